What follows belongs to an exercise in optimizing a design on an open flow for small area; a production flow would make more cautious choices.
RTL that was checked went through simulation tests only; none was proved equivalent to the original.
The runs stand in the order in which they began. Some may have run side by side, so a run need not build on the results above it, and the first need not be the original design.
Not every run is shown, and edits may drop behaviour that the tests do not exercise.
The RTL of runs 1 and 5 was laid out without a check of its function.
Power and IR drop assume default switching activity.

<file path="design.v">
package ssf_pkg;
  localparam int unsigned CHUNK_MAX_DEF   = 256;
  localparam int unsigned QUEUE_DEPTH_DEF = 2;
  localparam int unsigned PKT_LEN = 14;
  localparam logic [7:0]  HDR0    = 8'hAA;
  localparam logic [7:0]  HDR1    = 8'hBB;
  localparam logic [9:0] MV_PER_VOLT = 10'd1000;
  localparam logic [31:0] GAIN_HIGH_RST = 32'd818241123;
  localparam logic [31:0] GAIN_MID_RST  = 32'd314988190;
  localparam logic [31:0] GAIN_LOW_RST  = 32'd135601952;
  localparam logic [27:0] OFF_HIGH_RST  = 28'd90706372;
  localparam logic [27:0] OFF_MID_RST   = 28'd87672737;
  localparam logic [27:0] OFF_LOW_RST   = 28'd81147724;
  localparam logic [15:0] PERIOD_RST    = 16'd100;
  localparam logic [15:0] WINDOW_RST    = 16'd1000;
  localparam logic [2:0] CFG_GAIN_HIGH = 3'd0;
  localparam logic [2:0] CFG_GAIN_MID  = 3'd1;
  localparam logic [2:0] CFG_GAIN_LOW  = 3'd2;
  localparam logic [2:0] CFG_OFF_HIGH  = 3'd3;
  localparam logic [2:0] CFG_OFF_MID   = 3'd4;
  localparam logic [2:0] CFG_OFF_LOW   = 3'd5;
  localparam logic [2:0] CFG_PERIOD    = 3'd6;
  localparam logic [2:0] CFG_WINDOW    = 3'd7;
  localparam logic [1:0] RANGE_HIGH = 2'd0;
  localparam logic [1:0] RANGE_MID  = 2'd1;
  localparam logic [1:0] RANGE_LOW  = 2'd2;
  localparam int unsigned ENTRY_W = 78;
  localparam int unsigned PKT_W = 96;
  localparam int unsigned TIMING_W = 32;
  localparam int unsigned CAL_W = 180;
endpackage
module ssf_front #(
  parameter int unsigned CHUNK_MAX = ssf_pkg::CHUNK_MAX_DEF
) (
  input  logic                 clk_i,
  input  logic                 rst_ni,
  input  logic                 push_i,
  output logic                 full_o,
  input  logic                 first_i,
  input  logic [63:0]          now_i,
  input  logic [8:0]           count_i,
  input  logic [1:0]           mode_i,
  input  logic                 ok_i,
  input  logic [11:0]          mv_i,
  input  logic [ssf_pkg::TIMING_W-1:0] tcfg_i,
  output logic                 q_push_o,
  output logic [ssf_pkg::ENTRY_W-1:0]  q_entry_o,
  input  logic                 q_full_i
);
  logic        en;
  logic        accept;
  logic [8:0]  count_c;
  logic [1:0]  mode_c;
  logic [24:0] prod_c;
  logic        s1_vld_q;
  logic        s1_first_q;
  logic [63:0] s1_now_q;
  logic [24:0] s1_prod_q;
  logic        s1_ok_q;
  logic [1:0]  s1_mode_q;
  logic [11:0] s1_mv_q;
  logic        s2_vld_q;
  logic        s2_first_q;
  logic [63:0] s2_now_q;
  logic [63:0] s2_base_q;
  logic [63:0] s2_basep_q;
  logic        s2_ok_q;
  logic [1:0]  s2_mode_q;
  logic [11:0] s2_mv_q;
  logic [63:0] stamp_q, stamp_d;
  logic [63:0] stamp_use;
  logic [64:0] stamp_ext, now_ext, win_ext;
  logic        over;
  logic        resync;
  assign en     = !(s2_vld_q && s2_ok_q && q_full_i);
  assign full_o = !en;
  assign accept = push_i && en;
  always_comb begin
    count_c = count_i;
    if (32'(count_i) > CHUNK_MAX) begin
      count_c = 9'(CHUNK_MAX);
    end
    case (mode_i)
      ssf_pkg::RANGE_HIGH: mode_c = ssf_pkg::RANGE_HIGH;
      ssf_pkg::RANGE_MID:  mode_c = ssf_pkg::RANGE_MID;
      default:    mode_c = ssf_pkg::RANGE_LOW;
    endcase
    prod_c = 25'(count_c) * 25'(tcfg_i[31:16]);
  end
  always_comb begin
    stamp_ext = {1'b0, stamp_q};
    now_ext   = {1'b0, s2_now_q};
    win_ext   = 65'(tcfg_i[15:0]);
    over      = (now_ext > stamp_ext + win_ext) || (stamp_ext > now_ext + win_ext);
    resync    = s2_first_q && ((stamp_q == '0) || over);
    stamp_use = resync ? s2_base_q : stamp_q;
    stamp_d   = resync ? s2_basep_q : stamp_q + 64'(tcfg_i[31:16]);
  end
  assign q_push_o  = en && s2_vld_q && s2_ok_q;
  assign q_entry_o = {stamp_use, s2_mv_q, s2_mode_q};
  always_ff @(posedge clk_i or negedge rst_ni) begin
    if (!rst_ni) begin
      s1_vld_q <= 1'b0;
      s2_vld_q <= 1'b0;
      stamp_q  <= '0;
    end else if (en) begin
      s1_vld_q <= accept;
      s2_vld_q <= s1_vld_q;
      if (s2_vld_q) begin
        stamp_q <= stamp_d;
      end
    end
  end
  always_ff @(posedge clk_i) begin
    if (en) begin
      s1_first_q <= first_i;
      s1_now_q   <= now_i;
      s1_prod_q  <= prod_c;
      s1_ok_q    <= ok_i;
      s1_mode_q  <= mode_c;
      s1_mv_q    <= mv_i;
      s2_first_q <= s1_first_q;
      s2_now_q   <= s1_now_q;
      s2_base_q  <= s1_now_q - 64'(s1_prod_q);
      s2_basep_q <= s1_now_q - 64'(s1_prod_q) + 64'(tcfg_i[31:16]);
      s2_ok_q    <= s1_ok_q;
      s2_mode_q  <= s1_mode_q;
      s2_mv_q    <= s1_mv_q;
    end
  end
endmodule
module ssf_queue #(
  parameter int unsigned DEPTH = ssf_pkg::QUEUE_DEPTH_DEF
) (
  input  logic                clk_i,
  input  logic                rst_ni,
  input  logic                push_i,
  input  logic [ssf_pkg::ENTRY_W-1:0] data_i,
  output logic                full_o,
  input  logic                pop_i,
  output logic [ssf_pkg::ENTRY_W-1:0] data_o,
  output logic                empty_o
);
  localparam int unsigned PTR_W = (DEPTH > 1) ? $clog2(DEPTH) : 1;
  localparam int unsigned CNT_W = $clog2(DEPTH + 1);
  logic [ssf_pkg::ENTRY_W-1:0] mem_q [DEPTH];
  logic [PTR_W-1:0] wr_ptr_q, rd_ptr_q;
  logic [CNT_W-1:0] cnt_q;
  logic             do_push, do_pop;
  assign full_o  = (cnt_q == CNT_W'(DEPTH));
  assign empty_o = (cnt_q == '0);
  assign do_push = push_i && !full_o;
  assign do_pop  = pop_i && !empty_o;
  assign data_o  = mem_q[rd_ptr_q];
  always_ff @(posedge clk_i or negedge rst_ni) begin
    if (!rst_ni) begin
      wr_ptr_q <= '0;
      rd_ptr_q <= '0;
      cnt_q    <= '0;
    end else begin
      if (do_push) begin
        wr_ptr_q <= (wr_ptr_q == PTR_W'(DEPTH - 1)) ? '0 : wr_ptr_q + 1'b1;
      end
      if (do_pop) begin
        rd_ptr_q <= (rd_ptr_q == PTR_W'(DEPTH - 1)) ? '0 : rd_ptr_q + 1'b1;
      end
      if (do_push && !do_pop) begin
        cnt_q <= cnt_q + 1'b1;
      end else if (do_pop && !do_push) begin
        cnt_q <= cnt_q - 1'b1;
      end
    end
  end
  always_ff @(posedge clk_i) begin
    if (do_push) begin
      mem_q[wr_ptr_q] <= data_i;
    end
  end
endmodule
module ssf_float (
  input  logic                clk_i,
  input  logic                rst_ni,
  input  logic                in_vld_i,
  output logic                in_rdy_o,
  input  logic [ssf_pkg::ENTRY_W-1:0] entry_i,
  input  logic [ssf_pkg::CAL_W-1:0] cal_i,
  output logic                out_vld_o,
  input  logic                out_rdy_i,
  output logic [ssf_pkg::PKT_W-1:0] out_pkt_o
);
  localparam logic [2:0] NORM_STEPS = 3'd6;
  localparam logic [1:0] DIV_STEPS  = 2'd3;
  localparam logic [7:0] EXP_BASE   = 8'd139;
  localparam logic [31:0] RECIP_125 = 32'd2199023255;
  localparam logic [7:0]  DIV_125   = 8'd125;
  logic        a_vld_q, a_rdy;
  logic        a_sign_q;
  logic [27:0] a_mag_q;
  logic [31:0] a_gain_q;
  logic [63:0] a_stamp_q;
  logic [27:0] mvs, off_sel;
  logic [31:0] gain_sel;
  logic        neg;
  logic        b_vld_q, b_rdy;
  logic        b_sign_q;
  logic [59:0] b_m_q;
  logic [63:0] b_stamp_q;
  logic        c_vld_q, c_rdy, c_done;
  logic [2:0]  c_cnt_q;
  logic [62:0] c_word_q, word_n;
  logic [5:0]  c_sh_q, sh_n;
  logic        c_sign_q, c_zero_q;
  logic [63:0] c_stamp_q;
  logic        d_vld_q, d_rdy, d_done;
  logic [1:0]  d_cnt_q;
  logic [31:0] d_y_q;
  logic [63:0] d_prod_q;
  logic [25:0] d_quot_q, quot_est;
  logic [7:0]  d_rem_q, rem_est;
  logic        d_lownz_q;
  logic [5:0]  d_sh_q;
  logic        d_sign_q, d_zero_q;
  logic [63:0] d_stamp_q;
  logic        hi, guard, sticky, up;
  logic [23:0] mant;
  logic [24:0] mant_r;
  logic [7:0]  expo;
  logic [31:0] fbits;
  assign d_done   = (d_cnt_q == DIV_STEPS);
  assign d_rdy    = !d_vld_q || (d_done && out_rdy_i);
  assign c_done   = (c_cnt_q == NORM_STEPS);
  assign c_rdy    = !c_vld_q || (c_done && d_rdy);
  assign b_rdy    = !b_vld_q || c_rdy;
  assign a_rdy    = !a_vld_q || b_rdy;
  assign in_rdy_o = a_rdy;
  always_comb begin
    case (entry_i[1:0])
      2'd0:    begin off_sel = cal_i[27:0];  gain_sel = cal_i[115:84];  end
      2'd1:    begin off_sel = cal_i[55:28]; gain_sel = cal_i[147:116]; end
      default: begin off_sel = cal_i[83:56]; gain_sel = cal_i[179:148]; end
    endcase
    mvs      = {entry_i[13:2], 16'b0};
    neg      = (mvs < off_sel);
  end
  always_comb begin
    word_n = c_word_q;
    sh_n   = c_sh_q;
    case (c_cnt_q)
      3'd0: if (c_word_q[62:31] == '0) begin
        word_n = c_word_q << 32;
        sh_n   = c_sh_q + 6'd32;
      end
      3'd1: if (c_word_q[62:47] == '0) begin
        word_n = c_word_q << 16;
        sh_n   = c_sh_q + 6'd16;
      end
      3'd2: if (c_word_q[62:55] == '0) begin
        word_n = c_word_q << 8;
        sh_n   = c_sh_q + 6'd8;
      end
      3'd3: if (c_word_q[62:59] == '0) begin
        word_n = c_word_q << 4;
        sh_n   = c_sh_q + 6'd4;
      end
      3'd4: if (c_word_q[62:61] == '0) begin
        word_n = c_word_q << 2;
        sh_n   = c_sh_q + 6'd2;
      end
      3'd5: if (!c_word_q[62]) begin
        word_n = c_word_q << 1;
        sh_n   = c_sh_q + 6'd1;
      end
      default: ;
    endcase
  end
  always_comb begin
    quot_est = d_prod_q[63:38];
    rem_est  = 8'(d_y_q - 32'(quot_est) * 32'(DIV_125));
  end
  always_comb begin
    hi     = d_quot_q[25];
    mant   = hi ? d_quot_q[25:2] : d_quot_q[24:1];
    guard  = hi ? d_quot_q[1] : d_quot_q[0];
    sticky = (hi && d_quot_q[0]) || (d_rem_q != '0) || d_lownz_q;
    up     = guard && (sticky || mant[0]);
    mant_r = {1'b0, mant} + 25'(up);
    expo   = EXP_BASE - {2'b0, d_sh_q} + {7'b0, hi} + {7'b0, mant_r[24]};
    fbits  = d_zero_q ? '0 : {d_sign_q, expo, mant_r[22:0]};
  end
  assign out_vld_o = d_vld_q && d_done;
  assign out_pkt_o = {fbits, d_stamp_q};
  always_ff @(posedge clk_i or negedge rst_ni) begin
    if (!rst_ni) begin
      a_vld_q <= 1'b0;
      b_vld_q <= 1'b0;
      c_vld_q <= 1'b0;
      c_cnt_q <= '0;
      d_vld_q <= 1'b0;
      d_cnt_q <= '0;
    end else begin
      if (a_rdy) begin
        a_vld_q <= in_vld_i;
      end
      if (b_rdy) begin
        b_vld_q <= a_vld_q;
      end
      if (c_rdy) begin
        c_vld_q <= b_vld_q;
        c_cnt_q <= '0;
      end else if (c_vld_q && !c_done) begin
        c_cnt_q <= c_cnt_q + 1'b1;
      end
      if (d_rdy) begin
        d_vld_q <= c_vld_q && c_done;
        d_cnt_q <= '0;
      end else if (d_vld_q && !d_done) begin
        d_cnt_q <= d_cnt_q + 1'b1;
      end
    end
  end
  always_ff @(posedge clk_i) begin
    if (a_rdy && in_vld_i) begin
      a_sign_q  <= neg;
      a_mag_q   <= neg ? off_sel - mvs : mvs - off_sel;
      a_gain_q  <= gain_sel;
      a_stamp_q <= entry_i[77:14];
    end
    if (b_rdy && a_vld_q) begin
      b_sign_q  <= a_sign_q;
      b_m_q     <= 60'(a_mag_q) * 60'(a_gain_q);
      b_stamp_q <= a_stamp_q;
    end
    if (c_rdy && b_vld_q) begin
      c_word_q  <= {3'b0, b_m_q};
      c_sh_q    <= '0;
      c_sign_q  <= b_sign_q;
      c_zero_q  <= (b_m_q == '0);
      c_stamp_q <= b_stamp_q;
    end else if (c_vld_q && !c_done) begin
      c_word_q <= word_n;
      c_sh_q   <= sh_n;
    end
    if (d_rdy && c_vld_q && c_done) begin
      d_y_q     <= c_word_q[62:31];
      d_lownz_q <= (c_word_q[30:0] != '0);
      d_sh_q    <= c_sh_q;
      d_sign_q  <= c_sign_q;
      d_zero_q  <= c_zero_q;
      d_stamp_q <= c_stamp_q;
    end else if (d_vld_q && !d_done) begin
      case (d_cnt_q)
        2'd0: d_prod_q <= 64'(d_y_q) * 64'(RECIP_125);
        2'd1: begin
          d_quot_q <= quot_est;
          d_rem_q  <= rem_est;
        end
        default: if (d_rem_q >= DIV_125) begin
          d_quot_q <= d_quot_q + 1'b1;
          d_rem_q  <= d_rem_q - DIV_125;
        end
      endcase
    end
  end
endmodule
module ssf_serial (
  input  logic              clk_i,
  input  logic              rst_ni,
  input  logic              in_vld_i,
  output logic              in_rdy_o,
  input  logic [ssf_pkg::PKT_W-1:0] pkt_i,
  input  logic              pop_i,
  output logic              empty_o,
  output logic [7:0]        byte_o,
  output logic              last_o
);
  localparam logic [3:0] LAST_IDX = 4'(ssf_pkg::PKT_LEN - 1);
  logic         pkt_vld_q;
  logic [3:0]   idx_q;
  logic [ssf_pkg::PKT_W-1:0] pkt_q;
  logic         out_vld_q;
  logic [7:0]   out_byte_q;
  logic         out_last_q;
  logic         adv, issue, last_idx;
  logic [111:0] pkt_bytes;
  logic [7:0]   byte_c;
  assign adv      = !out_vld_q || pop_i;
  assign issue    = adv && pkt_vld_q;
  assign last_idx = (idx_q == LAST_IDX);
  assign in_rdy_o = !pkt_vld_q || (issue && last_idx);
  assign pkt_bytes = {pkt_q[63:0], pkt_q[95:64], ssf_pkg::HDR1, ssf_pkg::HDR0};
  assign byte_c    = pkt_bytes[8*idx_q +: 8];
  assign empty_o = !out_vld_q;
  assign byte_o  = out_byte_q;
  assign last_o  = out_last_q;
  always_ff @(posedge clk_i or negedge rst_ni) begin
    if (!rst_ni) begin
      pkt_vld_q <= 1'b0;
      idx_q     <= '0;
      out_vld_q <= 1'b0;
    end else begin
      if (in_rdy_o && in_vld_i) begin
        pkt_vld_q <= 1'b1;
        idx_q     <= '0;
      end else if (issue) begin
        if (last_idx) begin
          pkt_vld_q <= 1'b0;
        end else begin
          idx_q <= idx_q + 1'b1;
        end
      end
      if (adv) begin
        out_vld_q <= pkt_vld_q;
      end
    end
  end
  always_ff @(posedge clk_i) begin
    if (in_rdy_o && in_vld_i) begin
      pkt_q <= pkt_i;
    end
    if (adv) begin
      out_byte_q <= byte_c;
      out_last_q <= last_idx;
    end
  end
endmodule
module scope_sample_framer #(
  parameter int unsigned CHUNK_MAX   = ssf_pkg::CHUNK_MAX_DEF,
  parameter int unsigned QUEUE_DEPTH = ssf_pkg::QUEUE_DEPTH_DEF
) (
  input  logic        clk_i,
  input  logic        rst_ni,
  input  logic        push,
  output logic        full,
  input  logic        first_of_chunk_i,
  input  logic [63:0] current_time_us_i,
  input  logic [8:0]  chunk_samples_i,
  input  logic [1:0]  gain_mode_i,
  input  logic        channel_ok_i,
  input  logic [11:0] calibrated_mv_i,
  output logic        empty,
  input  logic        pop,
  output logic [7:0]  out_byte_o,
  output logic        last_of_packet_o,
  input  logic        cfg_we_i,
  input  logic [2:0]  cfg_idx_i,
  input  logic [31:0] cfg_wdata_i
);
  logic [ssf_pkg::CAL_W-1:0]    cal_q;
  logic [ssf_pkg::TIMING_W-1:0] tcfg_q;
  logic        q_push, q_full, q_empty, flt_rdy;
  logic [ssf_pkg::ENTRY_W-1:0]  q_in, q_out;
  logic        flt_vld, ser_rdy;
  logic [ssf_pkg::PKT_W-1:0]    flt_pkt;
  always_ff @(posedge clk_i or negedge rst_ni) begin
    if (!rst_ni) begin
      cal_q[115:84]  <= ssf_pkg::GAIN_HIGH_RST;
      cal_q[147:116] <= ssf_pkg::GAIN_MID_RST;
      cal_q[179:148] <= ssf_pkg::GAIN_LOW_RST;
      cal_q[27:0]    <= ssf_pkg::OFF_HIGH_RST;
      cal_q[55:28]   <= ssf_pkg::OFF_MID_RST;
      cal_q[83:56]   <= ssf_pkg::OFF_LOW_RST;
      tcfg_q[31:16]  <= ssf_pkg::PERIOD_RST;
      tcfg_q[15:0]   <= ssf_pkg::WINDOW_RST;
    end else if (cfg_we_i) begin
      unique case (cfg_idx_i)
        ssf_pkg::CFG_GAIN_HIGH:  cal_q[115:84]  <= cfg_wdata_i;
        ssf_pkg::CFG_GAIN_MID:   cal_q[147:116] <= cfg_wdata_i;
        ssf_pkg::CFG_GAIN_LOW:   cal_q[179:148] <= cfg_wdata_i;
        ssf_pkg::CFG_OFF_HIGH:   cal_q[27:0]    <= cfg_wdata_i[27:0];
        ssf_pkg::CFG_OFF_MID:    cal_q[55:28]   <= cfg_wdata_i[27:0];
        ssf_pkg::CFG_OFF_LOW:    cal_q[83:56]   <= cfg_wdata_i[27:0];
        ssf_pkg::CFG_PERIOD:     tcfg_q[31:16]  <= cfg_wdata_i[15:0];
        ssf_pkg::CFG_WINDOW:     tcfg_q[15:0]   <= cfg_wdata_i[15:0];
        default: ;
      endcase
    end
  end
  ssf_front #(
    .CHUNK_MAX (CHUNK_MAX)
  ) u_front (
    .clk_i     (clk_i),
    .rst_ni    (rst_ni),
    .push_i    (push),
    .full_o    (full),
    .first_i   (first_of_chunk_i),
    .now_i     (current_time_us_i),
    .count_i   (chunk_samples_i),
    .mode_i    (gain_mode_i),
    .ok_i      (channel_ok_i),
    .mv_i      (calibrated_mv_i),
    .tcfg_i    (tcfg_q),
    .q_push_o  (q_push),
    .q_entry_o (q_in),
    .q_full_i  (q_full)
  );
  ssf_queue #(
    .DEPTH (QUEUE_DEPTH)
  ) u_queue (
    .clk_i   (clk_i),
    .rst_ni  (rst_ni),
    .push_i  (q_push),
    .data_i  (q_in),
    .full_o  (q_full),
    .pop_i   (flt_rdy),
    .data_o  (q_out),
    .empty_o (q_empty)
  );
  ssf_float u_float (
    .clk_i     (clk_i),
    .rst_ni    (rst_ni),
    .in_vld_i  (!q_empty),
    .in_rdy_o  (flt_rdy),
    .entry_i   (q_out),
    .cal_i     (cal_q),
    .out_vld_o (flt_vld),
    .out_rdy_i (ser_rdy),
    .out_pkt_o (flt_pkt)
  );
  ssf_serial u_serial (
    .clk_i    (clk_i),
    .rst_ni   (rst_ni),
    .in_vld_i (flt_vld),
    .in_rdy_o (ser_rdy),
    .pkt_i    (flt_pkt),
    .pop_i    (pop),
    .empty_o  (empty),
    .byte_o   (out_byte_o),
    .last_o   (last_of_packet_o)
  );
endmodule
</file>
<file path="constraint.sdc">
create_clock -name core_clock -period 10.0 [get_ports {clk_i}]
set_input_delay 2.0000 -clock core_clock [delete_from_list [all_inputs] [get_ports {clk_i}]]
set_output_delay 2.0000 -clock core_clock [all_outputs]
set_load 0.01 [all_outputs]
</file>
<file path="config.mk">
export PLATFORM = sky130hd
export DESIGN_NAME = scope_sample_framer
export DESIGN_NICKNAME = scope_sample_framer
export VERILOG_FILES = /design/flow/design.v
export SDC_FILE = /design/flow/constraint.sdc
export NUM_CORES = 4
export LEC_CHECK = 0
export CAP_MARGIN = 20
export CORE_MARGIN = 2
export CORE_UTILIZATION = 40
export SLEW_MARGIN = 20
</file>
<file path="run.sh">
#!/bin/bash
# synth_recipe.tcl (not shown) runs the flow's synth.tcl, then flattens the netlist and writes it again
# the make line also repeats each setting of config.mk as NAME=value (left out here)
make -C /OpenROAD-flow-scripts/flow DESIGN_CONFIG=/design/flow/config.mk WORK_HOME=/design/flow/orfs CLKGATE_MAP_FILE= SYNTH_SCRIPT=/design/flow/synth_recipe.tcl finish
</file>
==> out/results.ini, run 1 <==
[run_status]
status = no timing/DRC/antenna violations

[cts]
clock_sink_total = 1421
htree_num_levels = 4
number_of_cts_inserted_buffers = 161
clkSlewWorstSetupHoldPaths_ps = 60
clk_path_buf_depth = 4
cts_resized = 0
post_cts_buffers = 0
cts_tree = built
insertion_delay_ps = 870
clk_root_buffer_cell = sky130_fd_sc_hd__clkbuf_16
postCtsHoldBufs = 0

[die]
die_y_um = 545.7
design.die.area_um2 = 297800
core_area_um2 = 291300
placementRows = 198
start_util_pct = 40.29
width_of_the_die_um = 545.7
ioPinCount = 140

[synthesis]
synthCells = 10813
synth_enable_flop_cells = 1115
synth-main-ff-cell = sky130_fd_sc_hd__edfxtp_1
netlist-cell-type-count = 82
syn_avg_cell_area_um2 = 10.86
synth.cell_area_um2 = 117400
synth.net_count = 13140
postSynthRegisterBits = 1421
yosys_warnings = 5
synth_async_sr_flop_share_pct = 20.90
synth.yosys.seq_area_share_pct = 35.10

[route]
route.final.wire_length_um = 316500
drt_pass1_iterations = 6
detail_route.drc_violations = 0
avgViaCountPerCell = 5.283
vias = 78480
drt_iter0_markers = 5750
ant_nets = 0
routed_length_per_instance_um = 21.31

[finish]
fillerInstances = 27228
layout_cells_excl_fill = 14854
multi_input_area_um2 = 67550
synthToLayoutAreaGrowth_pct = 9.722
final_common_cell = sky130_fd_sc_hd__inv_1
final_cell_mix = sky130_fd_sc_hd__inv_1, sky130_fd_sc_hd__fa_1, sky130_fd_sc_hd__edfxtp_1
layout.nets = 13152
register_area_um2 = 41210
ratio_of_cells_with_drive_above_1_in_the_final_layout_pct = 8.259
final_core_util_pct = 44.21

[timing]
slew_viols_final = 0
timing.final.setup_violations = 0
fin_tns_setup_ps = 0
tightestPinTransition_ps = 1211
timing.final.ws_setup_ps = 975.7
timing_hold_violations_final = 0
fmax_mhz = 110.8
max-slew-margin-rel_pct = 19.25
finalCriticalPeriod_ps = 9024
fin_worst_skew_ps = 112.8
finalCritPeriodShare_pct = 90.24
grt_setup_unrepaired = false

[placed_design]
place.gp.congestion = 0.9364
post-place-cells = 14559
dp_hpwl_um = 243400
buffers_added_on_ports = 139
place_ws_ps = 882.6

[setup_path]
cpMaxStageDelayCell = sky130_fd_sc_hd__edfxtp_1
worstSetupEndpointType = register
startpoint_class = register
worst-endpoint-required_ps = 10510
slowest_delay_ps = 1150
critPathKind = register to register
cp_top_family = adder cells
cp_max_fo = 23
crit_top_cell = sky130_fd_sc_hd__fa_1
worst-path-buf-inv = 4
cp_data_arrival_time_ps = 9530

[global_route]
track_usage_pct = 21.37
grt_pass1_wl_um = 496200
grt_overflow = 0
grt_start_max_net_pins = 155
antenna_found_initial = 15
first_global_vias = 83522

[worst_hold_path]
timing.hold.worst.class = register to register

[run]
max_cap_viol_count = 0

-- area by class of cell --
class                      instances  share of cell area [%]
antenna                            8                 0.01554
clock buffer                     190                   3.285
clock inverter                    94                  0.8316
inverter                        1887                   5.503
multi-input combinational       7053                   52.45
sequential                      1421                   32.00
tap                             3900                   3.789
timing repair buffer             301                   2.128
-- through the flow --
step	area, µm²	hold slack (ps)
after floorplan	117400	400.3
after global placement	123300	400.8
after detailed placement	123400	404.5
after CTS	128700	360.4
after global routing	128800	373.5
final	128800	378.6
-- logic make-up (layout without fill, tap and decap cells) --
logic type | after synthesis | count (layout) | synth area share [%]
AO/OA/AOI/OAI | 1245 | 1245 | 6.874
XOR/XNOR | 445 | 445 | 3.320
adder cells (fa/ha/maj) | 2198 | 2198 | 31.45
buffers and inverters | 2339 | 2472 | 7.482
flip-flops | 1421 | 1421 | 35.10
multiplexers | 470 | 470 | 4.534
other | 0 | 8 | 0
AND/OR/NAND/NOR | 2695 | 2695 | 11.24
-- worst reg2reg max path, delay by kind of cell (launching register included) --
| kind | cells | cell delay (ps) |
|---|---|---|
| and+or+nand+nor | 2 | 500 |
| DFF | 1 | 1150 |
| buffers and inverters | 4 | 190 |
| adders and majority gates | 8 | 3830 |
| AOI/OAI and AO/OA | 10 | 2940 |
| xor gates and xnor gates | 1 | 90 |
-- layer usage --
metal / global-route usage (%) / part of all wire (%)
met4: 7.620 / 4.0
met1: 28.69 / 43
met2: 35.22 / 47
met5: 0 / 0.023
met3: 3.076 / 5.8
-- sequential cells by signal (all words and copies together), names as in the netlist, 60 cells and up --
name                cells
u_front.s2_basep_q     64
u_serial.pkt_q         96
u_float.c_stamp_q      64
u_front.s1_now_q       64
u_float.a_stamp_q      64
u_float.b_m_q          60
u_front.s2_now_q       64
cal_q                 180
u_queue.mem_q         156
u_float.c_word_q       63
u_front.stamp_q        64
u_float.d_stamp_q      64
u_front.s2_base_q      64
u_float.b_stamp_q      64
-- worst paths after layout --
check | startpoint | end | slack (ps) | cells past startpoint
max in group asynchronous | rst_ni | u_serial.idx_q[0] | 6810 | 3
max reg2reg | u_float.a_gain_q[13] | u_float.b_m_q[57] | 980 | 25
max | u_float.a_gain_q[13] | u_float.b_m_q[57] | 980 | 25
min in group asynchronous | rst_ni | cal_q[132] | 1170 | 1
min | u_float.a_stamp_q[34] | u_float.b_stamp_q[34] | 380 | 0
min reg2reg | u_float.a_stamp_q[34] | u_float.b_stamp_q[34] | 380 | 0
-- cell usage after synthesis, drive strengths merged (87+ instances only) --
master,count,share of area [%]
a21o,152,0.97
a21oi,310,1.3
a22oi,112,0.72
and2,544,2.9
clkbuf,402,1.3
dfrtp,210,4.5
dfstp,87,1.9
edfxtp,1115,29
fa,1254,21
ha,944,10
inv,1885,6.0
mux2,323,3.1
mux2i,130,1.1
nand2,1016,3.2
nand3,132,0.56
nand4,105,0.56
nor2,407,1.3
nor3,122,0.52
o21ai,287,1.2
xnor2,295,2.2
xor2,150,1.1
Power of run 1 is left out: the tool's default activity adds up to more than one toggle a clock period on the data nets, which glitch-free logic cannot reach.
==> run 2, diff against run 1 <==
==> design.v (replaced) <==
package ssf_pkg;
  localparam int unsigned PKT_LEN = 14;
  localparam logic [7:0]  HDR0    = 8'hAA;
  localparam logic [7:0]  HDR1    = 8'hBB;
  localparam logic [31:0] GAIN_HIGH_RST = 32'd818241123;
  localparam logic [31:0] GAIN_MID_RST  = 32'd314988190;
  localparam logic [31:0] GAIN_LOW_RST  = 32'd135601952;
  localparam logic [27:0] OFF_HIGH_RST  = 28'd90706372;
  localparam logic [27:0] OFF_MID_RST   = 28'd87672737;
  localparam logic [27:0] OFF_LOW_RST   = 28'd81147724;
  localparam logic [15:0] PERIOD_RST    = 16'd100;
  localparam logic [15:0] WINDOW_RST    = 16'd1000;
  localparam logic [31:0] GNRM_HIGH_RST = 32'hC315798C;   
  localparam logic [31:0] GNRM_MID_RST  = 32'h9632B4F0;   
  localparam logic [31:0] GNRM_LOW_RST  = 32'h8151F200;   
  localparam logic [4:0]  GLZ_HIGH_RST  = 5'd2;
  localparam logic [4:0]  GLZ_MID_RST   = 5'd3;
  localparam logic [4:0]  GLZ_LOW_RST   = 5'd4;
endpackage
module ssf_front (
  input  logic        clk_i,
  input  logic        rst_ni,
  input  logic        acc_i,
  input  logic        first_i,
  input  logic [63:0] now_i,
  input  logic [8:0]  cnt_i,
  input  logic        ok_i,
  input  logic [15:0] per_i,
  input  logic [15:0] win_i,
  input  logic        start_i,
  output logic        pend_o,
  output logic [63:0] stamp_o
);
  logic [63:0] s_q, s_d;
  logic [23:0] np;
  logic [15:0] pg;
  logic [63:0] d, e;
  logic        b, over, resync;
  logic [63:0] base, step;
  always_comb begin
    np = cnt_i[8] ? {per_i, 8'b0} : 24'(cnt_i[7:0] * per_i);
    {b, d} = {1'b0, now_i} - {1'b0, s_q};
    e      = b ? ~d : d;
    over   = (e[63:16] != '0) || ({e[15:0], b} > {win_i, 1'b0});
    resync = first_i && ((s_q == '0) || over);
    pg     = ok_i ? 16'd0 : per_i;
    base   = now_i - 64'(np) + 64'(pg);
    step   = s_q + 64'(per_i);
    s_d    = s_q;
    if (acc_i && resync) begin
      s_d = base;
    end else if ((acc_i && !ok_i) || start_i) begin
      s_d = step;
    end
  end
  always_ff @(posedge clk_i or negedge rst_ni) begin
    if (!rst_ni) begin
      s_q    <= '0;
      pend_o <= 1'b0;
    end else begin
      s_q <= s_d;
      if (acc_i && ok_i) begin
        pend_o <= 1'b1;
      end else if (start_i) begin
        pend_o <= 1'b0;
      end
    end
  end
  assign stamp_o = s_q;
endmodule
module ssf_norm (
  input  logic [31:0] d_i,
  output logic [31:0] n_o,
  output logic [4:0]  lz_o
);
  logic [31:0] s16, s8, s4, s2;
  always_comb begin
    lz_o[4] = (d_i[31:16] == '0);
    s16     = lz_o[4] ? {d_i[15:0], 16'b0} : d_i;
    lz_o[3] = (s16[31:24] == '0);
    s8      = lz_o[3] ? {s16[23:0], 8'b0} : s16;
    lz_o[2] = (s8[31:28] == '0);
    s4      = lz_o[2] ? {s8[27:0], 4'b0} : s8;
    lz_o[1] = (s4[31:30] == '0);
    s2      = lz_o[1] ? {s4[29:0], 2'b0} : s4;
    lz_o[0] = !s2[31];
    n_o     = lz_o[0] ? {s2[30:0], 1'b0} : s2;
  end
endmodule
module ssf_float (
  input  logic        clk_i,
  input  logic        rst_ni,
  input  logic        load_i,
  input  logic [11:0] mv_i,
  input  logic [1:0]  mode_i,
  input  logic [95:0] gn_i,
  input  logic [14:0] glz_i,
  input  logic [83:0] off_i,
  input  logic        f_free_i,
  output logic        free_o,
  output logic        f_wr_o,
  output logic [31:0] f_o
);
  localparam logic [1:0] PH_IDLE = 2'd0;
  localparam logic [1:0] PH_MUL  = 2'd1;
  localparam logic [1:0] PH_DIV  = 2'd2;
  localparam logic [1:0] PH_DONE = 2'd3;
  logic [1:0]  ph_q;
  logic [2:0]  dc_q;
  logic [31:0] acc_q;
  logic [27:0] x_q;
  logic        l1_q, stk_q;
  logic [6:0]  rem_q;
  logic [1:0]  r_q;
  logic        sgn_q, zero_q;
  logic [7:0]  e0_q;
  logic [1:0]  r;
  logic [27:0] off, mvs, mag;
  logic        neg;
  logic [4:0]  pd;
  logic [1:0]  sh;
  logic [27:0] xl;
  always_comb begin
    r   = (mode_i == 2'd3) ? 2'd2 : mode_i;
    off = off_i[28*r +: 28];
    mvs = {mv_i, 16'b0};
    neg = (mvs < off);
    mag = neg ? off - mvs : mvs - off;
    pd  = '0;
    for (int i = 0; i < 28; i++) begin
      if (mag[i]) pd = 5'(i);
    end
    sh  = ~pd[1:0];
    xl  = mag << sh;
  end
  logic [31:0] g;
  logic [35:0] sum;
  logic        mul_last;
  always_comb begin
    g        = gn_i[32*r_q +: 32];
    sum      = {4'b0, acc_q} + 36'(x_q[3:0]) * 36'(g);
    mul_last = (x_q[27:4] == '0);
  end
  logic        dfirst;
  logic [6:0]  rin;
  logic [4:0]  din, q5;
  logic [6:0]  rr;
  logic [7:0]  t;
  always_comb begin
    dfirst = (dc_q == 3'd0);
    rin    = dfirst ? {1'b0, acc_q[31:26]} : rem_q;
    din    = dfirst ? acc_q[25:21] : acc_q[29:25];
    rr     = rin;
    for (int i = 4; i >= 0; i--) begin
      t = {rr, din[i]};
      if (t >= 8'd125) begin
        q5[i] = 1'b1;
        rr    = 7'(t - 8'd125);
      end else begin
        q5[i] = 1'b0;
        rr    = t[6:0];
      end
    end
  end
  logic [29:0] qv;
  logic [23:0] mant;
  logic        guard, sticky, up;
  logic [24:0] mr;
  logic [1:0]  lq;
  logic [7:0]  ex;
  always_comb begin
    qv = acc_q[29:0];
    if (qv[29]) begin
      lq = 2'd2; mant = qv[29:6]; guard = qv[5]; sticky = |qv[4:0];
    end else if (qv[28]) begin
      lq = 2'd1; mant = qv[28:5]; guard = qv[4]; sticky = |qv[3:0];
    end else begin
      lq = 2'd0; mant = qv[27:4]; guard = qv[3]; sticky = |qv[2:0];
    end
    sticky = sticky || (rem_q != '0) || stk_q;
    up     = guard && (sticky || mant[0]);
    mr     = {1'b0, mant} + 25'(up);
    ex     = e0_q + 8'(lq) + 8'(mr[24]);
    f_o    = zero_q ? '0 : {sgn_q, ex, mr[22:0]};
  end
  assign free_o = (ph_q == PH_IDLE) || ((ph_q == PH_DONE) && f_free_i);
  assign f_wr_o = (ph_q == PH_DONE) && f_free_i;
  always_ff @(posedge clk_i or negedge rst_ni) begin
    if (!rst_ni) begin
      ph_q <= PH_IDLE;
      dc_q <= '0;
    end else begin
      if (load_i) begin
        ph_q <= PH_MUL;
        dc_q <= '0;
      end else begin
        case (ph_q)
          PH_MUL: if (mul_last) ph_q <= PH_DIV;
          PH_DIV: begin
            dc_q <= dc_q + 1'b1;
            if (dc_q == 3'd5) ph_q <= PH_DONE;
          end
          PH_DONE: if (f_free_i) ph_q <= PH_IDLE;
          default: ;
        endcase
      end
    end
  end
  always_ff @(posedge clk_i) begin
    if (load_i) begin
      acc_q  <= '0;
      x_q    <= xl;
      l1_q   <= 1'b0;
      stk_q  <= 1'b0;
      r_q    <= r;
      sgn_q  <= neg;
      zero_q <= (mag == '0) || !gn_i[32*r + 31];
      e0_q   <= 8'd108 + 8'(pd) - 8'(glz_i[5*r +: 5]);
    end else if (ph_q == PH_MUL) begin
      acc_q <= sum[35:4];
      x_q   <= x_q >> 4;
      l1_q  <= sum[3];
      stk_q <= stk_q || l1_q || (sum[2:0] != '0);
    end else if (ph_q == PH_DIV) begin
      rem_q <= rr;
      if (dfirst) begin
        acc_q[29:0] <= {acc_q[20:0], l1_q, 3'b000, q5};
      end else begin
        acc_q[29:0] <= {acc_q[24:0], q5};
      end
    end
  end
endmodule
module ssf_serial (
  input  logic        clk_i,
  input  logic        rst_ni,
  input  logic        pend_i,
  input  logic [63:0] stamp_i,
  output logic        start_o,
  input  logic        f_wr_i,
  input  logic [31:0] f_i,
  output logic        f_free_o,
  input  logic        pop_i,
  output logic        empty_o,
  output logic [7:0]  byte_o,
  output logic        last_o
);
  logic        act_q, fv_q;
  logic [3:0]  idx_q;
  logic [63:0] t_q;
  logic [31:0] f_q;
  logic        fwait, take, last;
  logic [111:0] bytes;
  assign last     = (idx_q == 4'd13);
  assign fwait    = !fv_q && (idx_q >= 4'd2) && (idx_q <= 4'd5);
  assign empty_o  = !act_q || fwait;
  assign take     = pop_i && !empty_o;
  assign start_o  = pend_i && (!act_q || (take && last));
  assign f_free_o = !fv_q;
  assign last_o   = last;
  assign bytes  = {t_q, f_q, ssf_pkg::HDR1, ssf_pkg::HDR0};
  assign byte_o = bytes[8*idx_q +: 8];
  always_ff @(posedge clk_i or negedge rst_ni) begin
    if (!rst_ni) begin
      act_q <= 1'b0;
      fv_q  <= 1'b0;
      idx_q <= '0;
    end else begin
      if (start_o) begin
        act_q <= 1'b1;
        idx_q <= '0;
      end else if (take) begin
        if (last) begin
          act_q <= 1'b0;
        end
        idx_q <= idx_q + 1'b1;
      end
      if (f_wr_i) begin
        fv_q <= 1'b1;
      end else if (take && (idx_q == 4'd5)) begin
        fv_q <= 1'b0;
      end
    end
  end
  always_ff @(posedge clk_i) begin
    if (start_o) begin
      t_q <= stamp_i;
    end
    if (f_wr_i) begin
      f_q <= f_i;
    end
  end
endmodule
module scope_sample_framer (
  input  logic        clk_i,
  input  logic        rst_ni,
  input  logic        push,
  output logic        full,
  input  logic        first_of_chunk_i,
  input  logic [63:0] current_time_us_i,
  input  logic [8:0]  chunk_samples_i,
  input  logic [1:0]  gain_mode_i,
  input  logic        channel_ok_i,
  input  logic [11:0] calibrated_mv_i,
  output logic        empty,
  input  logic        pop,
  output logic [7:0]  out_byte_o,
  output logic        last_of_packet_o,
  input  logic        cfg_we_i,
  input  logic [2:0]  cfg_idx_i,
  input  logic [31:0] cfg_wdata_i
);
  logic [95:0] gn_q;
  logic [14:0] glz_q;
  logic [83:0] off_q;
  logic [15:0] per_q, win_q;
  logic [31:0] wn;
  logic [4:0]  wlz;
  logic        pend, eng_free, accept, m_accept, start;
  logic [63:0] stamp;
  logic        f_free, f_wr;
  logic [31:0] fbits;
  ssf_norm u_norm (
    .d_i  (cfg_wdata_i),
    .n_o  (wn),
    .lz_o (wlz)
  );
  always_ff @(posedge clk_i or negedge rst_ni) begin
    if (!rst_ni) begin
      gn_q[31:0]  <= ssf_pkg::GNRM_HIGH_RST;
      gn_q[63:32]  <= ssf_pkg::GNRM_MID_RST;
      gn_q[95:64]  <= ssf_pkg::GNRM_LOW_RST;
      glz_q[4:0] <= ssf_pkg::GLZ_HIGH_RST;
      glz_q[9:5] <= ssf_pkg::GLZ_MID_RST;
      glz_q[14:10] <= ssf_pkg::GLZ_LOW_RST;
      off_q[27:0] <= ssf_pkg::OFF_HIGH_RST;
      off_q[55:28] <= ssf_pkg::OFF_MID_RST;
      off_q[83:56] <= ssf_pkg::OFF_LOW_RST;
      per_q    <= ssf_pkg::PERIOD_RST;
      win_q    <= ssf_pkg::WINDOW_RST;
    end else if (cfg_we_i) begin
      case (cfg_idx_i)
        3'd0: begin gn_q[31:0] <= wn; glz_q[4:0] <= wlz; end
        3'd1: begin gn_q[63:32] <= wn; glz_q[9:5] <= wlz; end
        3'd2: begin gn_q[95:64] <= wn; glz_q[14:10] <= wlz; end
        3'd3: off_q[27:0] <= cfg_wdata_i[27:0];
        3'd4: off_q[55:28] <= cfg_wdata_i[27:0];
        3'd5: off_q[83:56] <= cfg_wdata_i[27:0];
        3'd6: per_q    <= cfg_wdata_i[15:0];
        default: win_q <= cfg_wdata_i[15:0];
      endcase
    end
  end
  assign full     = pend || !eng_free;
  assign accept   = push && !full;
  assign m_accept = accept && channel_ok_i;
  ssf_front u_front (
    .clk_i   (clk_i),
    .rst_ni  (rst_ni),
    .acc_i   (accept),
    .first_i (first_of_chunk_i),
    .now_i   (current_time_us_i),
    .cnt_i   (chunk_samples_i),
    .ok_i    (channel_ok_i),
    .per_i   (per_q),
    .win_i   (win_q),
    .start_i (start),
    .pend_o  (pend),
    .stamp_o (stamp)
  );
  ssf_float u_float (
    .clk_i    (clk_i),
    .rst_ni   (rst_ni),
    .load_i   (m_accept),
    .mv_i     (calibrated_mv_i),
    .mode_i   (gain_mode_i),
    .gn_i     (gn_q),
    .glz_i    (glz_q),
    .off_i    (off_q),
    .f_free_i (f_free),
    .free_o   (eng_free),
    .f_wr_o   (f_wr),
    .f_o      (fbits)
  );
  ssf_serial u_serial (
    .clk_i    (clk_i),
    .rst_ni   (rst_ni),
    .pend_i   (pend),
    .stamp_i  (stamp),
    .start_o  (start),
    .f_wr_i   (f_wr),
    .f_i      (fbits),
    .f_free_o (f_free),
    .pop_i    (pop),
    .empty_o  (empty),
    .byte_o   (out_byte_o),
    .last_o   (last_of_packet_o)
  );
endmodule
==> out/results.ini, run 2 <==
[power]
power.ir.vdd_worst_mv = 0.2731
report.power.total_w = 0.01283
p_leak_nw = 23.61
power_per_cell_area_nw_per_um2 = 246.7

[run]
max_cap_viol_count = 0

[synthesis]
syn_avg_cell_area_um2 = 8.851
synth-main-ff-cell = sky130_fd_sc_hd__dfrtp_1
synth_fa_ha_area_share_pct = 17.18
synth.cell_area_um2 = 45740
synth_compound_area_share_pct = 16.01
yosys.area_share.xor_xnor_pct = 5.990
postSynthRegisterBits = 480
synth.area.top_cells = sky130_fd_sc_hd__dfrtp_1, sky130_fd_sc_hd__edfxtp_1, sky130_fd_sc_hd__fa_1
synthDominantCellAreaShare_pct = 11.60
synth.net_count = 5807
synth_comb_area_leader = adder cells
netlist-cell-type-count = 92
post-synth-top-area-cell = sky130_fd_sc_hd__dfrtp_1
yosys_warnings = 5
yosys-mux-area-fraction_pct = 11.49
synthCells = 5168
synth_most_common_cell = sky130_fd_sc_hd__nand2_1
synth.yosys.seq_area_share_pct = 27.70
synth_commonest_cells = sky130_fd_sc_hd__nand2_1, sky130_fd_sc_hd__inv_1, sky130_fd_sc_hd__o21ai_0
synth_async_sr_flop_share_pct = 63.13
synth-simple-area-share_pct = 16.10
synth_enable_flop_cells = 143

[finish]
finish.instance_area_um2 = 52010
largest_register_ff_count = 96
largest_registers = gn_q: 96 flops, off_q: 84 flops
final_common_cell = sky130_fd_sc_hd__nand2_1
regMostFlops = gn_q
layout.nets = 5939
final_cell_mix = sky130_fd_sc_hd__nand2_1, sky130_fd_sc_hd__inv_1, sky130_fd_sc_hd__o21ai_0
ratio_of_cells_with_drive_above_1_in_the_final_layout_pct = 12.62
diode_count = 0
synthToLayoutAreaGrowth_pct = 13.70

[setup_path]
worst-endpoint-required_ps = 10560
worstSetupEndpointType = register
reg2reg_setup_slack_ps = 760
cp_max_fo = 6
cp_data_arrival_time_ps = 10180
rr_startpoint = u_float.dc_q[0]
slowest_delay_ps = 540
reg2reg_depth = 31
cpMaxStageDelayCell = sky130_fd_sc_hd__fa_1
r2r-end = u_float.rem_q[2]
critPathKind = primary input to register
startpoint_class = primary input

[cts]
postCtsHoldBufs = 0
clk_root_buffer_cell = sky130_fd_sc_hd__clkbuf_16
number_of_cts_inserted_buffers = 58
insertion_delay_ps = 680
clock_sink_total = 480
htree_num_levels = 2
clkSlewWorstSetupHoldPaths_ps = 60
clk_path_buf_depth = 3
cts_tree = built

[global_route]
met1_usage_pct = 31.01
grt_start_max_net_pins = 137
first_global_vias = 37509
grt_overflow = 0
antenna_found_initial = 2
grt_pass1_wl_um = 209200
groute.layer.met3.usage_pct = 2.253
global_route.peak_usage_layer = met2
track_usage_pct = 22.34
grt_use_met2_pct = 36.92

[timing]
timing_hold_violations_final = 0
timing.final.ws_setup_ps = 375.5
max-slew-margin-rel_pct = 27.70
finalCriticalPeriod_ps = 9625
fin_worst_skew_ps = 63.16
slew_viols_final = 0
fmax_mhz = 103.9
tightestPinTransition_ps = 1081
whs_ps = 475.3
fin_tns_setup_ps = 0
timing.final.setup_violations = 0
finalCritPeriodShare_pct = 96.25

[die]
width_of_the_die_um = 342.2
design.die.area_um2 = 117100
core_area_um2 = 113900
placementRows = 124
start_util_pct = 40.17
ioPinCount = 140
die_y_um = 342.2

[route]
drt_pass1_iterations = 5
avgViaCountPerCell = 5.527
ant_nets = 0
drt_iter0_markers = 2700
route.final.wire_length_um = 132400
detail_route.drc_violations = 0
vias = 37926
routed_length_per_instance_um = 19.29

[placed_design]
dpl-instance-area_um2 = 49560
buffers_added_on_ports = 139
dp_hpwl_um = 101500
place_ws_ps = -1470
place.gp.congestion = 0.9139

[worst_hold_path]
timing.hold.worst.start = gn_q[57]
timing.hold.worst.class = register to register
hold-path-cell-count = 2
hold_path_end = gn_q[57]

[run_status]
status = no timing/DRC/antenna violations

run 2: power by group:
group	switching [W]	internal [W]
clock	0.000915	0.00141
sequential	0.000168	0.00228
combinational	0.00422	0.00384
run 2: through the flow:
| stage | std cells | utilization (%) |
|---|---|---|
| global placement | 6743 | 43.51 |
| global route | 6862 | 45.67 |
| finish | 6862 | 45.67 |
| detailed placement | 6744 | 43.52 |
| CTS | 6857 | 45.43 |
| floorplan | 5168 | - |
run 2: final cells by class:
cell class,instances,area [µm²]
clock buffers,81,1649
clock inverters,29,451.7
fillers,11209,61870
inverters,409,1535
multi-input cells,4023,30970
flip-flops and latches,480,12670
well taps,1512,1892
repair buffers,328,2843
run 2: how the worst max path moves through the flow:
stage	from	to	slack, ps	cells past startpoint
after global routing	chunk_samples_i[2]	u_front.s_q[57]	-40	48
final	chunk_samples_i[3]	u_front.s_q[58]	380	45
after detailed placement	chunk_samples_i[4]	u_front.s_q[63]	-1470	42
after global placement	chunk_samples_i[4]	u_front.s_q[63]	-1370	42
after CTS	chunk_samples_i[5]	u_front.s_q[63]	-10	40
after floorplan	chunk_samples_i[3]	u_front.s_q[63]	1	40
run 2: timing repair:
| item | CTS | global route |
|---|---|---|
| pin swaps | 13 | 60 |
| endpoints found under the setup margin | 22 | 21 |
| setup buffers | 3 | 5 |
| gates resized for setup | 22 | 62 |
run 2: critical path: cells and delay by family:
kind	cells	cell delay [ps]
multiplexers	2	180
AND/OR/NAND/NOR	5	430
adder cells (fa/ha/maj)	7	2760
buffers and inverters	6	690
XOR/XNOR	2	270
AO/OA/AOI/OAI	23	3850
run 2: logic make-up after synthesis:
group                    Yosys count
AO/OA/AOI/OAI                   1178
XOR/XNOR                         312
adder cells (fa/ha/maj)          510
flip-flops                       480
multiplexers                     478
buffers and inverters            665
AND/OR/NAND/NOR                 1545
run 2: routing by layer:
metal  wire length (µm)  vias up
met5                  0        -
met4               3819        0
met3               5999      199
met2              61580      887
met1              60960    18514
li1                   -    18326
==> run 3, diff against run 2 <==
--- a/config.mk
+++ b/config.mk
@@ -7,5 +7,5 @@
 export LEC_CHECK = 0
 export CAP_MARGIN = 20
 export CORE_MARGIN = 2
-export CORE_UTILIZATION = 40
+export CORE_UTILIZATION = 65
 export SLEW_MARGIN = 20
==> out/results.ini, run 3 <==
[run_status]
status = no timing/DRC/antenna violations

[setup_path]
startpoint_class = primary input
reg2reg_depth = 31
cp_top_family = compound AO/OA/AOI/OAI gates
worst-path-buf-inv = 4
cp_max_fo = 5
worstSetupEndpointType = register
cpMaxStageDelayCell = sky130_fd_sc_hd__fa_1
slowest_delay_ps = 530
cp_data_arrival_time_ps = 10160
reg2reg_setup_slack_ps = 1070
worst_setup_path_endpoint = u_front.s_q[63]
rr_startpoint = u_float.dc_q[1]
worst-endpoint-required_ps = 10490
critPathKind = primary input to register
startpoint = chunk_samples_i[2]
r2r-end = u_float.rem_q[3]
crit_cells = 41

[finish]
largest_register_ff_count = 96
largest_registers = gn_q: 96 flops, off_q: 84 flops
fillerInstances = 5551
final_common_cell = sky130_fd_sc_hd__nand2_1
final_core_util_pct = 72.97
layout.nets = 5931
ratio_of_cells_with_drive_above_1_in_the_final_layout_pct = 12.39
layout_cells_excl_fill = 6278
regMostFlops = gn_q
synthToLayoutAreaGrowth_pct = 11.52
final_cell_mix = sky130_fd_sc_hd__nand2_1, sky130_fd_sc_hd__inv_1, sky130_fd_sc_hd__o21ai_0

[timing]
fin_worst_skew_ps = 31.51
fmax_mhz = 103.5
finalCriticalPeriod_ps = 9662
timing.final.setup_violations = 0
timing_hold_violations_final = 0
max-slew-margin-rel_pct = 24.15
slew_viols_final = 0
timing.final.ws_setup_ps = 338.0
tightestPinTransition_ps = 1138
finalCritPeriodShare_pct = 96.62

[die]
core_area_um2 = 69910
start_util_pct = 65.44
placementRows = 97
ioPinCount = 140
width_of_the_die_um = 269.3
design.die.area_um2 = 72510
die_y_um = 269.3

[placed_design]
dp_hpwl_um = 95870
post-place-cells = 6170
place_ws_ps = -1434
place.gp.congestion = 0.9468
buffers_added_on_ports = 139

[route]
route.final.wire_length_um = 125900
drt_pass1_iterations = 9
detail_route.drc_violations = 0
drt_iter0_markers = 3544
avgViaCountPerCell = 6.140
vias = 38547
routed_length_per_instance_um = 20.05
ant_nets = 0

[synthesis]
synth.cell_area_um2 = 45740
netlist-cell-type-count = 92
synth.net_count = 5807
post-synth-top-area-cell = sky130_fd_sc_hd__dfrtp_1
synth.yosys.seq_area_share_pct = 27.70
synth_async_sr_flop_share_pct = 63.13
synth_most_common_cell = sky130_fd_sc_hd__nand2_1
synth.area.top_cells = sky130_fd_sc_hd__dfrtp_1, sky130_fd_sc_hd__edfxtp_1, sky130_fd_sc_hd__fa_1
yosys_warnings = 5
synth_enable_flop_cells = 143
synth_commonest_cells = sky130_fd_sc_hd__nand2_1, sky130_fd_sc_hd__inv_1, sky130_fd_sc_hd__o21ai_0
postSynthRegisterBits = 480
synth-main-ff-cell = sky130_fd_sc_hd__dfrtp_1
synthCells = 5168
synthDominantCellAreaShare_pct = 11.60
syn_avg_cell_area_um2 = 8.851

[global_route]
grt_pass1_wl_um = 199100
antenna_found_initial = 1
grt_start_max_net_pins = 160
grt_overflow = 0
track_usage_pct = 34.04
first_global_vias = 36989

[run]
max_cap_viol_count = 0

[cts]
htree_num_levels = 2
number_of_cts_inserted_buffers = 54
clk_root_buffer_cell = sky130_fd_sc_hd__clkbuf_16
clkSlewWorstSetupHoldPaths_ps = 60
clock_sink_total = 480
clk_path_buf_depth = 3
postCtsHoldBufs = 0
insertion_delay_ps = 620
cts_tree = built

[worst_hold_path]
timing.hold.worst.class = register to register

[power]
p_leak_nw = 23.48
power_per_cell_area_nw_per_um2 = 247.8
power.ir.vdd_worst_mv = 0.3596

## run 3: worst min path at each step
stage	to	start	slack, ps	cells after the start
finish	glz_q[5]	glz_q[5]	480	2
detailed placement	gn_q[9]	gn_q[9]	470	2
floorplan	u_float.stk_q	u_float.stk_q	440	2
global placement	gn_q[87]	gn_q[87]	460	2
CTS	gn_q[52]	gn_q[52]	480	2
global route	glz_q[12]	glz_q[12]	500	2
## run 3: per-stage QoR
step / setup TNS [ps] / power [W] / hold WS (ps) / instance area [µm²]
6_report: 0 / 0.01264 / 478.3 / 51010
5_1_grt: -27.37 / 0.01362 / 498.0 / 51010
4_1_cts: -3.104 / 0.01239 / 481.3 / 50730
3_5_place_dp: -27550 / 0.01028 / 469.1 / 48850
3_3_place_gp: -22260 / 0.01013 / 460.1 / 48840
2_1_floorplan: 0 / 0.007876 / 437.1 / 45770
## run 3: worst reg2reg max path, delay by kind of cell, from the launching register on
family / cells / cell delay (ps)
flip-flops: 1 / 400
XOR/XNOR: 5 / 1680
multiplexers: 1 / 240
adder cells (fa/ha/maj): 6 / 1820
AND/OR/NAND/NOR: 8 / 1890
buffers and inverters: 3 / 250
AO/OA/AOI/OAI: 8 / 2380
## run 3: per-layer routing
metal / up-vias / share of wire (%) / global-route usage, %
met4: 2 / 3.8 / 12.22
met5: - / 0.010 / 0
li1: 18336 / - / -
met2: 1322 / 46 / 55.16
met1: 18631 / 42 / 46.18
met3: 256 / 7.4 / 5.708
## run 3: logic make-up (layout without fill, tap and decap cells)
group	Yosys count	count (layout)	share of synthesized area, %
other cells	0	1	0
simple gates	1545	1545	16.10
xor+xnor	312	312	5.990
mux	478	478	11.49
buf+inv	665	834	5.522
compound gates	1178	1178	16.01
flops	480	480	27.70
fa+ha+maj	510	510	17.18
## run 3: layout make-up
class                      count  area (µm²)  share of cell area (%)
antenna                        1       2.502                0.004906
multi-input combinational   4023       30920                   60.62
sequential                   480       12670                   24.85
inverter                     409        1535                   3.010
tap                          940        1176                   2.306
clock buffer                  73        1495                   2.931
clock inverter                28       295.3                  0.5789
timing repair buffer         324        2910                   5.705
## run 3: what timing repair did
item / CTS / global route
endpoints found under the setup margin: 25 / 25
setup buffers: 0 / 3
pin swaps: 19 / 52
resized for setup: 24 / 61
endpoints found under the hold margin: 0 / 0
## run 3: power by group
group | internal [W] | switching [W]
clock network | 0.00116 | 0.000863
logic | 0.00382 | 0.00436
registers | 0.00228 | 0.000157
total | 0.00726 | 0.00538
==> run 4, diff against run 3 <==
--- a/design.v
+++ b/design.v
@@ -32,27 +32,74 @@
   output logic [63:0] stamp_o
 );
   logic [63:0] s_q, s_d;
-  logic [23:0] np;
-  logic [15:0] pg;
   logic [63:0] d, e;
-  logic        b, over, resync;
-  logic [63:0] base, step;
+  logic        nb, b, lo_ok, over, resync;
+  ssf_add #(64) u_diff (.a(now_i), .b(~s_q), .ci(1'b1), .s(d), .co(nb));
+  assign b = !nb;
+  assign e = b ? ~d : d;
+  ssf_add #(16) u_win (.a(win_i), .b(~e[15:0]), .ci(nb), .s(), .co(lo_ok));
+  assign over   = (e[63:16] != '0) || !lo_ok;
+  assign resync = first_i && ((s_q == '0) || over);
+  logic [25:0] op [11];
+  logic [25:0] l1 [8], l2 [6], l3 [4], l4 [3], ys, yc, y;
+  function automatic logic [25:0] maj(input logic [25:0] x0, input logic [25:0] x1,
+                                      input logic [25:0] x2);
+    logic [25:0] m;
+    m = (x0 & x1) | (x0 & x2) | (x1 & x2);
+    maj = {m[24:0], 1'b0};
+  endfunction
   always_comb begin
-    np = cnt_i[8] ? {per_i, 8'b0} : 24'(cnt_i[7:0] * per_i);
-    {b, d} = {1'b0, now_i} - {1'b0, s_q};
-    e      = b ? ~d : d;
-    over   = (e[63:16] != '0) || ({e[15:0], b} > {win_i, 1'b0});
-    resync = first_i && ((s_q == '0) || over);
-    pg     = ok_i ? 16'd0 : per_i;
-    base   = now_i - 64'(np) + 64'(pg);
-    step   = s_q + 64'(per_i);
-    s_d    = s_q;
-    if (acc_i && resync) begin
-      s_d = base;
-    end else if ((acc_i && !ok_i) || start_i) begin
-      s_d = step;
+    for (int i = 0; i < 8; i++) begin
+      op[i] = (cnt_i[i] && !cnt_i[8]) ? (26'(per_i) << i) : '0;
+    end
+    op[8]  = cnt_i[8] ? (26'(per_i) << 8) : '0;
+    op[9]  = ~{2'b00, now_i[23:0]};
+    op[10] = ok_i ? '1 : ~{10'b0, per_i};
+    for (int k = 0; k < 3; k++) begin
+      l1[2*k]   = op[3*k] ^ op[3*k+1] ^ op[3*k+2];
+      l1[2*k+1] = maj(op[3*k], op[3*k+1], op[3*k+2]);
+    end
+    l1[6] = op[9];
+    l1[7] = op[10];
+    for (int k = 0; k < 2; k++) begin
+      l2[2*k]   = l1[3*k] ^ l1[3*k+1] ^ l1[3*k+2];
+      l2[2*k+1] = maj(l1[3*k], l1[3*k+1], l1[3*k+2]);
+    end
+    l2[4] = l1[6];
+    l2[5] = l1[7];
+    for (int k = 0; k < 2; k++) begin
+      l3[2*k]   = l2[3*k] ^ l2[3*k+1] ^ l2[3*k+2];
+      l3[2*k+1] = maj(l2[3*k], l2[3*k+1], l2[3*k+2]);
+    end
+    l4[0] = l3[0] ^ l3[1] ^ l3[2];
+    l4[1] = maj(l3[0], l3[1], l3[2]);
+    l4[2] = l3[3];
+    ys = l4[0] ^ l4[1] ^ l4[2];
+    yc = maj(l4[0], l4[1], l4[2]);
+  end
+  logic [25:0] v;
+  logic [39:0] base_h;
+  logic        up, dn;
+  ssf_add #(26) u_y (.a(ys), .b(yc), .ci(1'b1), .s(y), .co());
+  assign v = ~y;
+  logic [40:0] all1, all0;
+  always_comb begin
+    dn = v[25];
+    up = !v[25] && v[24];
+    all1[0] = 1'b1;
+    all0[0] = 1'b1;
+    for (int i = 0; i < 40; i++) begin
+      all1[i+1] = all1[i] && now_i[24+i];
+      all0[i+1] = all0[i] && !now_i[24+i];
+      base_h[i] = now_i[24+i] ^ ((up && all1[i]) || (dn && all0[i]));
     end
   end
+  logic [63:0] s_inc;
+  logic        step;
+  assign step = (acc_i && !ok_i) || start_i;
+  ssf_add #(64) u_inc (.a(s_q), .b({48'b0, step ? per_i : 16'b0}), .ci(1'b0), .s(s_inc),
+                       .co());
+  assign s_d = (acc_i && resync) ? {base_h, v[23:0]} : s_inc;
   always_ff @(posedge clk_i or negedge rst_ni) begin
     if (!rst_ni) begin
       s_q    <= '0;
@@ -68,6 +115,43 @@
   end
   assign stamp_o = s_q;
 endmodule
+module ssf_add #(
+  parameter int N = 8
+) (
+  input  logic [N-1:0] a,
+  input  logic [N-1:0] b,
+  input  logic         ci,
+  output logic [N-1:0] s,
+  output logic         co
+);
+  logic [N:0] g, p, g0, p0;
+  always_comb begin
+    g[0] = ci;
+    p[0] = 1'b0;
+    for (int i = 0; i < N; i++) begin
+      g[i+1] = a[i] & b[i];
+      p[i+1] = a[i] ^ b[i];
+    end
+    g0 = g;
+    p0 = p;
+    for (int d = 1; d <= N; d = d * 2) begin
+      for (int i = 2 * d - 1; i <= N; i = i + 2 * d) begin
+        g[i] = g[i] | (p[i] & g[i-d]);
+        p[i] = p[i] & p[i-d];
+      end
+    end
+    for (int d = 1 << $clog2(N + 1); d >= 1; d = d / 2) begin
+      for (int i = 3 * d - 1; i <= N; i = i + 2 * d) begin
+        g[i] = g[i] | (p[i] & g[i-d]);
+        p[i] = p[i] & p[i-d];
+      end
+    end
+    for (int i = 0; i < N; i++) begin
+      s[i] = p0[i+1] ^ g[i];
+    end
+    co = g[N];
+  end
+endmodule
 module ssf_norm (
   input  logic [31:0] d_i,
   output logic [31:0] n_o,
@@ -101,11 +185,13 @@
   output logic        f_wr_o,
   output logic [31:0] f_o
 );
-  localparam logic [1:0] PH_IDLE = 2'd0;
-  localparam logic [1:0] PH_MUL  = 2'd1;
-  localparam logic [1:0] PH_DIV  = 2'd2;
-  localparam logic [1:0] PH_DONE = 2'd3;
-  logic [1:0]  ph_q;
+  localparam logic [2:0] PH_IDLE = 3'd0;
+  localparam logic [2:0] PH_PREP = 3'd1;
+  localparam logic [2:0] PH_MUL  = 3'd2;
+  localparam logic [2:0] PH_DIV  = 3'd3;
+  localparam logic [2:0] PH_DONE = 3'd4;
+  logic [2:0]  ph_q;
+  logic [11:0] mv_q;
   logic [2:0]  dc_q;
   logic [31:0] acc_q;
   logic [27:0] x_q;
@@ -115,57 +201,83 @@
   logic        sgn_q, zero_q;
   logic [7:0]  e0_q;
   logic [1:0]  r;
-  logic [27:0] off, mvs, mag;
-  logic        neg;
+  logic [27:0] off, mag;
+  logic [11:0] hp, hn;
+  logic        cp, cn, neg, olnz, gtop;
+  logic [15:0] oln;
   logic [4:0]  pd;
   logic [1:0]  sh;
   logic [27:0] xl;
+  logic [4:0]  lz;
+  always_comb begin
+    r    = (mode_i == 2'd3) ? 2'd2 : mode_i;
+    case (r_q)
+      2'd0:    begin off = off_i[27:0];  lz = glz_i[4:0];   gtop = gn_i[31]; end
+      2'd1:    begin off = off_i[55:28]; lz = glz_i[9:5];   gtop = gn_i[63]; end
+      default: begin off = off_i[83:56]; lz = glz_i[14:10]; gtop = gn_i[95]; end
+    endcase
+    olnz = (off[15:0] != '0);
+  end
+  ssf_add #(16) u_oln (.a(~off[15:0]), .b(16'b0), .ci(1'b1), .s(oln), .co());
+  ssf_add #(12) u_hp (.a(mv_q), .b(~off[27:16]), .ci(!olnz), .s(hp), .co(cp));
+  ssf_add #(12) u_hn (.a(off[27:16]), .b(~mv_q), .ci(1'b1), .s(hn), .co(cn));
   always_comb begin
-    r   = (mode_i == 2'd3) ? 2'd2 : mode_i;
-    off = off_i[28*r +: 28];
-    mvs = {mv_i, 16'b0};
-    neg = (mvs < off);
-    mag = neg ? off - mvs : mvs - off;
+    neg = !cp;
+    mag = neg ? {hn, off[15:0]} : {hp, oln};
     pd  = '0;
     for (int i = 0; i < 28; i++) begin
       if (mag[i]) pd = 5'(i);
     end
     sh  = ~pd[1:0];
-    xl  = mag << sh;
+    case (sh)
+      2'd0:    xl = mag;
+      2'd1:    xl = {mag[26:0], 1'b0};
+      2'd2:    xl = {mag[25:0], 2'b0};
+      default: xl = {mag[24:0], 3'b0};
+    endcase
   end
   logic [31:0] g;
-  logic [35:0] sum;
+  logic [35:0] r0, r1, r2, r3, c1s, c1c, c2s, c2c, c3s, c3c, sum;
   logic        mul_last;
   always_comb begin
-    g        = gn_i[32*r_q +: 32];
-    sum      = {4'b0, acc_q} + 36'(x_q[3:0]) * 36'(g);
+    case (r_q)
+      2'd0:    g = gn_i[31:0];
+      2'd1:    g = gn_i[63:32];
+      default: g = gn_i[95:64];
+    endcase
+    r0  = x_q[0] ? {4'b0, g} : '0;
+    r1  = x_q[1] ? {3'b0, g, 1'b0} : '0;
+    r2  = x_q[2] ? {2'b0, g, 2'b0} : '0;
+    r3  = x_q[3] ? {1'b0, g, 3'b0} : '0;
+    c1s = {4'b0, acc_q} ^ r0 ^ r1;
+    c1c = (({4'b0, acc_q} & r0) | ({4'b0, acc_q} & r1) | (r0 & r1)) << 1;
+    c2s = c1s ^ c1c ^ r2;
+    c2c = ((c1s & c1c) | (c1s & r2) | (c1c & r2)) << 1;
+    c3s = c2s ^ c2c ^ r3;
+    c3c = ((c2s & c2c) | (c2s & r3) | (c2c & r3)) << 1;
     mul_last = (x_q[27:4] == '0);
   end
+  ssf_add #(36) u_mul (.a(c3s), .b(c3c), .ci(1'b0), .s(sum), .co());
   logic        dfirst;
   logic [6:0]  rin;
-  logic [4:0]  din, q5;
+  logic [5:0]  din, q6;
   logic [6:0]  rr;
-  logic [7:0]  t;
+  logic [8:0]  t;
   always_comb begin
     dfirst = (dc_q == 3'd0);
     rin    = dfirst ? {1'b0, acc_q[31:26]} : rem_q;
-    din    = dfirst ? acc_q[25:21] : acc_q[29:25];
+    din    = dfirst ? acc_q[25:20] : acc_q[29:24];
     rr     = rin;
-    for (int i = 4; i >= 0; i--) begin
-      t = {rr, din[i]};
-      if (t >= 8'd125) begin
-        q5[i] = 1'b1;
-        rr    = 7'(t - 8'd125);
-      end else begin
-        q5[i] = 1'b0;
-        rr    = t[6:0];
-      end
+    for (int i = 5; i >= 0; i--) begin
+      t     = {1'b0, rr, din[i]} + 9'd131;
+      q6[i] = t[8];
+      rr    = t[8] ? t[6:0] : {rr[5:0], din[i]};
     end
   end
   logic [29:0] qv;
   logic [23:0] mant;
   logic        guard, sticky, up;
-  logic [24:0] mr;
+  logic [24:0] mr, mc;
   logic [1:0]  lq;
   logic [7:0]  ex;
   always_comb begin
@@ -179,8 +291,13 @@
     end
     sticky = sticky || (rem_q != '0) || stk_q;
     up     = guard && (sticky || mant[0]);
-    mr     = {1'b0, mant} + 25'(up);
-    ex     = e0_q + 8'(lq) + 8'(mr[24]);
+    mc[0]  = up;
+    for (int i = 0; i < 24; i++) begin
+      mr[i]   = mant[i] ^ mc[i];
+      mc[i+1] = mant[i] && mc[i];
+    end
+    mr[24] = mc[24];
+    ex     = e0_q + {6'b0, lq} + {7'b0, mr[24]};
     f_o    = zero_q ? '0 : {sgn_q, ex, mr[22:0]};
   end
   assign free_o = (ph_q == PH_IDLE) || ((ph_q == PH_DONE) && f_free_i);
@@ -191,14 +308,15 @@
       dc_q <= '0;
     end else begin
       if (load_i) begin
-        ph_q <= PH_MUL;
+        ph_q <= PH_PREP;
         dc_q <= '0;
       end else begin
         case (ph_q)
+          PH_PREP: ph_q <= PH_MUL;
           PH_MUL: if (mul_last) ph_q <= PH_DIV;
           PH_DIV: begin
             dc_q <= dc_q + 1'b1;
-            if (dc_q == 3'd5) ph_q <= PH_DONE;
+            if (dc_q == 3'd4) ph_q <= PH_DONE;
           end
           PH_DONE: if (f_free_i) ph_q <= PH_IDLE;
           default: ;
@@ -208,14 +326,16 @@
   end
   always_ff @(posedge clk_i) begin
     if (load_i) begin
+      mv_q   <= mv_i;
+      r_q    <= r;
+    end else if (ph_q == PH_PREP) begin
       acc_q  <= '0;
       x_q    <= xl;
       l1_q   <= 1'b0;
       stk_q  <= 1'b0;
-      r_q    <= r;
       sgn_q  <= neg;
-      zero_q <= (mag == '0) || !gn_i[32*r + 31];
-      e0_q   <= 8'd108 + 8'(pd) - 8'(glz_i[5*r +: 5]);
+      zero_q <= (mag == '0) || !gtop;
+      e0_q   <= 8'd108 + 8'(pd) - 8'(lz);
     end else if (ph_q == PH_MUL) begin
       acc_q <= sum[35:4];
       x_q   <= x_q >> 4;
@@ -224,9 +344,9 @@
     end else if (ph_q == PH_DIV) begin
       rem_q <= rr;
       if (dfirst) begin
-        acc_q[29:0] <= {acc_q[20:0], l1_q, 3'b000, q5};
+        acc_q[29:0] <= {acc_q[19:0], l1_q, 3'b000, q6};
       end else begin
-        acc_q[29:0] <= {acc_q[24:0], q5};
+        acc_q[29:0] <= {acc_q[23:0], q6};
       end
     end
   end
==> out/results.ini, run 4 <==
[timing]
tightestPinTransition_ps = 1016
fin_worst_skew_ps = 46.85
timing_hold_violations_final = 0
fmax_mhz = 105.8
grt_setup_unrepaired = false
finalCriticalPeriod_ps = 9456
max-slew-margin-rel_pct = 32.02
finalCritPeriodShare_pct = 94.56
whs_ps = 478.0
timing.final.setup_violations = 0
slew_viols_final = 0

[synthesis]
synth.area.top_cells = sky130_fd_sc_hd__fa_1, sky130_fd_sc_hd__edfxtp_1, sky130_fd_sc_hd__dfrtp_1
syn_avg_cell_area_um2 = 9.458
synth_enable_flop_cells = 189
synthCells = 4682
synthDominantCellAreaShare_pct = 14.06
synth.net_count = 5407
synth_async_sr_flop_share_pct = 61.66
synth_most_common_cell = sky130_fd_sc_hd__nand2_1
yosys_warnings = 15
synth-main-ff-cell = sky130_fd_sc_hd__dfrtp_1
synth_commonest_cells = sky130_fd_sc_hd__nand2_1, sky130_fd_sc_hd__inv_1, sky130_fd_sc_hd__o21ai_0
synth.cell_area_um2 = 44280
netlist-cell-type-count = 103
synth.yosys.seq_area_share_pct = 30.25
post-synth-top-area-cell = sky130_fd_sc_hd__fa_1
postSynthRegisterBits = 493

[worst_hold_path]
hold_path_end = gn_q[78]
hold-path-cell-count = 2
timing.hold.worst.start = gn_q[78]
timing.hold.worst.class = register to register

[power]
power_per_cell_area_nw_per_um2 = 209.0
p_leak_nw = 21.97
power.ir.vdd_worst_mv = 0.1496

[global_route]
antenna_found_initial = 1
grt_pass1_wl_um = 188700
grt_overflow = 0
track_usage_pct = 34.08
first_global_vias = 34063
grt_start_max_net_pins = 144

[setup_path]
worst-path-buf-inv = 3
worstSetupEndpointType = register
cp_max_fo = 39
startpoint_class = primary input
startpoint = current_time_us_i[7]
cp_top_family = compound AO/OA/AOI/OAI gates
reg2reg_setup_slack_ps = 680
reg2reg_depth = 37
crit_top_cell = sky130_fd_sc_hd__o21a_1
crit_cells = 38
slowest_delay_ps = 480
cpMaxStageDelayCell = sky130_fd_sc_hd__clkdlybuf4s50_1
r2r-end = u_float.rem_q[3]
rr_startpoint = u_float.dc_q[0]
worst-endpoint-required_ps = 10570
cp_data_arrival_time_ps = 10020
critPathKind = primary input to register

[placed_design]
dp_hpwl_um = 89860
buffers_added_on_ports = 139
dpl-instance-area_um2 = 46870
place.gp.congestion = 0.9796
post-place-cells = 5584

[finish]
regMostFlops = gn_q
synthToLayoutAreaGrowth_pct = 10.21
final_common_cell = sky130_fd_sc_hd__nand2_1
final_cell_mix = sky130_fd_sc_hd__nand2_1, sky130_fd_sc_hd__inv_1, sky130_fd_sc_hd__o21ai_0
ratio_of_cells_with_drive_above_1_in_the_final_layout_pct = 10.75
diode_count = 0
largest_register_ff_count = 96
finish.instance_area_um2 = 48810
largest_registers = gn_q: 96 flops, off_q: 84 flops
layout_cells_excl_fill = 5690
layout.nets = 5495

[cts]
htree_num_levels = 2
clk_root_buffer_cell = sky130_fd_sc_hd__clkbuf_16
clkSlewWorstSetupHoldPaths_ps = 70
insertion_delay_ps = 640
clk_path_buf_depth = 3
post_cts_buffers = 0
cts_resized = 0
postCtsHoldBufs = 0
cts_tree = built
clock_sink_total = 493
number_of_cts_inserted_buffers = 55

[route]
routed_length_per_instance_um = 20.74
route.final.wire_length_um = 118000
drt_pass1_iterations = 6
detail_route.drc_violations = 0
vias = 34683
drt_iter0_markers = 3058
ant_nets = 0
avgViaCountPerCell = 6.095

[die]
die_y_um = 265.0
design.die.area_um2 = 70230
start_util_pct = 65.82
width_of_the_die_um = 265.0
ioPinCount = 140
placementRows = 95
core_area_um2 = 67280

[run_status]
status = no timing/DRC/antenna violations

[run]
max_cap_viol_count = 0

## run 4: cell families (layout without fill, tap and decap cells)
kind of cell / count (synthesis) / after routing / synth area share [%]
AO/OA/AOI/OAI: 847 / 847 / 11.80
XOR/XNOR: 190 / 190 / 3.758
adder cells (fa/ha/maj): 596 / 596 / 22.11
buffers and inverters: 722 / 857 / 6.179
flip-flops: 493 / 493 / 30.25
multiplexers: 370 / 370 / 9.369
AND/OR/NAND/NOR: 1464 / 1464 / 16.53
## run 4: metal layers
layer	global-route usage, %	routed length (µm)	part of all wire (%)	vias up
met5	0	0	0	-
met4	9.406	3307	2.8	0
met3	5.193	8982	7.6	208
met2	54.32	54120	46	1303
met1	48.89	51620	44	17019
li1	-	-	-	16153
## run 4: metrics by stage
| step | power, W | utilization (%) | worst slack, ps | TNS (ps) |
|---|---|---|---|---|
| after floorplan | 0.006618 | - | 285.7 | 0 |
| after global placement | 0.007968 | 69.67 | 67.16 | 0 |
| after detailed placement | 0.008109 | 69.67 | -28.94 | -42.87 |
| after CTS | 0.01022 | 72.43 | 450.7 | 0 |
| after global routing | 0.01115 | 72.54 | 4.012 | 0 |
| final | 0.01020 | 72.54 | 544.1 | 0 |
## run 4: worst min-delay path: cells and delay by family, from the launching register on
| family | cells | cell delay [ps] |
|---|---|---|
| simple gates | 1 | 40 |
| flops | 1 | 370 |
| compound gates | 1 | 60 |
## run 4: area by class of cell
class | count | area (µm²)
Inverter | 500 | 1877
Sequential cell | 493 | 13400
Tap cell | 873 | 1092
Timing Repair Buffer | 253 | 2330
Multi-Input combinational cell | 3467 | 28250
Clock buffer | 74 | 1509
Clock inverter | 30 | 354.1
Fill cell | 5195 | 18470
## run 4: power by group
part | leakage, nW | switching, W | internal, W | total [W]
Combinational | 15.7 | 0.00311 | 0.00241 | 0.00553
Sequential | 5.34 | 0.000215 | 0.00236 | 0.00258
Clock | 0.912 | 0.000892 | 0.00120 | 0.00209
Total | 22.0 | 0.00422 | 0.00598 | 0.0102
## run 4: worst max path at each step
stage,endpoint,slack (ps)
global route,u_float.rem_q[3],4
global placement,u_front.s_q[46],70
detailed placement,u_front.s_q[46],-30
finish,u_front.s_q[55],540
floorplan,u_front.s_q[45],290
CTS,u_float.rem_q[3],450
==> run 5, diff against run 4 <==
--- a/design.v
+++ b/design.v
@@ -445,29 +445,29 @@
     .n_o  (wn),
     .lz_o (wlz)
   );
-  always_ff @(posedge clk_i or negedge rst_ni) begin
+  always_ff @(posedge clk_i) begin
     if (!rst_ni) begin
-      gn_q[31:0]  <= ssf_pkg::GNRM_HIGH_RST;
+      gn_q[31:0]   <= ssf_pkg::GNRM_HIGH_RST;
       gn_q[63:32]  <= ssf_pkg::GNRM_MID_RST;
       gn_q[95:64]  <= ssf_pkg::GNRM_LOW_RST;
-      glz_q[4:0] <= ssf_pkg::GLZ_HIGH_RST;
-      glz_q[9:5] <= ssf_pkg::GLZ_MID_RST;
+      glz_q[4:0]   <= ssf_pkg::GLZ_HIGH_RST;
+      glz_q[9:5]   <= ssf_pkg::GLZ_MID_RST;
       glz_q[14:10] <= ssf_pkg::GLZ_LOW_RST;
-      off_q[27:0] <= ssf_pkg::OFF_HIGH_RST;
+      off_q[27:0]  <= ssf_pkg::OFF_HIGH_RST;
       off_q[55:28] <= ssf_pkg::OFF_MID_RST;
       off_q[83:56] <= ssf_pkg::OFF_LOW_RST;
-      per_q    <= ssf_pkg::PERIOD_RST;
-      win_q    <= ssf_pkg::WINDOW_RST;
+      per_q        <= ssf_pkg::PERIOD_RST;
+      win_q        <= ssf_pkg::WINDOW_RST;
     end else if (cfg_we_i) begin
       case (cfg_idx_i)
         3'd0: begin gn_q[31:0] <= wn; glz_q[4:0] <= wlz; end
         3'd1: begin gn_q[63:32] <= wn; glz_q[9:5] <= wlz; end
         3'd2: begin gn_q[95:64] <= wn; glz_q[14:10] <= wlz; end
-        3'd3: off_q[27:0] <= cfg_wdata_i[27:0];
+        3'd3: off_q[27:0]  <= cfg_wdata_i[27:0];
         3'd4: off_q[55:28] <= cfg_wdata_i[27:0];
         3'd5: off_q[83:56] <= cfg_wdata_i[27:0];
-        3'd6: per_q    <= cfg_wdata_i[15:0];
-        default: win_q <= cfg_wdata_i[15:0];
+        3'd6: per_q        <= cfg_wdata_i[15:0];
+        default: win_q     <= cfg_wdata_i[15:0];
       endcase
     end
   end
--- a/config.mk
+++ b/config.mk
@@ -5,7 +5,11 @@
 export SDC_FILE = /design/flow/constraint.sdc
 export NUM_CORES = 4
 export LEC_CHECK = 0
+export ABC_AREA = 1
 export CAP_MARGIN = 20
 export CORE_MARGIN = 2
 export CORE_UTILIZATION = 65
+export CTS_BUF_LIST = sky130_fd_sc_hd__clkbuf_8
+export CTS_CLUSTER_DIAMETER = 60
+export CTS_CLUSTER_SIZE = 16
 export SLEW_MARGIN = 20
==> out/results.ini, run 5 <==
[finish]
final_cell_mix = sky130_fd_sc_hd__nand2_1, sky130_fd_sc_hd__inv_1, sky130_fd_sc_hd__nor2_1
largest_registers = gn_q: 96 flops, off_q: 84 flops
largest_register_ff_count = 96
ratio_of_cells_with_drive_above_1_in_the_final_layout_pct = 4.749
register_area_um2 = 12150
synthToLayoutAreaGrowth_pct = 7.915
layout.nets = 6330
multi_input_area_um2 = 25840
layout_cells_excl_fill = 6500
finish.instance_area_um2 = 45800
regMostFlops = gn_q
final_common_cell = sky130_fd_sc_hd__nand2_1
fillerInstances = 5467

[setup_path]
worstSetupEndpointType = register
cp_data_arrival_time_ps = 9870
cpMaxStageDelayCell = sky130_fd_sc_hd__clkdlybuf4s50_1
reg2reg_setup_slack_ps = 1390
worst-endpoint-required_ps = 10590
startpoint_class = primary input
startpoint = current_time_us_i[2]
crit_top_cell = sky130_fd_sc_hd__a21oi_1
cp_max_fo = 101
worst_setup_path_endpoint = u_front.s_q[48]
rr_startpoint = u_float.r_q[1]
r2r-end = u_float.x_q[1]
slowest_delay_ps = 500
critPathKind = primary input to register
reg2reg_depth = 46

[worst_hold_path]
hold-path-cell-count = 2
timing.hold.worst.start = off_q[7]
timing.hold.worst.class = register to register

[global_route]
grt_pass1_wl_um = 194800
track_usage_pct = 36.86
grt_start_max_net_pins = 112
grt_overflow = 0
antenna_found_initial = 1
first_global_vias = 36070

[route]
route.final.wire_length_um = 122900
routed_length_per_instance_um = 18.91
drt_iter0_markers = 3324
detail_route.drc_violations = 0
avgViaCountPerCell = 5.729
drt_pass1_iterations = 6
vias = 37238
ant_nets = 0

[cts]
postCtsHoldBufs = 0
clk_root_buffer_cell = sky130_fd_sc_hd__clkbuf_8
number_of_cts_inserted_buffers = 49
cts_resized = 0
post_cts_buffers = 0
clock_sink_total = 493
cts_tree = built
clkSlewWorstSetupHoldPaths_ps = 100
htree_num_levels = 2
insertion_delay_ps = 700
clk_path_buf_depth = 3

[synthesis]
syn_avg_cell_area_um2 = 7.642
synth_enable_flop_cells = 189
synth.yosys.seq_area_share_pct = 28.62
synth_most_common_cell = sky130_fd_sc_hd__nand2_1
synth.cell_area_um2 = 42440
synth_async_sr_flop_share_pct = 15.62
post-synth-top-area-cell = sky130_fd_sc_hd__fa_1
synthDominantCellAreaShare_pct = 14.67
synth.area.top_cells = sky130_fd_sc_hd__fa_1, sky130_fd_sc_hd__edfxtp_1, sky130_fd_sc_hd__dfxtp_1
synth-main-ff-cell = sky130_fd_sc_hd__dfxtp_1
synthCells = 5554
yosys_warnings = 15
synth.net_count = 6280
postSynthRegisterBits = 493
synth_commonest_cells = sky130_fd_sc_hd__nand2_1, sky130_fd_sc_hd__inv_1, sky130_fd_sc_hd__nor2_1
netlist-cell-type-count = 61

[timing]
fmax_mhz = 107.7
grt_setup_unrepaired = false
timing.final.setup_violations = 0
tightestPinTransition_ps = 1078
timing_hold_violations_final = 0
fin_tns_setup_ps = 0
fin_worst_skew_ps = 36.99
slew_viols_final = 0
finalCritPeriodShare_pct = 92.84
max-slew-margin-rel_pct = 28.05
finalCriticalPeriod_ps = 9284
whs_ps = 467.1

[die]
die_y_um = 259.5
design.die.area_um2 = 67360
ioPinCount = 140
start_util_pct = 65.84
core_area_um2 = 64460
width_of_the_die_um = 259.5
placementRows = 93

[placed_design]
buffers_added_on_ports = 139
dp_hpwl_um = 94450
post-place-cells = 6408
dpl-instance-area_um2 = 44700
place.gp.congestion = 0.9937

[run]
max_cap_viol_count = 0

[run_status]
status = no timing/DRC/antenna violations

[run 5: kinds of logic after synthesis]
group / synth area share, %
XOR/XNOR: 2.910
AO/OA/AOI/OAI: 14.18
buffers and inverters: 10.61
flip-flops: 28.62
adder cells (fa/ha/maj): 23.10
AND/OR/NAND/NOR: 20.44
multiplexers: 0.1415
[run 5: worst min-delay path by stage]
stage	slack, ps	endpoint
6_report	470	off_q[7]
3_5_place_dp	440	off_q[7]
2_1_floorplan	430	off_q[58]
5_1_grt	490	off_q[7]
3_3_place_gp	440	off_q[6]
4_1_cts	470	off_q[25]
[run 5: worst max-delay path: cells and delay by family]
kind,cells,cell delay [ps]
buffers and inverters,4,1290
AND/OR/NAND/NOR,15,1740
XOR/XNOR,1,220
AO/OA/AOI/OAI,16,3540
adder cells (fa/ha/maj),3,1080
[run 5: layer usage]
metal / part of all wire (%) / global-route usage, % / wire (µm)
met4: 4.9 / 15.82 / 5964
met2: 46 / 60.18 / 56130
met1: 41 / 48.79 / 50910
met3: 8.1 / 5.907 / 9914
met5: 0 / 0 / 0
[run 5: per-stage QoR]
step,setup slack [ps],util (%)
6_report,716.3,71.05
4_1_cts,890.6,71.04
5_1_grt,137.2,71.05
3_3_place_gp,293.9,69.32
2_1_floorplan,1033,-
3_5_place_dp,178.0,69.35
[run 5: area by class of cell]
| cell class | count | area share, % |
|---|---|---|
| Inverter | 981 | 8.039 |
| Clock inverter | 37 | 0.7976 |
| Multi-Input combinational cell | 3866 | 56.41 |
| Tap cell | 855 | 2.336 |
| Sequential cell | 493 | 26.52 |
| Antenna cell | 2 | 0.01093 |
| Timing Repair Buffer | 213 | 4.297 |
| Clock buffer | 53 | 1.593 |
Power of run 5 is not shown: the default activity estimate is doubtful for this run.
==> run 6, diff against run 5 <==
--- a/design.v
+++ b/design.v
@@ -31,15 +31,27 @@
   output logic        pend_o,
   output logic [63:0] stamp_o
 );
-  logic [63:0] s_q, s_d;
-  logic [63:0] d, e;
-  logic        nb, b, lo_ok, over, resync;
-  ssf_add #(64) u_diff (.a(now_i), .b(~s_q), .ci(1'b1), .s(d), .co(nb));
-  assign b = !nb;
-  assign e = b ? ~d : d;
-  ssf_add #(16) u_win (.a(win_i), .b(~e[15:0]), .ci(nb), .s(), .co(lo_ok));
-  assign over   = (e[63:16] != '0) || !lo_ok;
-  assign resync = first_i && ((s_q == '0) || over);
+  logic [63:0] sn_q, sn_d;
+  logic [15:0] dl, el;
+  logic        c16, lo_ok, over, resync, hz, ho, b;
+  logic [63:16] hp, hg, hk;
+  ssf_add #(16) u_diff (.a(now_i[15:0]), .b(sn_q[15:0]), .ci(1'b1), .s(dl), .co(c16));
+  always_comb begin
+    hp = now_i[63:16] ^ sn_q[63:16];
+    hg = now_i[63:16] & sn_q[63:16];
+    hk = now_i[63:16] | sn_q[63:16];
+    hz = (hp[16] == c16) && hk[63];
+    ho = (hp[16] != c16) && !hg[63];
+    for (int i = 17; i < 64; i++) begin
+      hz = hz && (hp[i] == hk[i-1]);
+      ho = ho && (hp[i] != hg[i-1]);
+    end
+    b  = ho;
+    el = b ? ~dl : dl;
+  end
+  ssf_add #(16) u_win (.a(win_i), .b(~el), .ci(!b), .s(), .co(lo_ok));
+  assign over   = !(hz || ho) || !lo_ok;
+  assign resync = first_i && ((sn_q == '1) || over);
   logic [25:0] op [11];
   logic [25:0] l1 [8], l2 [6], l3 [4], l4 [3], ys, yc, y;
   function automatic logic [25:0] maj(input logic [25:0] x0, input logic [25:0] x1,
@@ -78,7 +90,7 @@
     yc = maj(l4[0], l4[1], l4[2]);
   end
   logic [25:0] v;
-  logic [39:0] base_h;
+  logic [39:0] base_hn;
   logic        up, dn;
   ssf_add #(26) u_y (.a(ys), .b(yc), .ci(1'b1), .s(y), .co());
   assign v = ~y;
@@ -91,21 +103,21 @@
     for (int i = 0; i < 40; i++) begin
       all1[i+1] = all1[i] && now_i[24+i];
       all0[i+1] = all0[i] && !now_i[24+i];
-      base_h[i] = now_i[24+i] ^ ((up && all1[i]) || (dn && all0[i]));
+      base_hn[i] = !(now_i[24+i] ^ ((up && all1[i]) || (dn && all0[i])));
     end
   end
-  logic [63:0] s_inc;
+  logic [63:0] sn_dec;
   logic        step;
   assign step = (acc_i && !ok_i) || start_i;
-  ssf_add #(64) u_inc (.a(s_q), .b({48'b0, step ? per_i : 16'b0}), .ci(1'b0), .s(s_inc),
-                       .co());
-  assign s_d = (acc_i && resync) ? {base_h, v[23:0]} : s_inc;
+  ssf_add #(64) u_dec (.a(sn_q), .b({48'hFFFF_FFFF_FFFF, step ? ~per_i : 16'hFFFF}), .ci(1'b1),
+                       .s(sn_dec), .co());
+  assign sn_d = (acc_i && resync) ? {base_hn, y[23:0]} : sn_dec;
   always_ff @(posedge clk_i or negedge rst_ni) begin
     if (!rst_ni) begin
-      s_q    <= '0;
+      sn_q   <= '1;
       pend_o <= 1'b0;
     end else begin
-      s_q <= s_d;
+      sn_q <= sn_d;
       if (acc_i && ok_i) begin
         pend_o <= 1'b1;
       end else if (start_i) begin
@@ -113,7 +125,7 @@
       end
     end
   end
-  assign stamp_o = s_q;
+  assign stamp_o = sn_q;
 endmodule
 module ssf_add #(
   parameter int N = 8
@@ -218,9 +230,25 @@
     endcase
     olnz = (off[15:0] != '0);
   end
-  ssf_add #(16) u_oln (.a(~off[15:0]), .b(16'b0), .ci(1'b1), .s(oln), .co());
-  ssf_add #(12) u_hp (.a(mv_q), .b(~off[27:16]), .ci(!olnz), .s(hp), .co(cp));
-  ssf_add #(12) u_hn (.a(off[27:16]), .b(~mv_q), .ci(1'b1), .s(hn), .co(cn));
+  logic [12:0] chp, chn;
+  logic [16:0] cl;
+  always_comb begin
+    chp[0] = !olnz;
+    chn[0] = 1'b1;
+    for (int i = 0; i < 12; i++) begin
+      hp[i]    = mv_q[i] ^ !off[16+i] ^ chp[i];
+      chp[i+1] = (mv_q[i] & !off[16+i]) | (mv_q[i] & chp[i]) | (!off[16+i] & chp[i]);
+      hn[i]    = off[16+i] ^ !mv_q[i] ^ chn[i];
+      chn[i+1] = (off[16+i] & !mv_q[i]) | (off[16+i] & chn[i]) | (!mv_q[i] & chn[i]);
+    end
+    cp = chp[12];
+    cn = chn[12];
+    cl[0] = 1'b1;
+    for (int i = 0; i < 16; i++) begin
+      oln[i]  = !off[i] ^ cl[i];
+      cl[i+1] = !off[i] && cl[i];
+    end
+  end
   always_comb begin
     neg = !cp;
     mag = neg ? {hn, off[15:0]} : {hp, oln};
@@ -378,7 +406,7 @@
   assign start_o  = pend_i && (!act_q || (take && last));
   assign f_free_o = !fv_q;
   assign last_o   = last;
-  assign bytes  = {t_q, f_q, ssf_pkg::HDR1, ssf_pkg::HDR0};
+  assign bytes  = {~t_q, f_q, ssf_pkg::HDR1, ssf_pkg::HDR0};
   assign byte_o = bytes[8*idx_q +: 8];
   always_ff @(posedge clk_i or negedge rst_ni) begin
     if (!rst_ni) begin
@@ -445,32 +473,35 @@
     .n_o  (wn),
     .lz_o (wlz)
   );
-  always_ff @(posedge clk_i) begin
-    if (!rst_ni) begin
-      gn_q[31:0]   <= ssf_pkg::GNRM_HIGH_RST;
-      gn_q[63:32]  <= ssf_pkg::GNRM_MID_RST;
-      gn_q[95:64]  <= ssf_pkg::GNRM_LOW_RST;
-      glz_q[4:0]   <= ssf_pkg::GLZ_HIGH_RST;
-      glz_q[9:5]   <= ssf_pkg::GLZ_MID_RST;
-      glz_q[14:10] <= ssf_pkg::GLZ_LOW_RST;
-      off_q[27:0]  <= ssf_pkg::OFF_HIGH_RST;
-      off_q[55:28] <= ssf_pkg::OFF_MID_RST;
-      off_q[83:56] <= ssf_pkg::OFF_LOW_RST;
-      per_q        <= ssf_pkg::PERIOD_RST;
-      win_q        <= ssf_pkg::WINDOW_RST;
-    end else if (cfg_we_i) begin
-      case (cfg_idx_i)
-        3'd0: begin gn_q[31:0] <= wn; glz_q[4:0] <= wlz; end
-        3'd1: begin gn_q[63:32] <= wn; glz_q[9:5] <= wlz; end
-        3'd2: begin gn_q[95:64] <= wn; glz_q[14:10] <= wlz; end
-        3'd3: off_q[27:0]  <= cfg_wdata_i[27:0];
-        3'd4: off_q[55:28] <= cfg_wdata_i[27:0];
-        3'd5: off_q[83:56] <= cfg_wdata_i[27:0];
-        3'd6: per_q        <= cfg_wdata_i[15:0];
-        default: win_q     <= cfg_wdata_i[15:0];
-      endcase
+  logic [7:0]  we;
+  localparam logic [95:0] GN_RST = {ssf_pkg::GNRM_LOW_RST, ssf_pkg::GNRM_MID_RST,
+                                    ssf_pkg::GNRM_HIGH_RST};
+  localparam logic [14:0] GLZ_RST = {ssf_pkg::GLZ_LOW_RST, ssf_pkg::GLZ_MID_RST,
+                                     ssf_pkg::GLZ_HIGH_RST};
+  localparam logic [83:0] OFF_RST = {ssf_pkg::OFF_LOW_RST, ssf_pkg::OFF_MID_RST,
+                                     ssf_pkg::OFF_HIGH_RST};
+  function automatic logic [31:0] force_rst(input logic [31:0] d, input logic [31:0] rv,
+                                            input logic rn);
+    force_rst = rn ? d : rv;
+  endfunction
+  always_comb begin
+    for (int k = 0; k < 8; k++) begin
+      we[k] = !rst_ni || (cfg_we_i && (cfg_idx_i == 3'(k)));
     end
   end
+  always_ff @(posedge clk_i) begin
+    if (we[0]) gn_q[31:0]   <= force_rst(wn, GN_RST[31:0], rst_ni);
+    if (we[1]) gn_q[63:32]  <= force_rst(wn, GN_RST[63:32], rst_ni);
+    if (we[2]) gn_q[95:64]  <= force_rst(wn, GN_RST[95:64], rst_ni);
+    if (we[0]) glz_q[4:0]   <= 5'(force_rst(32'(wlz), 32'(GLZ_RST[4:0]), rst_ni));
+    if (we[1]) glz_q[9:5]   <= 5'(force_rst(32'(wlz), 32'(GLZ_RST[9:5]), rst_ni));
+    if (we[2]) glz_q[14:10] <= 5'(force_rst(32'(wlz), 32'(GLZ_RST[14:10]), rst_ni));
+    if (we[3]) off_q[27:0]  <= 28'(force_rst(cfg_wdata_i, 32'(OFF_RST[27:0]), rst_ni));
+    if (we[4]) off_q[55:28] <= 28'(force_rst(cfg_wdata_i, 32'(OFF_RST[55:28]), rst_ni));
+    if (we[5]) off_q[83:56] <= 28'(force_rst(cfg_wdata_i, 32'(OFF_RST[83:56]), rst_ni));
+    if (we[6]) per_q        <= 16'(force_rst(cfg_wdata_i, 32'(ssf_pkg::PERIOD_RST), rst_ni));
+    if (we[7]) win_q        <= 16'(force_rst(cfg_wdata_i, 32'(ssf_pkg::WINDOW_RST), rst_ni));
+  end
   assign full     = pend || !eng_free;
   assign accept   = push && !full;
   assign m_accept = accept && channel_ok_i;
==> out/results.ini, run 6 <==
[route]
drt_pass1_iterations = 9
vias = 33790
drt_iter0_markers = 3401
routed_length_per_instance_um = 19.82
avgViaCountPerCell = 5.789
detail_route.drc_violations = 0
route.final.wire_length_um = 115700
ant_nets = 0

[synthesis]
synth_commonest_cells = sky130_fd_sc_hd__inv_1, sky130_fd_sc_hd__nand2_1, sky130_fd_sc_hd__nor2_1
yosys-mux-area-fraction_pct = 0.1255
synth-simple-area-share_pct = 17.50
synth_fa_ha_area_share_pct = 23.83
yosys_warnings = 14
syn_avg_cell_area_um2 = 8.682
synth-main-ff-cell = sky130_fd_sc_hd__edfxtp_1
synth.net_count = 5569
synth.cell_area_um2 = 41860
synth_enable_flop_cells = 416
synthCells = 4821
yosys.area_share.xor_xnor_pct = 2.908
synth.area.top_cells = sky130_fd_sc_hd__edfxtp_1, sky130_fd_sc_hd__fa_1, sky130_fd_sc_hd__ha_1
synth_comb_area_leader = adder cells
synth_most_common_cell = sky130_fd_sc_hd__inv_1
synth.yosys.seq_area_share_pct = 34.64
synthDominantCellAreaShare_pct = 29.84
netlist-cell-type-count = 67
postSynthRegisterBits = 493
post-synth-top-area-cell = sky130_fd_sc_hd__edfxtp_1
synth_async_sr_flop_share_pct = 15.62
synth_compound_area_share_pct = 11.27

[global_route]
grt_pass1_wl_um = 182700
first_global_vias = 33634
track_usage_pct = 35.12
grt_start_max_net_pins = 100
grt_overflow = 0
antenna_found_initial = 4

[die]
design.die.area_um2 = 66440
start_util_pct = 65.29
placementRows = 93
core_area_um2 = 64120
die_y_um = 257.8
ioPinCount = 140
width_of_the_die_um = 257.8

[timing]
timing_hold_violations_final = 0
finalCriticalPeriod_ps = 9373
tightestPinTransition_ps = 1019
timing.final.setup_violations = 0
finalCritPeriodShare_pct = 93.73
max-slew-margin-rel_pct = 31.97
fin_worst_skew_ps = 94.91
timing.final.ws_setup_ps = 626.9
fmax_mhz = 106.7
slew_viols_final = 0

[placed_design]
place.gp.congestion = 1.045
dp_hpwl_um = 90900
dpl-instance-area_um2 = 44470
place_ws_ps = -22.51
buffers_added_on_ports = 139

[run_status]
status = no timing/DRC/antenna violations

[setup_path]
cp_top_family = adder cells
cp_data_arrival_time_ps = 9770
crit_top_cell = sky130_fd_sc_hd__nand2_1
slowest_delay_ps = 570
startpoint_class = register
worst-path-buf-inv = 14
worstSetupEndpointType = register
critPathKind = register to register
worst-endpoint-required_ps = 10400
cp_max_fo = 16
cpMaxStageDelayCell = sky130_fd_sc_hd__edfxtp_1

[finish]
largest_registers = gn_q: 96 flops, off_q: 84 flops
ratio_of_cells_with_drive_above_1_in_the_final_layout_pct = 6.988
final_common_cell = sky130_fd_sc_hd__inv_1
synthToLayoutAreaGrowth_pct = 8.728
fillerInstances = 5143
final_cell_mix = sky130_fd_sc_hd__inv_1, sky130_fd_sc_hd__nand2_1, sky130_fd_sc_hd__nor2_1
layout.nets = 5694
finish.instance_area_um2 = 45510
largest_register_ff_count = 96
regMostFlops = gn_q

[cts]
clk_path_buf_depth = 3
clock_sink_total = 493
clkSlewWorstSetupHoldPaths_ps = 100
htree_num_levels = 2
clk_root_buffer_cell = sky130_fd_sc_hd__clkbuf_8
cts_tree = built
postCtsHoldBufs = 0
number_of_cts_inserted_buffers = 47
insertion_delay_ps = 720

[worst_hold_path]
timing.hold.worst.class = register to register

[run]
max_cap_viol_count = 0

## run 6: cell types whose count changed after synthesis, sizes merged, moves of 42 or more
| cell | delta |
|---|---|
| a21oi | -117 |
| clkbuf | -66 |
| dfrtp | -64 |
| dfstp | +64 |
| dfxtp | -227 |
| edfxtp | +227 |
| inv | -45 |
| nand2 | -150 |
| nand3 | -44 |
| nor2 | -173 |
| o211ai | -42 |
| o21ai | -236 |
## run 6: through the flow
stage          setup TNS (ps)  utilization, %  hold slack, ps  cells
2_1_floorplan               0               -           467.5   4821
3_3_place_gp                0           69.36           495.1   5749
3_5_place_dp           -48.58           69.36           496.4   5749
4_1_cts                     0           70.86           518.5   5832
5_1_grt                -92.08           70.98           545.0   5836
6_report                    0           70.98           507.4   5837
## run 6: routing by layer
layer / track usage (%) / vias to the layer above / wire, µm
met5: 0 / - / 27
met4: 10.53 / 4 / 3407
met3: 5.173 / 203 / 9644
met2: 56.95 / 1369 / 53400
met1: 49.39 / 16292 / 49230
li1: - / 15922 / -
## run 6: path summary, 6_finish.rpt
check,from,end,slack (ps),cells after the start
max,u_float.r_q[1],u_float.e0_q[5],630,62
max reg2reg,u_float.r_q[1],u_float.e0_q[5],630,62
min reg2reg,u_front.sn_q[17],u_serial.t_q[17],510,0
max in group asynchronous,rst_ni,u_front.sn_q[0],7800,2
min,u_front.sn_q[17],u_serial.t_q[17],510,0
min in group asynchronous,rst_ni,u_serial.idx_q[2],1720,2
## run 6: cells by family after synthesis
family                     count (synthesis)
AOI/OAI and AO/OA                        779
DFF                                      493
adders and majority gates                619
muxes                                      4
and+or+nand+nor                         1708
buffers and inverters                   1079
xor gates and xnor gates                 139
## run 6: timing repair
| item | CTS | global route |
|---|---|---|
| setup endpoints to repair | 0 | 31 |
| setup buffers | 0 | 2 |
| gates resized for setup | 0 | 13 |
## run 6: cell type report
cell class | count | area [µm²] | area share, %
Antenna cell | 2 | 5.005 | 0.01100
Timing Repair Buffer | 222 | 2087 | 4.586
Multi-Input combinational cell | 3249 | 23390 | 51.39
Clock buffer | 49 | 674.4 | 1.482
Inverter | 933 | 3502 | 7.695
Sequential cell | 493 | 14500 | 31.86
Clock inverter | 34 | 285.3 | 0.6268
Tap cell | 855 | 1070 | 2.351
Power of run 6 is not shown: the default activity estimate is doubtful for this run.
==> run 7, diff against run 6 <==
==> flow/run.sh (new file) <==
#!/bin/bash
# Standard layout, but with the smallest buffer on the ports.
set -e
cp standard.sh standard_copy.txt
cp "$FLOW_CONFIG" config_before.txt
echo 'export BUFFER_PORTS_ARGS = -buffer_cell sky130_fd_sc_hd__buf_1' >> "$FLOW_CONFIG"
bash standard.sh > standard.log 2>&1
==> standard.sh (new file) <==
#!/bin/bash
# synth_recipe.tcl (not shown) runs the flow's synth.tcl, then flattens the netlist and writes it again
# the make line also repeats each setting of config.mk as NAME=value (left out here)
make -C /OpenROAD-flow-scripts/flow DESIGN_CONFIG=/design/flow/config.mk WORK_HOME=/design/flow/orfs CLKGATE_MAP_FILE= SYNTH_SCRIPT=/design/flow/synth_recipe.tcl "${@:-finish}"
--- a/config.mk
+++ b/config.mk
@@ -13,3 +13,4 @@
 export CTS_CLUSTER_DIAMETER = 60
 export CTS_CLUSTER_SIZE = 16
 export SLEW_MARGIN = 20
+export BUFFER_PORTS_ARGS = -buffer_cell sky130_fd_sc_hd__buf_1
removed: run.sh
==> out/results.ini, run 7 <==
[run_status]
status = no timing/DRC/antenna violations

[die]
width_of_the_die_um = 257.8
design.die.area_um2 = 66440
placementRows = 93
ioPinCount = 140
core_area_um2 = 64120
start_util_pct = 65.29
die_y_um = 257.8

[synthesis]
synth_most_common_cell = sky130_fd_sc_hd__inv_1
synth.cell_area_um2 = 41860
syn_avg_cell_area_um2 = 8.682
synth.area.top_cells = sky130_fd_sc_hd__edfxtp_1, sky130_fd_sc_hd__fa_1, sky130_fd_sc_hd__ha_1
synth_async_sr_flop_share_pct = 15.62
netlist-cell-type-count = 67
synth.net_count = 5569
post-synth-top-area-cell = sky130_fd_sc_hd__edfxtp_1
synth-main-ff-cell = sky130_fd_sc_hd__edfxtp_1
synth.yosys.seq_area_share_pct = 34.64
synth_commonest_cells = sky130_fd_sc_hd__inv_1, sky130_fd_sc_hd__nand2_1, sky130_fd_sc_hd__nor2_1
synthDominantCellAreaShare_pct = 29.84
yosys_warnings = 14
synth_enable_flop_cells = 416
synthCells = 4821
postSynthRegisterBits = 493

[global_route]
grt_start_max_net_pins = 65
track_usage_pct = 35.25
grt_overflow = 0
antenna_found_initial = 4
first_global_vias = 32974
grt_pass1_wl_um = 182400

[route]
avgViaCountPerCell = 5.769
top_signal_layer_used = met4
drt_iter0_markers = 3361
route.final.wire_length_um = 115900
routed_wl_met3_um = 10340
detail_route.drc_violations = 0
routedLengthMet1_um = 48890
routed_length_per_instance_um = 19.89
ant_nets = 0
drt_pass1_iterations = 6
routed_met2_length_um = 53520
vias = 33629

[finish]
layout_cells_excl_fill = 5829
layout.nets = 5683
largest_register_ff_count = 96
regMostFlops = gn_q
final_common_cell = sky130_fd_sc_hd__inv_1
finish.instance_area_um2 = 44560
synthToLayoutAreaGrowth_pct = 6.466
largest_registers = gn_q: 96 flops, off_q: 84 flops
ratio_of_cells_with_drive_above_1_in_the_final_layout_pct = 6.842
final_cell_mix = sky130_fd_sc_hd__inv_1, sky130_fd_sc_hd__nand2_1, sky130_fd_sc_hd__nor2_1

[worst_hold_path]
timing.hold.worst.start = u_front.pend_o
timing.hold.worst.class = register to register

[timing]
finalCriticalPeriod_ps = 9461
fmax_mhz = 105.7
timing_hold_violations_final = 0
tightestPinTransition_ps = 1115
slew_viols_final = 0
max-slew-margin-rel_pct = 25.56
fin_worst_skew_ps = 53.41
timing.final.setup_violations = 0
finalCritPeriodShare_pct = 94.61

[cts]
clk_root_buffer_cell = sky130_fd_sc_hd__clkbuf_8
number_of_cts_inserted_buffers = 46
cts_tree = built
clkSlewWorstSetupHoldPaths_ps = 100
clock_sink_total = 493
insertion_delay_ps = 690
clk_path_buf_depth = 3
htree_num_levels = 2

[setup_path]
worst-path-buf-inv = 13
critPathKind = register to register
slowest_delay_ps = 530
worst-endpoint-required_ps = 10430
crit_top_cell = sky130_fd_sc_hd__fa_1
worstSetupEndpointType = register
cp_data_arrival_time_ps = 9890
startpoint = u_float.r_q[1]
cp_top_family = adder cells
cp_max_fo = 29
cpMaxStageDelayCell = sky130_fd_sc_hd__edfxtp_1
startpoint_class = register
rr_startpoint = u_float.r_q[1]

[run]
max_cap_viol_count = 0

[placed_design]
post-place-cells = 5728
buffers_added_on_ports = 139
dp_hpwl_um = 91820
place.gp.congestion = 1.030
dpl-instance-area_um2 = 43400

==> run 7: worst register-to-register path, delay by kind of cell, from the launching register on <==
family                     cells  cell delay (ps)
buffers and inverters         13             1800
and+or+nand+nor               12             1870
xor gates and xnor gates       1              450
DFF                            1              530
AOI/OAI and AO/OA              4              860
adders and majority gates     13             3710
==> run 7: cell families (layout without fill, tap and decap cells) <==
| logic type | count (synthesis) | count (layout) | synth area share (%) |
|---|---|---|---|
| AO/OA/AOI/OAI | 779 | 779 | 11.27 |
| XOR/XNOR | 139 | 139 | 2.908 |
| adder cells (fa/ha/maj) | 619 | 619 | 23.83 |
| buffers and inverters | 1079 | 1227 | 9.727 |
| flip-flops | 493 | 493 | 34.64 |
| multiplexers | 4 | 4 | 0.1255 |
| other | 0 | 5 | 0 |
| AND/OR/NAND/NOR | 1708 | 1708 | 17.50 |
==> run 7: final timing paths <==
| kind | to | slack, ps | cells after the start |
|---|---|---|---|
| max | u_float.x_q[14] | 540 | 43 |
| min | u_serial.act_q | 520 | 2 |
| max reg2reg | u_float.x_q[14] | 540 | 43 |
| min reg2reg | u_serial.act_q | 520 | 2 |
| max in group asynchronous | u_float.dc_q[1] | 7230 | 3 |
| min in group asynchronous | u_front.sn_q[16] | 1630 | 1 |
==> run 7: per-stage QoR <==
| stage | worst slack (ps) | TNS [ps] | hold slack (ps) | utilization (%) |
|---|---|---|---|---|
| 2_1_floorplan | 640.1 | 0 | 467.5 | - |
| 3_3_place_gp | 251.1 | 0 | 491.9 | 67.69 |
| 3_5_place_dp | 127.4 | 0 | 493.7 | 67.69 |
| 4_1_cts | 333.5 | 0 | 517.1 | 69.20 |
| 5_1_grt | -16.13 | -16.13 | 540.5 | 69.50 |
| 6_report | 539.2 | 0 | 517.6 | 69.51 |
==> run 7: what timing repair did <==
| action | in CTS | in global routing |
|---|---|---|
| hold buffers | 0 | 0 |
| setup endpoints to repair | 0 | 33 |
| setup buffers | 0 | 11 |
| gates resized for setup | 0 | 17 |
| endpoints found under the hold margin | 0 | 0 |
==> run 7: layout make-up <==
cell class,instances,area [µm²]
clock inverter,35,324.1
timing repair buffer,211,1120
antenna,5,12.51
timing repair inverter,1,7.507
inverter,933,3510
multi-input combinational,3249,23370
sequential,493,14500
tap,855,1070
fill,5136,19550
clock buffer,47,646.9
==> run 7: metal layers <==
layer | vias to the layer above | global-route usage, %
met5 | - | 0
met4 | 0 | 9.698
met3 | 202 | 5.006
met2 | 1461 | 57.09
met1 | 16037 | 50.12
li1 | 15929 | -
Power of run 7 is not shown: the default activity estimate is doubtful for this run.
==> run 8, diff against run 7 <==
==> flow/run.sh (replaced) <==
#!/bin/bash
# Standard layout, but with the smallest buffer on the ports and no CTS dummy loads.
set -e
cat >> "$FLOW_CONFIG" <<'EOT'
export BUFFER_PORTS_ARGS = -buffer_cell sky130_fd_sc_hd__buf_1
export CTS_ARGS = -sink_clustering_enable -repair_clock_nets -sink_clustering_size 16 -sink_clustering_max_diameter 60 -buf_list sky130_fd_sc_hd__clkbuf_8 -dont_use_dummy_load
EOT
bash standard.sh > standard.log 2>&1
--- a/config.mk
+++ b/config.mk
@@ -14,3 +14,4 @@
 export CTS_CLUSTER_SIZE = 16
 export SLEW_MARGIN = 20
 export BUFFER_PORTS_ARGS = -buffer_cell sky130_fd_sc_hd__buf_1
+export CTS_ARGS = -sink_clustering_enable -repair_clock_nets -sink_clustering_size 16 -sink_clustering_max_diameter 60 -buf_list sky130_fd_sc_hd__clkbuf_8 -dont_use_dummy_load
==> out/results.ini, run 8 <==
[run_status]
status = no timing/DRC/antenna violations

[global_route]
grt_pass1_wl_um = 182000
antenna_found_initial = 3
grt_overflow = 0
track_usage_pct = 35.19
first_global_vias = 32922
grt_start_max_net_pins = 65

[synthesis]
synth_commonest_cells = sky130_fd_sc_hd__inv_1, sky130_fd_sc_hd__nand2_1, sky130_fd_sc_hd__nor2_1
synth.yosys.seq_area_share_pct = 34.64
synth.cell_area_um2 = 41860
synth_enable_flop_cells = 416
synth_async_sr_flop_share_pct = 15.62
syn_avg_cell_area_um2 = 8.682
postSynthRegisterBits = 493
synth-main-ff-cell = sky130_fd_sc_hd__edfxtp_1
synth_most_common_cell = sky130_fd_sc_hd__inv_1
yosys_warnings = 14
synth.net_count = 5569
synthDominantCellAreaShare_pct = 29.84
post-synth-top-area-cell = sky130_fd_sc_hd__edfxtp_1
synth.area.top_cells = sky130_fd_sc_hd__edfxtp_1, sky130_fd_sc_hd__fa_1, sky130_fd_sc_hd__ha_1
synthCells = 4821
netlist-cell-type-count = 67

[placed_design]
place.gp.congestion = 1.030
buffers_added_on_ports = 139
dp_hpwl_um = 91820

[timing]
fmax_mhz = 106.3
grt_setup_unrepaired = false
timing.final.setup_violations = 0
finalCriticalPeriod_ps = 9409
slew_viols_final = 0
max-slew-margin-rel_pct = 26.01
tightestPinTransition_ps = 1109
timing_hold_violations_final = 0
finalCritPeriodShare_pct = 94.09
fin_worst_skew_ps = 103.2
fin_tns_setup_ps = 0

[cts]
clock_sink_total = 493
cts_tree = built
clk_path_buf_depth = 3
clk_root_buffer_cell = sky130_fd_sc_hd__clkbuf_8
htree_num_levels = 2
insertion_delay_ps = 690
clkSlewWorstSetupHoldPaths_ps = 100
number_of_cts_inserted_buffers = 46

[route]
drt_iter0_markers = 3264
ant_nets = 0
detail_route.drc_violations = 0
avgViaCountPerCell = 5.817
route.final.wire_length_um = 116000
routed_length_per_instance_um = 20.03
drt_pass1_iterations = 9
vias = 33694

[setup_path]
crit_top_cell = sky130_fd_sc_hd__nand2_1
startpoint_class = primary input
worstSetupEndpointType = register
cp_max_fo = 8
slowest_delay_ps = 590
cp_data_arrival_time_ps = 9990
cpMaxStageDelayCell = sky130_fd_sc_hd__fa_1
critPathKind = primary input to register
worst-endpoint-required_ps = 10580

[finish]
final_common_cell = sky130_fd_sc_hd__inv_1
final_cell_mix = sky130_fd_sc_hd__inv_1, sky130_fd_sc_hd__nand2_1, sky130_fd_sc_hd__nor2_1
largest_register_ff_count = 96
regMostFlops = gn_q
synthToLayoutAreaGrowth_pct = 5.685
largest_registers = gn_q: 96 flops, off_q: 84 flops
ratio_of_cells_with_drive_above_1_in_the_final_layout_pct = 6.467
layout.nets = 5683

[run]
max_cap_viol_count = 0

[die]
core_area_um2 = 64120
start_util_pct = 65.29
die_y_um = 257.8
design.die.area_um2 = 66440
placementRows = 93
ioPinCount = 140
width_of_the_die_um = 257.8

[worst_hold_path]
timing.hold.worst.class = register to register

[run 8: cell counts after synthesis]
Identical to the previous run, type by type.
[run 8: timing repair]
item | in CTS | in global routing
gates resized for setup | 0 | 21
hold buffers | 0 | 0
setup endpoints to repair | 0 | 33
endpoints found under the hold margin | 0 | 0
setup buffers | 0 | 10
[run 8: layout make-up]
type                       instances  area [µm²]
inverter                         933        3513
clock buffer                      46       633.1
antenna                            4       10.01
timing repair inverter             2       15.01
tap                              855        1070
fill                            5187       19880
sequential                       493       14500
timing repair buffer             210        1112
multi-input combinational       3249       23380
[run 8: cell families after synthesis]
logic type,synth area share (%)
xor gates and xnor gates,2.908
and+or+nand+nor,17.50
adders and majority gates,23.83
muxes,0.1255
buffers and inverters,9.727
AOI/OAI and AO/OA,11.27
DFF,34.64
[run 8: routing by layer]
layer | vias up | track usage, % | wire [µm]
met5 | - | 0 | 0
met4 | 0 | 10.16 | 3491
met3 | 226 | 4.898 | 9540
met2 | 1471 | 56.97 | 53330
met1 | 16119 | 49.92 | 49680
li1 | 15878 | - | -
[run 8: worst paths after layout]
kind / slack, ps / cells past startpoint / start / to
worst max-delay path: 590 / 38 / chunk_samples_i[8] / u_front.sn_q[62]
worst min-delay path: 510 / 0 / u_front.sn_q[17] / u_serial.t_q[17]
worst max register to register: 620 / 56 / u_float.r_q[1] / u_float.e0_q[5]
worst min register to register: 510 / 0 / u_front.sn_q[17] / u_serial.t_q[17]
max in group asynchronous: 7190 / 3 / rst_ni / u_float.dc_q[2]
min in group asynchronous: 1630 / 1 / rst_ni / u_front.sn_q[16]
[run 8: worst max-delay path, delay by kind of cell]
family          cells  cell delay, ps
buf+inv             6             490
simple gates       22            3470
xor+xnor            1             200
compound gates      2             390
fa+ha+maj           7            3420
[run 8: through the flow]
stage / hold slack [ps] / setup slack [ps] / std cells / area [µm²] / util, %
finish: 511.1 / 591.4 / 5792 / 44240 / 69.00
global placement: 491.9 / 251.1 / 5728 / 43400 / 67.69
global route: 511.0 / 0.8500 / 5791 / 44230 / 68.99
CTS: 514.7 / 327.5 / 5774 / 44030 / 68.67
floorplan: 467.5 / 640.1 / 4821 / 41860 / -
detailed placement: 493.7 / 127.4 / 5728 / 43400 / 67.69
Power of run 8 is not shown: the default activity estimate is doubtful for this run.
==> run 9, diff against run 8 <==
==> flow/run.sh (replaced) <==
#!/bin/bash
# Standard layout, but with the smallest buffer on the ports and no CTS dummy loads.
set -e
cat >> "$FLOW_CONFIG" <<'EOT'
export BUFFER_PORTS_ARGS = -buffer_cell sky130_fd_sc_hd__buf_1
export CTS_ARGS = -sink_clustering_enable -repair_clock_nets -sink_clustering_size 10 -sink_clustering_max_diameter 40 -buf_list sky130_fd_sc_hd__clkbuf_4 -dont_use_dummy_load
EOT
bash standard.sh > standard.log 2>&1
--- a/config.mk
+++ b/config.mk
@@ -14,4 +14,4 @@
 export CTS_CLUSTER_SIZE = 16
 export SLEW_MARGIN = 20
 export BUFFER_PORTS_ARGS = -buffer_cell sky130_fd_sc_hd__buf_1
-export CTS_ARGS = -sink_clustering_enable -repair_clock_nets -sink_clustering_size 16 -sink_clustering_max_diameter 60 -buf_list sky130_fd_sc_hd__clkbuf_8 -dont_use_dummy_load
+export CTS_ARGS = -sink_clustering_enable -repair_clock_nets -sink_clustering_size 10 -sink_clustering_max_diameter 40 -buf_list sky130_fd_sc_hd__clkbuf_4 -dont_use_dummy_load
==> out/results.ini, run 9 <==
[finish]
largest_register_ff_count = 96
layout.nets = 5718
ratio_of_cells_with_drive_above_1_in_the_final_layout_pct = 7.166
synthToLayoutAreaGrowth_pct = 5.620
fillerInstances = 5221
final_cell_mix = sky130_fd_sc_hd__inv_1, sky130_fd_sc_hd__nand2_1, sky130_fd_sc_hd__nor2_1
regMostFlops = gn_q
largest_registers = gn_q: 96 flops, off_q: 84 flops
final_core_util_pct = 68.95
final_common_cell = sky130_fd_sc_hd__inv_1

[run_status]
status = no timing/DRC/antenna violations

[synthesis]
synth.yosys.seq_area_share_pct = 34.64
synth-simple-area-share_pct = 17.50
synth_fa_ha_area_share_pct = 23.83
synth.net_count = 5569
yosys.area_share.xor_xnor_pct = 2.908
synth.area.top_cells = sky130_fd_sc_hd__edfxtp_1, sky130_fd_sc_hd__fa_1, sky130_fd_sc_hd__ha_1
synthCells = 4821
synth_most_common_cell = sky130_fd_sc_hd__inv_1
yosys_warnings = 14
synth_commonest_cells = sky130_fd_sc_hd__inv_1, sky130_fd_sc_hd__nand2_1, sky130_fd_sc_hd__nor2_1
synth.cell_area_um2 = 41860
yosys-mux-area-fraction_pct = 0.1255
postSynthRegisterBits = 493
synth_async_sr_flop_share_pct = 15.62
syn_avg_cell_area_um2 = 8.682
synth_comb_area_leader = adder cells
synth_compound_area_share_pct = 11.27
synth-main-ff-cell = sky130_fd_sc_hd__edfxtp_1
synthDominantCellAreaShare_pct = 29.84
netlist-cell-type-count = 67
synth_enable_flop_cells = 416
post-synth-top-area-cell = sky130_fd_sc_hd__edfxtp_1

[route]
vias = 33829
routed_length_per_instance_um = 19.91
route.final.wire_length_um = 116000
drt_pass1_iterations = 8
drt_iter0_markers = 3329
ant_nets = 0
detail_route.drc_violations = 0
avgViaCountPerCell = 5.807

[cts]
htree_num_levels = 3
clock_sink_total = 493
cts_tree = built
postCtsHoldBufs = 0
number_of_cts_inserted_buffers = 79
clkSlewWorstSetupHoldPaths_ps = 100
insertion_delay_ps = 900
clk_path_buf_depth = 3
clk_root_buffer_cell = sky130_fd_sc_hd__clkbuf_4

[run]
max_cap_viol_count = 0

[setup_path]
startpoint_class = register
slowest_delay_ps = 540
crit_top_cell = sky130_fd_sc_hd__nand2_1
cpMaxStageDelayCell = sky130_fd_sc_hd__edfxtp_1
reg2reg_depth = 55
critPathKind = register to register
worstSetupEndpointType = register
cp_data_arrival_time_ps = 9990
rr_startpoint = u_float.r_q[1]
worst-endpoint-required_ps = 10630
reg2reg_setup_slack_ps = 640
startpoint = u_float.r_q[1]
r2r-end = u_float.e0_q[5]
cp_max_fo = 9

[timing]
finalCriticalPeriod_ps = 9364
fin_tns_setup_ps = 0
finalCritPeriodShare_pct = 93.64
grt_setup_unrepaired = false
fmax_mhz = 106.8
tightestPinTransition_ps = 1122
fin_worst_skew_ps = 169.2
slew_viols_final = 0
timing.final.setup_violations = 0
max-slew-margin-rel_pct = 25.15
timing_hold_violations_final = 0

[die]
placementRows = 93
width_of_the_die_um = 257.8
ioPinCount = 140
core_area_um2 = 64120
start_util_pct = 65.29
design.die.area_um2 = 66440
die_y_um = 257.8

[global_route]
grt_overflow = 0
antenna_found_initial = 4
grt_pass1_wl_um = 182400
grt_start_max_net_pins = 65
first_global_vias = 33078
track_usage_pct = 35.38

[placed_design]
place.gp.congestion = 1.030
buffers_added_on_ports = 139
dp_hpwl_um = 91820

[worst_hold_path]
hold-path-cell-count = 0
timing.hold.worst.class = register to register
timing.hold.worst.start = u_front.sn_q[51]
hold_path_end = u_serial.t_q[51]

## run 9: cell counts after synthesis
Identical to the previous run, type by type.
## run 9: cell families after synthesis
| family | after synthesis |
|---|---|
| xor+xnor | 139 |
| buf+inv | 1079 |
| fa+ha+maj | 619 |
| compound gates | 779 |
| flops | 493 |
| simple gates | 1708 |
| mux | 4 |
## run 9: final cells by class
class | count | area [µm²] | share of cell area (%)
flip-flops and latches | 493 | 14500 | 32.80
clock buffers | 79 | 593.1 | 1.341
inverters | 933 | 3513 | 7.947
diodes | 3 | 7.507 | 0.01698
repair inverters | 2 | 12.51 | 0.02830
multi-input cells | 3249 | 23390 | 52.90
repair buffers | 212 | 1127 | 2.550
well taps | 855 | 1070 | 2.420
## run 9: critical path, delay by kind of cell (launching register included)
kind	cells	cell delay, ps
adders and majority gates	16	4520
DFF	1	540
buffers and inverters	14	1560
and+or+nand+nor	21	1640
AOI/OAI and AO/OA	3	690
xor gates and xnor gates	1	140
## run 9: layer usage
metal / wire, µm / GRT usage (%) / vias up
met4: 3307 / 10.76 / 2
met3: 10120 / 5.399 / 213
met5: 13 / 0 / -
li1: - / - / 15981
met2: 53770 / 57.09 / 1542
met1: 48780 / 49.81 / 16091
## run 9: how the worst max path moves through the flow
stage,depth (start not counted),end
after floorplan,39,u_front.sn_q[62]
after global placement,40,u_front.sn_q[61]
after detailed placement,39,u_front.sn_q[62]
after CTS,63,u_float.e0_q[5]
after global routing,60,u_float.e0_q[5]
final,55,u_float.e0_q[5]
## run 9: timing repair
item / 4_1_cts / 5_1_grt
hold endpoints to repair: 0 / 0
resized for setup: 0 / 22
endpoints found under the setup margin: 0 / 33
setup buffers: 0 / 12
## run 9: stage by stage
| step | setup slack [ps] | instances | hold slack [ps] | instance area (µm²) |
|---|---|---|---|---|
| 2_1_floorplan | 640.1 | 4821 | 467.5 | 41860 |
| 3_3_place_gp | 251.1 | 5728 | 491.9 | 43400 |
| 3_5_place_dp | 127.4 | 5728 | 493.7 | 43400 |
| 4_1_cts | 355.2 | 5807 | 471.9 | 43990 |
| 5_1_grt | 11.79 | 5826 | 487.5 | 44210 |
| 6_report | 636.5 | 5826 | 484.5 | 44210 |
Power of run 9 is not shown: the default activity estimate is doubtful for this run.
==> run 10, diff against run 9 <==
==> flow/run.sh (replaced) <==
#!/bin/bash
# Standard layout, but with the smallest buffer on the ports and no CTS dummy loads.
set -e
cat >> "$FLOW_CONFIG" <<'EOT'
export BUFFER_PORTS_ARGS = -buffer_cell sky130_fd_sc_hd__buf_1
export CTS_ARGS = -sink_clustering_enable -repair_clock_nets -sink_clustering_size 16 -sink_clustering_max_diameter 60 -buf_list {sky130_fd_sc_hd__clkbuf_4 sky130_fd_sc_hd__clkbuf_8} -dont_use_dummy_load
EOT
bash standard.sh > standard.log 2>&1
--- a/config.mk
+++ b/config.mk
@@ -14,4 +14,4 @@
 export CTS_CLUSTER_SIZE = 16
 export SLEW_MARGIN = 20
 export BUFFER_PORTS_ARGS = -buffer_cell sky130_fd_sc_hd__buf_1
-export CTS_ARGS = -sink_clustering_enable -repair_clock_nets -sink_clustering_size 10 -sink_clustering_max_diameter 40 -buf_list sky130_fd_sc_hd__clkbuf_4 -dont_use_dummy_load
+export CTS_ARGS = -sink_clustering_enable -repair_clock_nets -sink_clustering_size 16 -sink_clustering_max_diameter 60 -buf_list {sky130_fd_sc_hd__clkbuf_4 sky130_fd_sc_hd__clkbuf_8} -dont_use_dummy_load
==> out/results.ini, run 10 <==
[global_route]
grt_pass1_wl_um = 182000
grt_start_max_net_pins = 65
track_usage_pct = 35.19
antenna_found_initial = 3
grt_overflow = 0
first_global_vias = 32922

[finish]
ratio_of_cells_with_drive_above_1_in_the_final_layout_pct = 6.467
synthToLayoutAreaGrowth_pct = 5.685
final_cell_mix = sky130_fd_sc_hd__inv_1, sky130_fd_sc_hd__nand2_1, sky130_fd_sc_hd__nor2_1
largest_register_ff_count = 96
regMostFlops = gn_q
final_common_cell = sky130_fd_sc_hd__inv_1
largest_registers = gn_q: 96 flops, off_q: 84 flops
layout.nets = 5683

[setup_path]
cp_data_arrival_time_ps = 9990
startpoint_class = primary input
cpMaxStageDelayCell = sky130_fd_sc_hd__fa_1
rr_startpoint = u_float.r_q[1]
crit_top_cell = sky130_fd_sc_hd__nand2_1
r2r-end = u_float.e0_q[5]
reg2reg_setup_slack_ps = 620
critPathKind = primary input to register
worstSetupEndpointType = register
reg2reg_depth = 56
worst-endpoint-required_ps = 10580
cp_max_fo = 8
slowest_delay_ps = 590
startpoint = chunk_samples_i[8]

[synthesis]
synth_commonest_cells = sky130_fd_sc_hd__inv_1, sky130_fd_sc_hd__nand2_1, sky130_fd_sc_hd__nor2_1
synth-main-ff-cell = sky130_fd_sc_hd__edfxtp_1
syn_avg_cell_area_um2 = 8.682
synth.cell_area_um2 = 41860
synth_enable_flop_cells = 416
yosys_warnings = 14
synth_async_sr_flop_share_pct = 15.62
synth.area.top_cells = sky130_fd_sc_hd__edfxtp_1, sky130_fd_sc_hd__fa_1, sky130_fd_sc_hd__ha_1
netlist-cell-type-count = 67
synthDominantCellAreaShare_pct = 29.84
postSynthRegisterBits = 493
synth_most_common_cell = sky130_fd_sc_hd__inv_1
synth.net_count = 5569
synth.yosys.seq_area_share_pct = 34.64
post-synth-top-area-cell = sky130_fd_sc_hd__edfxtp_1
synthCells = 4821

[cts]
number_of_cts_inserted_buffers = 46
htree_num_levels = 2
clock_sink_total = 493
insertion_delay_ps = 690
cts_tree = built
clk_root_buffer_cell = sky130_fd_sc_hd__clkbuf_8
clkSlewWorstSetupHoldPaths_ps = 100
clk_path_buf_depth = 3

[timing]
grt_setup_unrepaired = false
timing.final.setup_violations = 0
finalCriticalPeriod_ps = 9409
max-slew-margin-rel_pct = 26.01
finalCritPeriodShare_pct = 94.09
slew_viols_final = 0
fmax_mhz = 106.3
fin_worst_skew_ps = 103.2
fin_tns_setup_ps = 0
timing_hold_violations_final = 0
tightestPinTransition_ps = 1109

[route]
avgViaCountPerCell = 5.817
ant_nets = 0
drt_iter0_markers = 3264
route.final.wire_length_um = 116000
routed_length_per_instance_um = 20.03
detail_route.drc_violations = 0
drt_pass1_iterations = 9
vias = 33694

[die]
width_of_the_die_um = 257.8
core_area_um2 = 64120
design.die.area_um2 = 66440
placementRows = 93
die_y_um = 257.8
start_util_pct = 65.29
ioPinCount = 140

[run]
max_cap_viol_count = 0

[worst_hold_path]
timing.hold.worst.start = u_front.sn_q[17]
hold_path_end = u_serial.t_q[17]
timing.hold.worst.class = register to register
hold-path-cell-count = 0

[placed_design]
buffers_added_on_ports = 139
dp_hpwl_um = 91820
place.gp.congestion = 1.030

[run_status]
status = no timing/DRC/antenna violations

run 10: worst max-delay path: cells and delay by family:
kind	cells	cell delay, ps
AOI/OAI and AO/OA	2	390
xor gates and xnor gates	1	200
adders and majority gates	7	3420
buffers and inverters	6	490
and+or+nand+nor	22	3470
run 10: layout make-up:
| type | count | area, µm² |
|---|---|---|
| sequential | 493 | 14500 |
| timing repair buffer | 210 | 1112 |
| tap | 855 | 1070 |
| inverter | 933 | 3513 |
| timing repair inverter | 2 | 15.01 |
| antenna | 4 | 10.01 |
| fill | 5187 | 19880 |
| clock buffer | 46 | 633.1 |
| multi-input combinational | 3249 | 23380 |
run 10: how the worst max path moves through the flow:
stage	endpoint	slack [ps]
6_report	u_front.sn_q[62]	590
5_1_grt	u_float.x_q[3]	0.8
4_1_cts	u_float.e0_q[5]	330
3_5_place_dp	u_front.sn_q[62]	130
3_3_place_gp	u_front.sn_q[61]	250
2_1_floorplan	u_front.sn_q[62]	640
run 10: kinds of logic (layout without fill, tap and decap cells):
| group | after synthesis | in the layout | synth area share [%] |
|---|---|---|---|
| and+or+nand+nor | 1708 | 1708 | 17.50 |
| xor gates and xnor gates | 139 | 139 | 2.908 |
| DFF | 493 | 493 | 34.64 |
| AOI/OAI and AO/OA | 779 | 779 | 11.27 |
| buffers and inverters | 1079 | 1191 | 9.727 |
| other | 0 | 4 | 0 |
| adders and majority gates | 619 | 619 | 23.83 |
| muxes | 4 | 4 | 0.1255 |
run 10: per-stage QoR:
stage | setup slack (ps) | hold slack (ps) | cell area [µm²] | std cells | utilization [%]
global placement | 251.1 | 491.9 | 43400 | 5728 | 67.69
global route | 0.8500 | 511.0 | 44230 | 5791 | 68.99
floorplan | 640.1 | 467.5 | 41860 | 4821 | -
detailed placement | 127.4 | 493.7 | 43400 | 5728 | 67.69
CTS | 327.5 | 514.7 | 44030 | 5774 | 68.67
finish | 591.4 | 511.1 | 44240 | 5792 | 69.00
run 10: repair_timing:
action | in CTS | in global routing
hold buffers | 0 | 0
gates resized for setup | 0 | 21
setup buffers | 0 | 10
endpoints found under the setup margin | 0 | 33
run 10: per-layer routing:
metal / up-vias / wire [µm] / share of wire [%] / global-route usage (%)
met4: 0 / 3491 / 3.0 / 10.16
met1: 16119 / 49680 / 43 / 49.92
met2: 1471 / 53330 / 46 / 56.97
met3: 226 / 9540 / 8.2 / 4.898
li1: 15878 / - / - / -
met5: - / 0 / 0 / 0
Power of run 10 is not shown: the default activity estimate is doubtful for this run.

==> re-timing with driven ports <==
No port has a modelled driver above. Below, the same layouts with a new extraction and two added sets of constraints. Step 1: set_driving_cell puts a clkbuf_16 on clk_i and a buf_2 on each other input, an assumption about the parent block. Step 2, shift: input delay + t, output delay - t, t = (earliest + latest rising clock arrival at the registers) / 2. This alone moves slack from input paths to output paths. a / b / c = ideal ports / drivers / drivers and shift; a / b = the first two.
run	t (ns)	setup WS [ns]	worst register clock-pin slew, ns	worst data-port slew with drivers (ns)
run 1	0.897	0.976 / 0.976 / 0.976	0.09 / 0.09	0.09
run 2	0.720	0.375 / 0.428 / -0.292	0.07 / 0.07	0.06
run 3	0.675	0.338 / 0.386 / -0.289	0.07 / 0.07	0.05
run 4	0.682	0.544 / 0.590 / -0.092	0.08 / 0.08	0.05
run 5	0.755	0.716 / 0.753 / -0.002	0.11 / 0.11	0.05
run 6	0.738	0.627 / 0.627 / -0.056	0.11 / 0.11	0.07
run 7	0.728	0.539 / 0.539 / -0.029	0.11 / 0.11	0.10
run 8	0.705	0.591 / 0.619 / -0.074	0.10 / 0.10	0.10
run 9	0.878	0.636 / 0.636 / -0.054	0.11 / 0.11	0.10
run 10	0.705	0.591 / 0.619 / -0.074	0.10 / 0.10	0.10
With both steps, setup timing fails in 9 of these runs, where it was met with ideal ports. The setup slack of run 5, which loses most, moves by +0.037 ns with the drivers and by -0.718 ns with both steps.
